Context: an optimization exercise on an open-source flow, tuned for small area and a short achievable clock period. The choices shown serve that exercise and are no tape-out recipe.
At most, simulation tests tie the RTL to the original design; equivalence was not proved.
Runs are listed by start time; runs that overlapped did not see each other's results, and the first one shown may already differ from the original design.
The series may have gaps, and a smaller design here may also do less where the tests do not look.
No functional check of the RTL was part of run 2.
Power figures rest on the tool's default switching activity, not on a simulated workload.

$ cat flow/config.mk
export PLATFORM = sky130hd
export DESIGN_NAME = reg_file
export DESIGN_NICKNAME = reg_file
export VERILOG_FILES = /design/flow/design.v
export SDC_FILE = /design/flow/constraint.sdc
export NUM_CORES = 4
export LEC_CHECK = 0
export CAP_MARGIN = 20
export CORE_MARGIN = 2
export CORE_UTILIZATION = 55
export SLEW_MARGIN = 20
$ cat flow/design.v
module reg_file #(
    parameter int DATA_W = 32,
    parameter int ADDR_W = 5
) (
    input  logic              clk,
    input  logic              rst_n,
    input  logic              RegWrite,
    input  logic [ADDR_W-1:0] WriteReg,
    input  logic [DATA_W-1:0] WriteData,
    input  logic [ADDR_W-1:0] ReadReg1,
    input  logic [ADDR_W-1:0] ReadReg2,
    output logic [DATA_W-1:0] ReadData1,
    output logic [DATA_W-1:0] ReadData2,
    input  logic [ADDR_W-1:0] DbgReg,
    output logic [DATA_W-1:0] DbgData
);
    localparam int DEPTH = 2 ** ADDR_W;
    logic [DEPTH-1:0][DATA_W-1:0] regs;
    logic [DATA_W-1:0] arr1, arr2, arr_dbg;
    always_ff @(posedge clk) begin
        if (!rst_n) begin
            for (int i = 0; i < DEPTH; i++) begin
                regs[i] <= '0;
            end
        end else if (RegWrite && (WriteReg != '0)) begin
            regs[WriteReg] <= WriteData;
        end
    end
    always_comb begin
        arr1    = (ReadReg1 == '0) ? '0 : regs[ReadReg1];
        arr2    = (ReadReg2 == '0) ? '0 : regs[ReadReg2];
        arr_dbg = (DbgReg   == '0) ? '0 : regs[DbgReg];
    end
    logic wr_live;
    always_comb begin
        wr_live   = rst_n && RegWrite && (WriteReg != '0);
        ReadData1 = (wr_live && (WriteReg == ReadReg1)) ? WriteData : arr1;
        ReadData2 = (wr_live && (WriteReg == ReadReg2)) ? WriteData : arr2;
        DbgData   = (wr_live && (WriteReg == DbgReg))   ? WriteData : arr_dbg;
    end
endmodule
$ cat flow/constraint.sdc
create_clock -name core_clock -period 6.5 [get_ports {clk}]
set_input_delay 1.3000 -clock core_clock [delete_from_list [all_inputs] [get_ports {clk}]]
set_output_delay 1.3000 -clock core_clock [all_outputs]
set_load 0.01 [all_outputs]
$ cat flow/run.sh
#!/bin/bash
# synth_recipe.tcl (not shown) runs the flow's synth.tcl, then flattens the netlist and writes it again
# the make line also repeats each setting of config.mk as NAME=value (left out here)
make -C /OpenROAD-flow-scripts/flow DESIGN_CONFIG=/design/flow/config.mk WORK_HOME=/design/flow/orfs CLKGATE_MAP_FILE= SYNTH_SCRIPT=/design/flow/synth_recipe.tcl finish
==> flow_summary.toml, run 1 <==
[outcome]
outcome = "complete, no violations"

[logic_synthesis]
yosys_most_used_dff = "sky130_fd_sc_hd__dfxtp_1"
ys_top_cells_by_area = "sky130_fd_sc_hd__dfxtp_1 32%, sky130_fd_sc_hd__mux4_2 19%, sky130_fd_sc_hd__mux2i_1 10%"
post_synth_most_frequent_cells = "1,099 x sky130_fd_sc_hd__nand2_1, 1,024 x sky130_fd_sc_hd__dfxtp_1, 652 x sky130_fd_sc_hd__mux2i_1, 543 x sky130_fd_sc_hd__mux4_2, 477 x sky130_fd_sc_hd__clkbuf_1"
synthesis.yosys.warnings = 1
syn_area_per_cell_um2 = 9.68
post_synth_instance_area_um2 = 64300
synth_nets = 6700
async_reset_ff_share_pct = 0
portion_of_synthesized_cell_area_occupied_by_the_leading_cell_type_pct = 31.9
seq_area_frac_synth_pct = 31.9
synth_largest_area_cell = "sky130_fd_sc_hd__dfxtp_1"
synth_enable_flop_cells = 0
synth_cells = 6643
yosys_register_bits = 1024
synth.most_common_cell = "sky130_fd_sc_hd__nand2_1"
synth.lib_cells_used.distinct = 63

[sta]
finalSetupViolCount = 0
max_slew.worst_pin.slew_ps = 1230
tns_ps = 0
rsz0062_at_grt = "false"
finClkSkew_ps = 0
final_worst_path_period_share_pct = 95.8
slew_headroom_pct = 17.9
final_hold_viol_count = 0
max_clock_freq_mhz = 161
final_critical_path_required_period_ps = 6230
max_slew_vio_count = 0

[detailed_routing]
vias = 60800
drt_iter0_markers = 10100
viasPerCell = 7.49
number_of_iterations_in_the_first_detailed_routing_pass = 8
routed_wirelength_um = 308000
drc_errors = 0
ant_nets = 0
wl_per_cell_um = 38.0

[final_layout]
share_of_layout_cells_above_drive_strength_1_pct = 19.1
seqCellArea_um2 = 20500
largest_register_ff_count = 1024
fillers = 9786
biggest_registers_after_layout = "regs (1024)"
design.final.nets = 6533
multi_input_comb_area_um2 = 40700
top_register = "regs"
finish.instance_area_um2 = 72100
core_occupancy_in_the_finished_layout_pct = 62.1
layout-area-overhead-vs-synth_pct = 12.1
count_of_non_filler_cells_in_the_finished_layout = 8112

[worst_setup_path]
critPathLaunchType = "primary input"
worstPathMaxFanout = 17
crit_arrival_ps = 4930
setup.worst_path.class = "in -> out"
cp_data_required_time_ps = 5200
r2r.worst_path.cells = 2
setup.worst_path.end_class = "output port"

[worst_hold_path]
min_delay_path_depth = 2
min_path_type = "reg -> reg"

[clock_network]
post_cts_resized = 0
holdBufCountCts = 0
number_of_h_tree_levels = 3
cts.sinks = 1024
insertion_delay_ps = 750
tritoncts.num_buffers = 116
clock_tree.buffer_depth = 3
tritoncts_clock_tree = "built"
cts-root-buf = "sky130_fd_sc_hd__clkbuf_16"
post-cts-setup-buffers = 0
clkTransAtPathRegs_ps = 60

[power]
p_seq_share_pct = 40.9
power.switching_fraction_pct = 28.9
power_w = 0.0156
worst_case_vdd_ir_drop_mv = 0.209
p_clk_share_pct = 44.5
p_int_w = 0.0111
cellPowerDensity_nw_per_um2 = 217
power.share.combinational_pct = 14.6
power.static_leakage_nw = 23.6
netsw_w = 0.00452

[floorplan]
die-width_um = 346
initial_utilization_pct = 55.4
placement_rows = 125
core-area_um2 = 116000
die-height_um = 346
ios = 151
floorplan.die_area_um2 = 120000

[place]
dpl-instance-area_um2 = 68100
portBuffers = 150
routabilityCongestion = 0.968
place_hpwl_um = 191000
placedCellCount = 7880

[grt]
grt_util_met2_pct = 69.9
grt-ovfl-total = 0
number_of_global_route_vias_before_repair = 56700
track_usage_pct = 50.1
grtUsageMet3_pct = 16.9
antenna_found_initial = 16
groute.layer.met1.usage_pct = 63.6
grt_first_pass_wirelength_um = 433000
gr-max-usage-layer = "met2"
pin_count_of_the_biggest_net_entering_global_routing = 113

[run]
maxCapViolCount = 0
path summary, 6_finish.rpt:
path                     startpoint                endpoint  slack, ps
max                     WriteReg[1]           ReadData2[26]        270
min          regs[708]$_SDFFE_PN0P_  regs[708]$_SDFFE_PN0P_        480
max reg2reg  regs[483]$_SDFFE_PN0P_  regs[483]$_SDFFE_PN0P_       5640
min reg2reg  regs[708]$_SDFFE_PN0P_  regs[708]$_SDFFE_PN0P_        480
layout by cell type, fill, tap and decap left out, types with 21 or more instances in the layout:
master,Yosys,layout
sky130_fd_sc_hd__a22oi_1,96,96
sky130_fd_sc_hd__mux2_2,65,65
sky130_fd_sc_hd__a21oi_1,79,77
sky130_fd_sc_hd__o22ai_1,66,66
sky130_fd_sc_hd__a22o_1,95,95
sky130_fd_sc_hd__dfxtp_1,1024,1024
sky130_fd_sc_hd__mux2i_1,652,652
sky130_fd_sc_hd__buf_4,16,309
sky130_fd_sc_hd__buf_12,0,54
sky130_fd_sc_hd__o221ai_1,50,50
sky130_fd_sc_hd__a211oi_1,82,82
sky130_fd_sc_hd__and2_1,37,34
sky130_fd_sc_hd__a221oi_1,75,75
sky130_fd_sc_hd__clkdlybuf4s50_1,0,136
sky130_fd_sc_hd__clkbuf_16,0,119
sky130_fd_sc_hd__a211o_1,21,21
sky130_fd_sc_hd__mux4_2,543,543
sky130_fd_sc_hd__nor2b_1,309,301
sky130_fd_sc_hd__o211ai_1,68,68
sky130_fd_sc_hd__nand2_1,1099,1097
sky130_fd_sc_hd__a21boi_0,394,394
sky130_fd_sc_hd__nor2_1,35,26
sky130_fd_sc_hd__nand3_1,236,233
sky130_fd_sc_hd__o21ai_0,295,295
sky130_fd_sc_hd__clkinv_2,0,29
sky130_fd_sc_hd__clkbuf_1,477,27
sky130_fd_sc_hd__a21boi_1,342,342
sky130_fd_sc_hd__clkbuf_8,0,28
worst max-delay path, stage by stage:
cell and delay, ps:
sky130_fd_sc_hd__clkdlybuf4s50_1 450, sky130_fd_sc_hd__inv_1 80, sky130_fd_sc_hd__ha_1 200, sky130_fd_sc_hd__nand2b_1 110
sky130_fd_sc_hd__nor2_1 110, sky130_fd_sc_hd__ha_1 240, sky130_fd_sc_hd__and3b_1 290, sky130_fd_sc_hd__nand3_1 150
sky130_fd_sc_hd__nand2_2 420, sky130_fd_sc_hd__o211ai_1 870, sky130_fd_sc_hd__clkdlybuf4s50_1 690
power by group through the flow:
stage | sequential, W | combinational (W) | clock [W]
2_1_floorplan | 0.00650 | 0.00120 | 0
3_3_place_gp | 0.00652 | 0.00217 | 0
3_5_place_dp | 0.00652 | 0.00217 | 0
4_1_cts | 0.00638 | 0.00217 | 0.00695
5_1_grt | 0.00638 | 0.00228 | 0.00719
6_report | 0.00638 | 0.00228 | 0.00696
area by class of cell:
cell class                 instances  share of cell area, %
sequential                      1024                   28.4
clock buffer                     174                   4.81
multi-input combinational       4803                   56.4
tap                             1524                   2.64
inverter                          18                 0.0972
timing repair buffer             513                   6.89
clock inverter                    45                  0.672
antenna                           11                 0.0382
logic make-up after synthesis:
kind of cell | synth area share, %
adders and majority gates | 0.0389
AOI/OAI and AO/OA | 19.2
buffers and inverters | 5.47
muxes | 30.3
xor gates and xnor gates | 0.218
and+or+nand+nor | 12.9
DFF | 31.9
layer usage:
metal / vias to the layer above / routed length (um) / part of all wire, %
li1: 24300 / - / -
met3: 1410 / 43000 / 14
met5: - / 75 / 0.024
met2: 5157 / 125000 / 41
met1: 29900 / 111000 / 36
met4: 12 / 29000 / 9.4
per-stage QoR:
stage          setup WS (ps)  hold slack [ps]
6_report                 275              481
3_5_place_dp             472              467
4_1_cts                  432              476
2_1_floorplan           1810              451
3_3_place_gp             483              465
5_1_grt                  168              496
==> inputs of run 2 (changes only) <==
==> flow/design.v (replaced) <==
module rf_bit_next (
    input  logic en,
    input  logic en_n,
    input  logic d,
    input  logic q,
    output logic nq
);
    assign nq = (en & d) | (en_n & q);
endmodule
module rf_o211a (
    input  logic lo_n, hi_n, lo, hi,
    output logic y
);
    assign y = (lo_n | hi_n) & lo & hi;
endmodule
module rf_nor2 (
    input  logic a, b,
    output logic y
);
    assign y = !(a | b);
endmodule
module rf_nand2 (
    input  logic a, b,
    output logic y
);
    assign y = !(a & b);
endmodule
module rf_nand4 (
    input  logic a, b, c, d,
    output logic y
);
    assign y = !(a & b & c & d);
endmodule
module rf_read_grp8 (
    input  logic [7:0] sel,
    input  logic [7:0] d,
    output logic       y
);
    assign y = |(sel & d);
endmodule
module rf_read_bit (
    input  logic [31:0] sel,
    input  logic [31:0] d,
    output logic        y
);
    logic [3:0] u;
    logic [1:0] v;
    for (genvar k = 0; k < 4; k++) begin : g_grp
        rf_read_grp8 u_g (.sel(sel[8*k +: 8]), .d(d[8*k +: 8]), .y(u[k]));
    end
    rf_nor2  u_v0 (.a(u[0]), .b(u[1]), .y(v[0]));
    rf_nor2  u_v1 (.a(u[2]), .b(u[3]), .y(v[1]));
    rf_nand2 u_y  (.a(v[0]), .b(v[1]), .y(y));
endmodule
module rf_read_dec (
    input  logic [4:0]  a,
    input  logic [4:0]  wa,
    input  logic        we,
    input  logic [7:0]  wlo_n,
    input  logic [3:0]  whi_n,
    output logic [31:0] sel
);
    logic [7:0] lo;
    logic [3:0] hi;
    always_comb begin
        for (int j = 0; j < 8; j++) lo[j] = (a[2:0] == 3'(j));
        for (int k = 0; k < 4; k++) hi[k] = (a[4:3] == 2'(k));
    end
    assign sel[0] = we && (wa == a) && (a != 5'd0);
    for (genvar i = 1; i < 32; i++) begin : g_sel
        rf_o211a u_sel (
            .lo_n(wlo_n[i % 8]),
            .hi_n(whi_n[i / 8]),
            .lo  (lo[i % 8]),
            .hi  (hi[i / 8]),
            .y   (sel[i])
        );
    end
endmodule
module reg_file #(
    parameter int DATA_W = 32,
    parameter int ADDR_W = 5
) (
    input  logic              clk,
    input  logic              rst_n,
    input  logic              RegWrite,
    input  logic [ADDR_W-1:0] WriteReg,
    input  logic [DATA_W-1:0] WriteData,
    input  logic [ADDR_W-1:0] ReadReg1,
    input  logic [ADDR_W-1:0] ReadReg2,
    output logic [DATA_W-1:0] ReadData1,
    output logic [DATA_W-1:0] ReadData2,
    input  logic [ADDR_W-1:0] DbgReg,
    output logic [DATA_W-1:0] DbgData
);
    localparam int DEPTH = 2 ** ADDR_W;
    logic [DEPTH-1:1][DATA_W-1:0] regs;
    logic [DEPTH-1:1][DATA_W-1:0] regs_nxt;
    logic [DEPTH-1:1]             wen;      
    logic [DEPTH-1:1]             wen_n;
    logic [DATA_W-1:0]            wdata;    
    logic                         we;       
    logic [7:0]                   wlo_n;
    logic [3:0]                   whi_n;
    always_comb begin
        we = rst_n && RegWrite;
        for (int i = 1; i < DEPTH; i++) begin
            wen[i]   = !rst_n || (RegWrite && (WriteReg == ADDR_W'(i)));
            wen_n[i] = !wen[i];
        end
        for (int j = 0; j < 8; j++) wlo_n[j] = !(WriteReg[2:0] == 3'(j));
        wdata = rst_n ? WriteData : '0;
    end
    logic [4:3] wa_n;
    assign wa_n = ~WriteReg[4:3];
    for (genvar k = 0; k < 4; k++) begin : g_whi
        rf_nand4 u_whi (
            .a(rst_n),
            .b(RegWrite),
            .c((k / 2) == 1 ? WriteReg[4] : wa_n[4]),
            .d((k % 2) == 1 ? WriteReg[3] : wa_n[3]),
            .y(whi_n[k])
        );
    end
    for (genvar i = 1; i < DEPTH; i++) begin : g_reg
        for (genvar b = 0; b < DATA_W; b++) begin : g_bit
            rf_bit_next u_nxt (
                .en  (wen[i]),
                .en_n(wen_n[i]),
                .d   (wdata[b]),
                .q   (regs[i][b]),
                .nq  (regs_nxt[i][b])
            );
        end
    end
    always_ff @(posedge clk) begin
        regs <= regs_nxt;
    end
    logic [2:0][ADDR_W-1:0] raddr;
    logic [2:0][DEPTH-1:0]  rsel;
    logic [2:0][DATA_W-1:0] rdata;
    assign raddr = {DbgReg, ReadReg2, ReadReg1};
    for (genvar p = 0; p < 3; p++) begin : g_port
        rf_read_dec u_dec (
            .a    (raddr[p]),
            .wa   (WriteReg),
            .we   (we),
            .wlo_n(wlo_n),
            .whi_n(whi_n),
            .sel  (rsel[p])
        );
        for (genvar b = 0; b < DATA_W; b++) begin : g_bit
            logic [DEPTH-1:0] col;
            assign col[0] = WriteData[b];
            for (genvar i = 1; i < DEPTH; i++) begin : g_col
                assign col[i] = regs[i][b];
            end
            rf_read_bit u_rd (
                .sel(rsel[p]),
                .d  (col),
                .y  (rdata[p][b])
            );
        end
    end
    assign ReadData1 = rdata[0];
    assign ReadData2 = rdata[1];
    assign DbgData   = rdata[2];
endmodule
==> flow/flow/run.sh (new file) <==
#!/bin/bash
# Own layout flow: the standard synthesis unchanged, then the standard ORFS layout with
# a few placement/optimisation options changed:
#  - cell-footprint matching off, so repair may swap e.g. a delay buffer for a plain buffer;
#  - port buffers are plain buffers (sky130_fd_sc_hd__buf_2) instead of the default pick;
#  - clock tree synthesis without dummy loads, with smaller clock buffers;
#  - global routing reserves more of met1/met2 (flow/fastroute.tcl).
# Each step's output goes to a log file of its own here; ORFS's own per-step logs are
# under orfs/logs/.
set -uo pipefail
HERE=$(pwd)
bash standard.sh synth > synth.log 2>&1 || exit 1
bash standard.sh \
    MATCH_CELL_FOOTPRINT=0 \
    "BUFFER_PORTS_ARGS=-buffer_cell sky130_fd_sc_hd__buf_2" \
    "CTS_ARGS=-sink_clustering_enable -repair_clock_nets -dont_use_dummy_load -buf_list {sky130_fd_sc_hd__clkbuf_4 sky130_fd_sc_hd__clkbuf_8}" \
    "FASTROUTE_TCL=$HERE/flow/fastroute.tcl" \
    finish > layout.log 2>&1 || exit 1
==> flow/flow/fastroute.tcl (new file) <==
# Global-routing capacity: reserve more of met1/met2 (used by cell pins and rails) so that
# global routing moves more wiring to the upper layers.
set_global_routing_layer_adjustment met1 0.5
set_global_routing_layer_adjustment met2 0.35
set_global_routing_layer_adjustment met3-$::env(MAX_ROUTING_LAYER) 0.2

set_routing_layers -clock $::env(MIN_CLK_ROUTING_LAYER)-$::env(MAX_ROUTING_LAYER)
set_routing_layers -signal $::env(MIN_ROUTING_LAYER)-$::env(MAX_ROUTING_LAYER)
==> flow/standard.sh (new file) <==
#!/bin/bash
# synth_recipe.tcl (not shown) runs the flow's synth.tcl, then flattens the netlist and writes it again
# the make line also repeats each setting of config.mk as NAME=value (left out here)
make -C /OpenROAD-flow-scripts/flow DESIGN_CONFIG=/design/flow/config.mk WORK_HOME=/design/flow/orfs CLKGATE_MAP_FILE= SYNTH_SCRIPT=/design/flow/synth_recipe.tcl "${@:-finish}"
--- a/flow/config.mk
+++ b/flow/config.mk
@@ -8,4 +8,9 @@
 export CAP_MARGIN = 20
+export CELL_PAD_IN_SITES_DETAIL_PLACEMENT = 1
+export CELL_PAD_IN_SITES_GLOBAL_PLACEMENT = 1
 export CORE_MARGIN = 2
-export CORE_UTILIZATION = 55
+export CORE_UTILIZATION = 40
+export PLACE_DENSITY = 0.5
+export SETUP_SLACK_MARGIN = 2.0
 export SLEW_MARGIN = 20
+export SYNTH_HIERARCHICAL = 1
removed: flow/run.sh
==> run 2 against run 1 <==
  * The run now fails in global routing
  * Synthesized area is 28% lower
  * Synthesized cell count is 32% lower
==> flow_summary.toml, run 2 <==
[outcome]
outcome = "did not finish"
outcome.stop_stage = "global routing"
flow.first_error = "[ERROR GRT-0232] Routing congestion too high. Check the congestion heatmap in the GUI."

[floorplan]
placement_rows = 124
initial_utilization_pct = 40.3
ios = 151
die-height_um = 343
die-width_um = 343

[clock_network]
tritoncts.num_buffers = 180
holdBufCountCts = 0
cts-root-buf = "sky130_fd_sc_hd__clkbuf_8"
cts.sinks = 992
clock_tree.buffer_depth = 3
number_of_h_tree_levels = 4

[logic_synthesis]
synthesis.yosys.warnings = 8
synth_enable_flop_cells = 0
ys_top_cells_by_area = "sky130_fd_sc_hd__dfxtp_1 43%, sky130_fd_sc_hd__a22oi_1 25%, sky130_fd_sc_hd__a22o_1 19%"
yosys_most_used_dff = "sky130_fd_sc_hd__dfxtp_1"
post_synth_instance_area_um2 = 46000
yosys_register_bits = 992
synth.lib_cells_used.distinct = 37
portion_of_synthesized_cell_area_occupied_by_the_leading_cell_type_pct = 43.2
syn_area_per_cell_um2 = 10.2
synth_largest_area_cell = "sky130_fd_sc_hd__dfxtp_1"
async_reset_ff_share_pct = 0
synth.most_common_cell = "sky130_fd_sc_hd__a22oi_1"
synth_cells = 4503
synth_nets = 4558
seq_area_frac_synth_pct = 43.2
post_synth_most_frequent_cells = "1,536 x sky130_fd_sc_hd__a22oi_1, 992 x sky130_fd_sc_hd__a22o_1, 992 x sky130_fd_sc_hd__dfxtp_1, 392 x sky130_fd_sc_hd__nand4_1, 199 x sky130_fd_sc_hd__nor2_1"

[place]
routabilityCongestion = 1.01
place_hpwl_um = 176000
portBuffers = 150

[grt]
grt-ovfl-total = 2
track_usage_pct = 74.4
pin_count_of_the_biggest_net_entering_global_routing = 50
run 2: how the worst max path moves through the flow:
stage | from | end | slack, ps | cells after the start
2_1_floorplan | WriteReg[3] | DbgData[0] | 1960 | 8
3_3_place_gp | rst_n | ReadData2[22] | 570 | 11
3_5_place_dp | rst_n | ReadData2[22] | 590 | 11
4_1_cts | WriteReg[1] | ReadData2[6] | 1680 | 10
run 2: what timing repair did:
action                                  CTS
resized for setup                       860
setup buffers                           313
pin swaps                               406
endpoints found under the setup margin   96
gates cloned                             86
run 2: power by group through the flow:
| stage | Clock [W] | Combinational (W) | Sequential, W |
|---|---|---|---|
| floorplan | 0 | 0.00105 | 0.00712 |
| global placement | 0 | 0.00199 | 0.00726 |
| detailed placement | 0 | 0.00203 | 0.00727 |
| CTS | 0.00501 | 0.00243 | 0.00718 |
run 2: per-stage QoR:
step	total power, W	setup slack, ps	cells	area [um2]	hold WS (ps)
after CTS	0.0146	1680	6937	61100	524
after detailed placement	0.00930	592	6358	50600	509
after global placement	0.00925	573	6356	50500	500
after floorplan	0.00817	1960	4503	46000	486
run 2: Yosys stat by module (local to each module, per instance), excerpt:
module | flip-flops and latches | times used
reg_file | 992 | 1
rf_read_dec | 0 | 3
rf_read_grp8 | 0 | 384
rf_o211a | 0 | 93
rf_bit_next | 0 | 992
rf_nand4 | 0 | 4
rf_nand2 | 0 | 96
rf_nor2 | 0 | 192
run 2: layer usage:
| layer | track usage [%] | GRT overflow |
|---|---|---|
| met3 | 67.0 | 0 |
| met2 | 85.1 | 0 |
| met5 | 40.4 | 0 |
| met1 | 81.2 | 1 |
| met4 | 64.6 | 1 |
run 2: cell families after synthesis:
family,after synthesis,share of synthesized area (%)
simple gates,779,9.11
buf+inv,31,0.427
xor+xnor,15,0.384
flops,992,43.2
compound gates,2686,46.9
==> inputs of run 3 (changes only) <==
--- a/flow/design.v
+++ b/flow/design.v
@@ -33,2 +33,8 @@
 endmodule
+module rf_nand3 (
+    input  logic a, b, c,
+    output logic y
+);
+    assign y = !(a & b & c);
+endmodule
 module rf_read_grp8 (
@@ -57,9 +63,28 @@
     input  logic [4:0]  wa,
-    input  logic        we,
-    input  logic [7:0]  wlo_n,
-    input  logic [3:0]  whi_n,
+    input  logic        rst_n,
+    input  logic        wr,
     output logic [31:0] sel
 );
-    logic [7:0] lo;
-    logic [3:0] hi;
+    logic [7:0] lo, wlo_n;
+    logic [3:0] hi, whi_n;
+    logic [4:0] a_n, wa_n;
+    assign a_n  = ~a;
+    assign wa_n = ~wa;
+    for (genvar j = 0; j < 8; j++) begin : g_wlo
+        rf_nand3 u_wlo (
+            .a(((j / 4) % 2) == 1 ? wa[2] : wa_n[2]),
+            .b(((j / 2) % 2) == 1 ? wa[1] : wa_n[1]),
+            .c((j % 2) == 1 ? wa[0] : wa_n[0]),
+            .y(wlo_n[j])
+        );
+    end
+    for (genvar k = 0; k < 4; k++) begin : g_whi
+        rf_nand4 u_whi (
+            .a(rst_n),
+            .b(wr),
+            .c((k / 2) == 1 ? wa[4] : wa_n[4]),
+            .d((k % 2) == 1 ? wa[3] : wa_n[3]),
+            .y(whi_n[k])
+        );
+    end
     always_comb begin
@@ -68,3 +93,3 @@
     end
-    assign sel[0] = we && (wa == a) && (a != 5'd0);
+    assign sel[0] = rst_n && wr && (wa == a) && (a != 5'd0);
     for (genvar i = 1; i < 32; i++) begin : g_sel
@@ -101,7 +126,3 @@
     logic [DATA_W-1:0]            wdata;    
-    logic                         we;       
-    logic [7:0]                   wlo_n;
-    logic [3:0]                   whi_n;
     always_comb begin
-        we = rst_n && RegWrite;
         for (int i = 1; i < DEPTH; i++) begin
@@ -110,15 +131,3 @@
         end
-        for (int j = 0; j < 8; j++) wlo_n[j] = !(WriteReg[2:0] == 3'(j));
         wdata = rst_n ? WriteData : '0;
-    end
-    logic [4:3] wa_n;
-    assign wa_n = ~WriteReg[4:3];
-    for (genvar k = 0; k < 4; k++) begin : g_whi
-        rf_nand4 u_whi (
-            .a(rst_n),
-            .b(RegWrite),
-            .c((k / 2) == 1 ? WriteReg[4] : wa_n[4]),
-            .d((k % 2) == 1 ? WriteReg[3] : wa_n[3]),
-            .y(whi_n[k])
-        );
     end
@@ -139,3 +148,2 @@
     logic [2:0][ADDR_W-1:0] raddr;
-    logic [2:0][DEPTH-1:0]  rsel;
     logic [2:0][DATA_W-1:0] rdata;
@@ -143,21 +151,23 @@
     for (genvar p = 0; p < 3; p++) begin : g_port
-        rf_read_dec u_dec (
-            .a    (raddr[p]),
-            .wa   (WriteReg),
-            .we   (we),
-            .wlo_n(wlo_n),
-            .whi_n(whi_n),
-            .sel  (rsel[p])
-        );
-        for (genvar b = 0; b < DATA_W; b++) begin : g_bit
-            logic [DEPTH-1:0] col;
-            assign col[0] = WriteData[b];
-            for (genvar i = 1; i < DEPTH; i++) begin : g_col
-                assign col[i] = regs[i][b];
+        for (genvar h = 0; h < 2; h++) begin : g_half
+            logic [DEPTH-1:0] rsel;
+            rf_read_dec u_dec (
+                .a    (raddr[p]),
+                .wa   (WriteReg),
+                .rst_n(rst_n),
+                .wr   (RegWrite),
+                .sel  (rsel)
+            );
+            for (genvar b = 16 * h; b < 16 * h + 16; b++) begin : g_bit
+                logic [DEPTH-1:0] col;
+                assign col[0] = WriteData[b];
+                for (genvar i = 1; i < DEPTH; i++) begin : g_col
+                    assign col[i] = regs[i][b];
+                end
+                rf_read_bit u_rd (
+                    .sel(rsel),
+                    .d  (col),
+                    .y  (rdata[p][b])
+                );
             end
-            rf_read_bit u_rd (
-                .sel(rsel[p]),
-                .d  (col),
-                .y  (rdata[p][b])
-            );
         end
==> flow/flow/run.sh (replaced) <==
#!/bin/bash
# Own layout flow: the standard synthesis unchanged, then the standard ORFS layout with
# a few placement/optimisation options changed:
#  - cell-footprint matching off, so repair may swap e.g. a delay buffer for a plain buffer;
#  - port buffers are plain buffers (sky130_fd_sc_hd__buf_2) instead of the default pick;
#  - clock tree synthesis without dummy loads.
# Each step's output goes to a log file of its own here; ORFS's own per-step logs are
# under orfs/logs/.
set -uo pipefail
bash standard.sh synth > synth.log 2>&1 || exit 1
bash standard.sh \
    MATCH_CELL_FOOTPRINT=0 \
    "BUFFER_PORTS_ARGS=-buffer_cell sky130_fd_sc_hd__buf_2" \
    "CTS_ARGS=-sink_clustering_enable -repair_clock_nets -dont_use_dummy_load -sink_clustering_size 20 -sink_clustering_max_diameter 70" \
    finish > layout.log 2>&1 || exit 1
--- a/flow/config.mk
+++ b/flow/config.mk
@@ -8,4 +8,2 @@
 export CAP_MARGIN = 20
-export CELL_PAD_IN_SITES_DETAIL_PLACEMENT = 1
-export CELL_PAD_IN_SITES_GLOBAL_PLACEMENT = 1
 export CORE_MARGIN = 2
@@ -13,3 +11,3 @@
 export PLACE_DENSITY = 0.5
-export SETUP_SLACK_MARGIN = 2.0
+export SETUP_SLACK_MARGIN = 1.5
 export SLEW_MARGIN = 20
removed: flow/flow/fastroute.tcl
==> run 3 against run 2 <==
  * The run now finishes clean
  * Synthesized area up 4.3%
  * Synthesized cell count up 5.4%
==> flow_summary.toml, run 3 <==
[sta]
final_critical_path_required_period_ps = 5120
holdWs_ps = 526
rsz0062_at_grt = "true"
final_worst_path_period_share_pct = 78.8
max_slew_vio_count = 0
tns_ps = 0
max_clock_freq_mhz = 195
final_hold_viol_count = 0
max_slew.worst_pin.slew_ps = 1260
slew_headroom_pct = 15.7
finClkSkew_ps = 0
finalSetupViolCount = 0

[clock_network]
cts.sinks = 992
clkTransAtPathRegs_ps = 60
cts-root-buf = "sky130_fd_sc_hd__clkbuf_16"
holdBufCountCts = 0
tritoncts_clock_tree = "built"
clock_tree.buffer_depth = 3
insertion_delay_ps = 690
number_of_h_tree_levels = 3
tritoncts.num_buffers = 80

[logic_synthesis]
yosys_most_used_dff = "sky130_fd_sc_hd__dfxtp_1"
post_synth_most_frequent_cells = "1,536 x sky130_fd_sc_hd__a22oi_1, 992 x sky130_fd_sc_hd__a22o_1, 992 x sky130_fd_sc_hd__dfxtp_1, 415 x sky130_fd_sc_hd__nand4_1, 204 x sky130_fd_sc_hd__nor2_1"
synth.lib_cells_used.distinct = 30
post_synth_instance_area_um2 = 48000
yosys_register_bits = 992
synth_enable_flop_cells = 0
synth.most_common_cell = "sky130_fd_sc_hd__a22oi_1"
ys_top_cells_by_area = "sky130_fd_sc_hd__dfxtp_1 41%, sky130_fd_sc_hd__a22oi_1 24%, sky130_fd_sc_hd__a22o_1 18%"
synth_nets = 4803
syn_area_per_cell_um2 = 10.1
portion_of_synthesized_cell_area_occupied_by_the_leading_cell_type_pct = 41.4
seq_area_frac_synth_pct = 41.4
async_reset_ff_share_pct = 0
synth_largest_area_cell = "sky130_fd_sc_hd__dfxtp_1"
synth_cells = 4748
synthesis.yosys.warnings = 8

[power]
power.static_leakage_nw = 20.1
power_w = 0.0140
worst_case_vdd_ir_drop_mv = 0.196
cellPowerDensity_nw_per_um2 = 250

[worst_setup_path]
setup.worst_path.class = "in -> out"
crit_family = "simple AND/OR/NAND/NOR gates"
worst_path_max_stage_delay_ps = 520
worstPathMaxFanout = 38
cp_data_required_time_ps = 5200
crit_chain = "buf_6, nand3_1, o211a_2, a22oi_1, nand4_1, nor2_1, nand2_1, buf_2"
crit_arrival_ps = 3820
setup.worst_path.end_class = "output port"
cpMaxStageDelayCell = "sky130_fd_sc_hd__o211a_2"
cp.buffers_inverters = 2
critPathLaunchType = "primary input"

[detailed_routing]
number_of_iterations_in_the_first_detailed_routing_pass = 9
routed_wirelength_um = 280000
vias = 53400
ant_nets = 0
viasPerCell = 7.91
drc_errors = 0
wl_per_cell_um = 41.4
drt_iter0_markers = 10200

[grt]
number_of_global_route_vias_before_repair = 47700
grt_first_pass_wirelength_um = 384000
pin_count_of_the_biggest_net_entering_global_routing = 41
track_usage_pct = 43.4
grt-ovfl-total = 0
antenna_found_initial = 17

[floorplan]
ios = 151
core-area_um2 = 119000
floorplan.die_area_um2 = 123000
placement_rows = 127
die-width_um = 350
initial_utilization_pct = 40.1
die-height_um = 350

[place]
place_hpwl_um = 181000
routabilityCongestion = 1.03
dpl-instance-area_um2 = 51900
portBuffers = 150

[final_layout]
share_of_layout_cells_above_drive_strength_1_pct = 16.5
core_occupancy_in_the_finished_layout_pct = 47.0
top_register = "regs"
design.final.nets = 5187
fillers = 11300
layout-area-overhead-vs-synth_pct = 17.1
mostFrequentLayoutCell = "sky130_fd_sc_hd__a22oi_1"
biggest_registers_after_layout = "regs (992)"
finish.instance_area_um2 = 56200
commonest_non_fill_non_tap_cells_in_the_layout = "1,536 x sky130_fd_sc_hd__a22oi_1, 992 x sky130_fd_sc_hd__a22o_1, 992 x sky130_fd_sc_hd__dfxtp_1"
largest_register_ff_count = 992

[outcome]
outcome = "complete, no violations"

[worst_hold_path]
min_path_type = "reg -> reg"

[run]
maxCapViolCount = 0
## run 3: cell types whose count changed after synthesis, sizes merged, moves of 5 or more
cell and change:
nand3 +53, inv +28, and3b +6, nor2b +6, o211a +93, buf +7
nand4 +23, nor3b +9, nor2 +5, xnor2 +15
## run 3: modules after synthesis (local to each module, per instance), excerpt
module | cell area, um2 | cells inside | copies in the design
rf_bit_next | 8.76 | 1 | 992
rf_nand4 | 6.26 | 1 | 24
rf_nor2 | 3.75 | 1 | 192
rf_read_grp8 | 36.3 | 5 | 384
rf_nand3 | 5.00 | 1 | 48
rf_read_dec | 229 | 29 | 6
reg_file | 20600 | 1116 | 1
rf_nand2 | 3.75 | 1 | 96
rf_o211a | 10.0 | 1 | 186
## run 3: logic make-up after synthesis
logic type / share of synthesized area, %
AOI/OAI and AO/OA: 47.0
xor gates and xnor gates: 0.830
buffers and inverters: 0.770
DFF: 41.4
and+or+nand+nor: 9.98
## run 3: metal layers
metal,vias to the layer above,GRT usage [%],routed length [um]
met5,-,0.275,208
met4,28,22.6,17900
met3,845,14.6,39800
met2,4598,60.2,111000
met1,26300,59.2,110000
li1,21600,-,-
## run 3: timing repair
item                                    in CTS  in global routing
endpoints found under the setup margin      96                 95
pin swaps                                   20                 13
setup buffers                               37                  0
gates resized for setup                    441                113
cloned                                       3                  0
## run 3: worst paths after layout
| check | startpoint | to | slack (ps) | depth (start not counted) |
|---|---|---|---|---|
| setup / recovery | WriteReg[1] | ReadData2[21] | 1380 | 8 |
| hold / removal | regs[273]$_DFF_P_ | regs[273]$_DFF_P_ | 530 | 1 |
| setup reg to reg | regs[900]$_DFF_P_ | regs[900]$_DFF_P_ | 5730 | 1 |
| hold reg to reg | regs[273]$_DFF_P_ | regs[273]$_DFF_P_ | 530 | 1 |
## run 3: final cells by class
| cell class | instances | area (um2) | area share, % |
|---|---|---|---|
| sequential | 992 | 19900 | 35.4 |
| timing repair buffer | 331 | 2240 | 3.99 |
| multi-input combinational | 3697 | 29900 | 53.3 |
| inverter | 30 | 116 | 0.207 |
| tap | 1612 | 2020 | 3.59 |
| clock buffer | 80 | 2000 | 3.57 |
| antenna | 5 | 12.5 | 0.0223 |
## run 3: per-stage QoR
stage               std cells  setup slack, ps
finish                   6747             1380
global route             6742             1440
CTS                      6740             1500
detailed placement       6620              815
global placement         6619              756
floorplan                4748             2560
## run 3: power breakdown
part	internal, W	switching, W
clock	0.00216	0.00231
combinational	0.000753	0.00152
sequential	0.00660	0.000670
==> inputs of run 4 (changes only) <==
--- a/flow/design.v
+++ b/flow/design.v
@@ -63,28 +63,9 @@
     input  logic [4:0]  wa,
-    input  logic        rst_n,
-    input  logic        wr,
+    input  logic        we,
+    input  logic [7:0]  wlo_n,
+    input  logic [3:0]  whi_n,
     output logic [31:0] sel
 );
-    logic [7:0] lo, wlo_n;
-    logic [3:0] hi, whi_n;
-    logic [4:0] a_n, wa_n;
-    assign a_n  = ~a;
-    assign wa_n = ~wa;
-    for (genvar j = 0; j < 8; j++) begin : g_wlo
-        rf_nand3 u_wlo (
-            .a(((j / 4) % 2) == 1 ? wa[2] : wa_n[2]),
-            .b(((j / 2) % 2) == 1 ? wa[1] : wa_n[1]),
-            .c((j % 2) == 1 ? wa[0] : wa_n[0]),
-            .y(wlo_n[j])
-        );
-    end
-    for (genvar k = 0; k < 4; k++) begin : g_whi
-        rf_nand4 u_whi (
-            .a(rst_n),
-            .b(wr),
-            .c((k / 2) == 1 ? wa[4] : wa_n[4]),
-            .d((k % 2) == 1 ? wa[3] : wa_n[3]),
-            .y(whi_n[k])
-        );
-    end
+    logic [7:0] lo;
+    logic [3:0] hi;
     always_comb begin
@@ -93,3 +74,3 @@
     end
-    assign sel[0] = rst_n && wr && (wa == a) && (a != 5'd0);
+    assign sel[0] = we && (wa == a) && (a != 5'd0);
     for (genvar i = 1; i < 32; i++) begin : g_sel
@@ -126,3 +107,7 @@
     logic [DATA_W-1:0]            wdata;    
+    logic                         we;       
+    logic [7:0]                   wlo_n;
+    logic [3:0]                   whi_n;
     always_comb begin
+        we = rst_n && RegWrite;
         for (int i = 1; i < DEPTH; i++) begin
@@ -132,2 +117,21 @@
         wdata = rst_n ? WriteData : '0;
+    end
+    logic [4:0] wa_n;
+    assign wa_n = ~WriteReg;
+    for (genvar j = 0; j < 8; j++) begin : g_wlo
+        rf_nand3 u_wlo (
+            .a(((j / 4) % 2) == 1 ? WriteReg[2] : wa_n[2]),
+            .b(((j / 2) % 2) == 1 ? WriteReg[1] : wa_n[1]),
+            .c((j % 2) == 1 ? WriteReg[0] : wa_n[0]),
+            .y(wlo_n[j])
+        );
+    end
+    for (genvar k = 0; k < 4; k++) begin : g_whi
+        rf_nand4 u_whi (
+            .a(rst_n),
+            .b(RegWrite),
+            .c((k / 2) == 1 ? WriteReg[4] : wa_n[4]),
+            .d((k % 2) == 1 ? WriteReg[3] : wa_n[3]),
+            .y(whi_n[k])
+        );
     end
@@ -148,2 +152,3 @@
     logic [2:0][ADDR_W-1:0] raddr;
+    logic [2:0][DEPTH-1:0]  rsel;
     logic [2:0][DATA_W-1:0] rdata;
@@ -151,23 +156,21 @@
     for (genvar p = 0; p < 3; p++) begin : g_port
-        for (genvar h = 0; h < 2; h++) begin : g_half
-            logic [DEPTH-1:0] rsel;
-            rf_read_dec u_dec (
-                .a    (raddr[p]),
-                .wa   (WriteReg),
-                .rst_n(rst_n),
-                .wr   (RegWrite),
-                .sel  (rsel)
+        rf_read_dec u_dec (
+            .a    (raddr[p]),
+            .wa   (WriteReg),
+            .we   (we),
+            .wlo_n(wlo_n),
+            .whi_n(whi_n),
+            .sel  (rsel[p])
+        );
+        for (genvar b = 0; b < DATA_W; b++) begin : g_bit
+            logic [DEPTH-1:0] col;
+            assign col[0] = WriteData[b];
+            for (genvar i = 1; i < DEPTH; i++) begin : g_col
+                assign col[i] = regs[i][b];
+            end
+            rf_read_bit u_rd (
+                .sel(rsel[p]),
+                .d  (col),
+                .y  (rdata[p][b])
             );
-            for (genvar b = 16 * h; b < 16 * h + 16; b++) begin : g_bit
-                logic [DEPTH-1:0] col;
-                assign col[0] = WriteData[b];
-                for (genvar i = 1; i < DEPTH; i++) begin : g_col
-                    assign col[i] = regs[i][b];
-                end
-                rf_read_bit u_rd (
-                    .sel(rsel),
-                    .d  (col),
-                    .y  (rdata[p][b])
-                );
-            end
         end
--- a/flow/config.mk
+++ b/flow/config.mk
@@ -11,3 +11,3 @@
 export PLACE_DENSITY = 0.5
-export SETUP_SLACK_MARGIN = 1.5
+export SETUP_SLACK_MARGIN = 1.2
 export SLEW_MARGIN = 20
==> run 4 against run 3 <==
  * Critical path type unchanged
  * Maximum frequency is 6.4% lower
  * Synthesized area is 4.2% lower
  * Largest cell class unchanged
  * Critical path depth is 1 higher
  * Sequential power is 1% lower
  * Synthesized cell count is 5.2% lower
  * Flip-flop and latch count stayed put
  * Count of clock-buffer cells in the layout is 2 lower
  * Highest routed layer unchanged
  * Core utilization is 0.13 points higher
  * Hold slack better by 2.2 ps
  * Clock power hardly changed
==> flow_summary.toml, run 4 <==
[outcome]
outcome = "complete, no violations"

[sta]
final_hold_viol_count = 0
final_worst_path_period_share_pct = 84.2
finClkSkew_ps = 0
tns_ps = 0
final_critical_path_required_period_ps = 5470
rsz0062_at_grt = "true"
max_slew_vio_count = 0
finalSetupViolCount = 0
max_clock_freq_mhz = 183
max_slew.worst_pin.slew_ps = 1180
slew_headroom_pct = 21.3

[final_layout]
top_register = "regs"
commonest_non_fill_non_tap_cells_in_the_layout = "1,535 x sky130_fd_sc_hd__a22oi_1, 992 x sky130_fd_sc_hd__a22o_1, 992 x sky130_fd_sc_hd__dfxtp_1"
largest_register_ff_count = 992
layout-area-overhead-vs-synth_pct = 17.1
mostFrequentLayoutCell = "sky130_fd_sc_hd__a22oi_1"
biggest_registers_after_layout = "regs (992)"
design.final.nets = 5010
share_of_layout_cells_above_drive_strength_1_pct = 14.4
count_of_non_filler_cells_in_the_finished_layout = 6481
finish.instance_area_um2 = 53800

[power]
power_w = 0.0139
worst_case_vdd_ir_drop_mv = 0.179
cellPowerDensity_nw_per_um2 = 258
power.static_leakage_nw = 19.5

[clock_network]
insertion_delay_ps = 710
holdBufCountCts = 0
number_of_h_tree_levels = 3
tritoncts.num_buffers = 78
cts.sinks = 992
clkTransAtPathRegs_ps = 50
tritoncts_clock_tree = "built"
cts-root-buf = "sky130_fd_sc_hd__clkbuf_16"
clock_tree.buffer_depth = 3

[run]
maxCapViolCount = 0

[place]
routabilityCongestion = 0.998
placedCellCount = 6359
dpl-instance-area_um2 = 50600
portBuffers = 150
place_hpwl_um = 178000

[logic_synthesis]
synthesis.yosys.warnings = 8
async_reset_ff_share_pct = 0
portion_of_synthesized_cell_area_occupied_by_the_leading_cell_type_pct = 43.2
yosys_register_bits = 992
ys_top_cells_by_area = "sky130_fd_sc_hd__dfxtp_1 43%, sky130_fd_sc_hd__a22oi_1 25%, sky130_fd_sc_hd__a22o_1 19%"
synth.lib_cells_used.distinct = 29
synth_nets = 4556
post_synth_instance_area_um2 = 46000
synth_enable_flop_cells = 0
synth_largest_area_cell = "sky130_fd_sc_hd__dfxtp_1"
seq_area_frac_synth_pct = 43.2
synth_cells = 4501
syn_area_per_cell_um2 = 10.2
synth.most_common_cell = "sky130_fd_sc_hd__a22oi_1"
post_synth_most_frequent_cells = "1,536 x sky130_fd_sc_hd__a22oi_1, 992 x sky130_fd_sc_hd__a22o_1, 992 x sky130_fd_sc_hd__dfxtp_1, 392 x sky130_fd_sc_hd__nand4_1, 198 x sky130_fd_sc_hd__nor2_1"
yosys_most_used_dff = "sky130_fd_sc_hd__dfxtp_1"

[floorplan]
die-height_um = 343
die-width_um = 343
core-area_um2 = 114000
initial_utilization_pct = 40.2
floorplan.die_area_um2 = 118000
placement_rows = 124
ios = 151

[detailed_routing]
routed_wirelength_um = 290000
wl_per_cell_um = 44.8
ant_nets = 0
drc_errors = 0
vias = 53000
drt_iter0_markers = 9780
viasPerCell = 8.18
number_of_iterations_in_the_first_detailed_routing_pass = 9

[grt]
pin_count_of_the_biggest_net_entering_global_routing = 47
grt-ovfl-total = 0
number_of_global_route_vias_before_repair = 47400
antenna_found_initial = 28
track_usage_pct = 46.8
grt_first_pass_wirelength_um = 391000

[worst_setup_path]
worstPathMaxFanout = 19
setup.worst_path.end_class = "output port"
critPathLaunchType = "primary input"
crit_arrival_ps = 4170
cp_data_required_time_ps = 5200
setup.worst_path.class = "in -> out"
rrSetupSlack_ps = 5750

[worst_hold_path]
min_path_type = "reg -> reg"
[run 4: layout make-up]
type	instances	area [um2]
fill	10900	60400
multi-input combinational	3480	27300
sequential	992	19900
timing repair buffer	398	2740
clock buffer	78	1950
tap	1512	1890
antenna	16	40.0
inverter	5	30.0
[run 4: critical path, stage by stage]
cell and delay [ps]:
sky130_fd_sc_hd__buf_2 210, sky130_fd_sc_hd__and2_1 810, sky130_fd_sc_hd__o211a_4 670, sky130_fd_sc_hd__buf_4 400
sky130_fd_sc_hd__a22oi_1 110, sky130_fd_sc_hd__nand4_1 240, sky130_fd_sc_hd__nor2_1 150, sky130_fd_sc_hd__nand2_1 110
sky130_fd_sc_hd__buf_2 140
[run 4: modules after synthesis, one instance, submodules excluded, a selection]
module | copies in the design | flops+latches | cells
reg_file | 1 | 992 | 1124
rf_bit_next | 992 | 0 | 1
rf_nand2 | 96 | 0 | 1
rf_nand3 | 8 | 0 | 1
rf_nand4 | 4 | 0 | 1
rf_nor2 | 192 | 0 | 1
rf_o211a | 93 | 0 | 1
rf_read_dec | 3 | 0 | 24
rf_read_grp8 | 384 | 0 | 5
[run 4: metrics by stage]
step	hold WS [ps]	utilization, %	setup WS [ps]
2_1_floorplan	486	-	1900
3_3_place_gp	502	44.3	765
3_5_place_dp	506	44.3	701
4_1_cts	524	46.6	1100
5_1_grt	540	47.1	1150
6_report	528	47.1	1030
[run 4: worst paths after layout]
kind                           from                 to  cells after the start
setup reg to reg  regs[543]$_DFF_P_  regs[543]$_DFF_P_                      1
setup / recovery        ReadReg1[4]       ReadData1[8]                      9
hold / removal    regs[530]$_DFF_P_  regs[530]$_DFF_P_                      1
hold reg to reg   regs[530]$_DFF_P_  regs[530]$_DFF_P_                      1
[run 4: timing repair]
| item | CTS | global route |
|---|---|---|
| resized for setup | 112 | 77 |
| gates cloned | 0 | 1 |
| setup buffers | 2 | 25 |
| pin swaps | 1 | 11 |
| setup endpoints to repair | 95 | 95 |
[run 4: layer usage]
layer	wire [um]	GRT usage (%)
met5	287	0
met4	21700	27.0
met3	46700	20.2
met2	114000	64.9
met1	107000	59.9
[run 4: logic make-up (layout without fill, tap and decap cells)]
kind of cell / count (synthesis) / after routing / share of synthesized area (%)
AOI/OAI and AO/OA: 2686 / 2687 / 46.9
xor gates and xnor gates: 15 / 15 / 0.384
buffers and inverters: 30 / 481 / 0.392
DFF: 992 / 992 / 43.2
other: 0 / 16 / 0
and+or+nand+nor: 778 / 778 / 9.06
[run 4: power breakdown]
group	switching (W)	internal, W	leakage (nW)
Clock	0.00237	0.00212	0.961
Combinational	0.00149	0.000706	10.3
Sequential	0.000580	0.00660	8.25
==> inputs of run 5 (changes only) <==
==> flow/design.v: back to that of run 3 <==
--- a/flow/config.mk
+++ b/flow/config.mk
@@ -7,3 +7,3 @@
 export LEC_CHECK = 0
-export CAP_MARGIN = 20
+export CAP_MARGIN = 10
 export CORE_MARGIN = 2
@@ -11,4 +11,4 @@
 export PLACE_DENSITY = 0.5
-export SETUP_SLACK_MARGIN = 1.2
-export SLEW_MARGIN = 20
+export SETUP_SLACK_MARGIN = 1.5
+export SLEW_MARGIN = 10
 export SYNTH_HIERARCHICAL = 1
==> run 5 against run 4 <==
  * Hold slack is essentially flat
  * First-iteration DRC count grew 1.3%
  * Maximum frequency increased by 6.6%
  * Core utilization decreased by 0.29 points
  * Non-clock buffer count is 64 lower
  * Synthesized cell count up 5.5%
==> flow_summary.toml, run 5 <==
[outcome]
outcome = "complete, no violations"

[clock_network]
cts.sinks = 992
insertion_delay_ps = 720
cts-root-buf = "sky130_fd_sc_hd__clkbuf_16"
holdBufCountCts = 0
tritoncts.num_buffers = 78
clock_tree.buffer_depth = 3
number_of_h_tree_levels = 3
tritoncts_clock_tree = "built"
clkTransAtPathRegs_ps = 40

[sta]
slew_headroom_pct = 11.2
max_slew_vio_count = 0
final_worst_path_period_share_pct = 79.0
final_critical_path_required_period_ps = 5130
max_clock_freq_mhz = 195
max_slew.worst_pin.slew_ps = 1330
final_hold_viol_count = 0
finClkSkew_ps = 0
finalSetupViolCount = 0
tns_ps = 0
rsz0062_at_grt = "true"

[worst_setup_path]
worstPathMaxFanout = 16
setup.worst_path.class = "in -> out"
critPathLaunchType = "primary input"
rrSetupSlack_ps = 5750
crit_arrival_ps = 3830
cpMaxStageDelayCell = "sky130_fd_sc_hd__o211a_2"
crit_chain = "buf_2, nor2b_2, o211a_2, a22oi_1, nand4_1, nor2_4, nand2_1, buf_2"
worst_path_max_stage_delay_ps = 630
critical_path.reg2reg.startpoint = "regs[745]$_DFF_P_"
timing.rr.end = "regs[745]$_DFF_P_"
setup.worst_path.end_class = "output port"
cp_data_required_time_ps = 5200
timing.critical_path.mode_cell = "sky130_fd_sc_hd__buf_2"
r2r.worst_path.cells = 1

[power]
power.switching_fraction_pct = 32.1
worst_case_vdd_ir_drop_mv = 0.207
p_int_w = 0.00946
power.share.combinational_pct = 16.3
cellPowerDensity_nw_per_um2 = 249
netsw_w = 0.00446
p_seq_share_pct = 52.2
p_clk_share_pct = 31.5
power.static_leakage_nw = 20.0

[detailed_routing]
viasPerCell = 7.90
vias = 53300
ant_nets = 0
number_of_iterations_in_the_first_detailed_routing_pass = 7
wl_per_cell_um = 41.5
routed_wirelength_um = 280000
drt_iter0_markers = 9912
drc_errors = 0

[grt]
grt_first_pass_wirelength_um = 385000
grt-ovfl-total = 0
pin_count_of_the_biggest_net_entering_global_routing = 41
number_of_global_route_vias_before_repair = 48100
track_usage_pct = 43.6
antenna_found_initial = 17

[logic_synthesis]
yosys_register_bits = 992
synth.lib_cells_used.distinct = 30
synth.most_common_cell = "sky130_fd_sc_hd__a22oi_1"
syn_area_per_cell_um2 = 10.1
synth_largest_area_cell = "sky130_fd_sc_hd__dfxtp_1"
synth_enable_flop_cells = 0
async_reset_ff_share_pct = 0
post_synth_most_frequent_cells = "1,536 x sky130_fd_sc_hd__a22oi_1, 992 x sky130_fd_sc_hd__a22o_1, 992 x sky130_fd_sc_hd__dfxtp_1, 415 x sky130_fd_sc_hd__nand4_1, 204 x sky130_fd_sc_hd__nor2_1"
yosys_most_used_dff = "sky130_fd_sc_hd__dfxtp_1"
synth_nets = 4803
portion_of_synthesized_cell_area_occupied_by_the_leading_cell_type_pct = 41.4
post_synth_instance_area_um2 = 48000
synth_cells = 4748
synthesis.yosys.warnings = 8
ys_top_cells_by_area = "sky130_fd_sc_hd__dfxtp_1 41%, sky130_fd_sc_hd__a22oi_1 24%, sky130_fd_sc_hd__a22o_1 18%"
seq_area_frac_synth_pct = 41.4

[floorplan]
die-height_um = 350
floorplan.die_area_um2 = 123000
core-area_um2 = 119000
die-width_um = 350
initial_utilization_pct = 40.1
ios = 151
placement_rows = 127

[place]
routabilityCongestion = 1.03
dpl-instance-area_um2 = 51900
place_hpwl_um = 181000
portBuffers = 150

[worst_hold_path]
min_path_type = "reg -> reg"
hold_path_startpoint = "regs[406]$_DFF_P_"
min_delay_path_depth = 1
timing.hold.worst_endpoint = "regs[406]$_DFF_P_"

[run]
maxCapViolCount = 0

[final_layout]
design.final.nets = 5185
commonest_non_fill_non_tap_cells_in_the_layout = "1,535 x sky130_fd_sc_hd__a22oi_1, 992 x sky130_fd_sc_hd__a22o_1, 992 x sky130_fd_sc_hd__dfxtp_1"
finish.instance_area_um2 = 56000
layout-area-overhead-vs-synth_pct = 16.7
largest_register_ff_count = 992
mostFrequentLayoutCell = "sky130_fd_sc_hd__a22oi_1"
biggest_registers_after_layout = "regs (992)"
top_register = "regs"
share_of_layout_cells_above_drive_strength_1_pct = 16.4
fillers = 11400
[run 5: cell types whose count changed in the layout (fill, tap and decap cells not counted), sizes merged, moves of 6 or more]
| cell | previous run | this run |
|---|---|---|
| and3b | 6 | 12 |
| buf | 393 | 331 |
| diode | 16 | 2 |
| inv | 2 | 29 |
| nand3 | 8 | 54 |
| nand4 | 392 | 415 |
| nor2 | 198 | 204 |
| nor2b | 6 | 12 |
| nor3b | 9 | 18 |
| o211a | 94 | 186 |
| xnor2 | 15 | 30 |
[run 5: power groups by stage]
stage	Combinational [W]	Clock, W	Sequential, W
3_5_place_dp	0.00204	0	0.00736
3_3_place_gp	0.00203	0	0.00737
4_1_cts	0.00211	0.00442	0.00723
2_1_floorplan	0.00111	0	0.00712
6_report	0.00226	0.00439	0.00727
5_1_grt	0.00230	0.00462	0.00733
[run 5: Yosys stat by module (local to each module, per instance), excerpt]
| module | copies in the design | cells inside | area (um2) |
|---|---|---|---|
| rf_read_grp8 | 384 | 5 | 36.3 |
| rf_o211a | 186 | 1 | 10.0 |
| rf_nand4 | 24 | 1 | 6.26 |
| rf_read_dec | 6 | 29 | 229 |
| rf_nand3 | 48 | 1 | 5.00 |
| rf_nor2 | 192 | 1 | 3.75 |
| reg_file | 1 | 1116 | 20600 |
| rf_bit_next | 992 | 1 | 8.76 |
| rf_nand2 | 96 | 1 | 3.75 |
[run 5: worst max-delay path by stage]
stage	end	start	slack, ps	depth (start not counted)
2_1_floorplan	DbgData[0]	DbgReg[2]	2560	8
3_3_place_gp	ReadData2[12]	WriteReg[1]	760	8
3_5_place_dp	ReadData2[12]	WriteReg[1]	810	8
4_1_cts	ReadData2[12]	ReadReg2[4]	1440	8
5_1_grt	ReadData2[25]	ReadReg2[3]	1440	9
6_report	ReadData2[12]	ReadReg2[4]	1370	8
[run 5: cell type report]
cell class,count,area [um2],share of cell area [%]
diodes,2,5.00,0.00894
clock buffers,78,1950,3.49
inverters,30,116,0.208
multi-input cells,3694,29800,53.3
flip-flops and latches,992,19900,35.5
well taps,1612,2020,3.60
repair buffers,334,2210,3.95
[run 5: what timing repair did]
item | CTS | global route
setup buffers | 38 | 5
endpoints found under the hold margin | 0 | 0
endpoints found under the setup margin | 96 | 95
gates resized for setup | 415 | 129
cloned | 0 | 0
pin swaps | 19 | 23
[run 5: routing by layer]
layer  vias to the layer above  routed length [um]  share of wire, %  GRT usage, %
met5                         -                 150             0.054         0.942
li1                      21500                   -                 -             -
met1                     26300              112000                40          59.2
met4                        22               17300               6.2          20.9
met2                      4504              112000                40          60.7
met3                       897               39300                14          15.5
[run 5: cell families (layout without fill, tap and decap cells)]
group / after synthesis / after routing / synth area share (%)
AO/OA/AOI/OAI: 2782 / 2782 / 47.0
XOR/XNOR: 30 / 30 / 0.830
buffers and inverters: 62 / 442 / 0.770
flip-flops: 992 / 992 / 41.4
other: 0 / 2 / 0
AND/OR/NAND/NOR: 882 / 882 / 9.98
[run 5: stage by stage]
stage	total power (W)	utilization, %	cells	hold slack (ps)	setup WS (ps)
2_1_floorplan	0.00823	-	4748	486	2560
3_3_place_gp	0.00940	43.5	6619	501	756
3_5_place_dp	0.00940	43.5	6619	506	808
4_1_cts	0.0138	46.3	6735	524	1440
5_1_grt	0.0143	46.8	6741	546	1440
6_report	0.0139	46.8	6742	528	1370
[run 5: critical path: cells and delay by family]
| family | cells | cell delay [ps] |
|---|---|---|
| buffers and inverters | 2 | 600 |
| AO/OA/AOI/OAI | 2 | 810 |
| AND/OR/NAND/NOR | 4 | 1060 |
==> inputs of run 6 (changes only) <==
--- a/flow/design.v
+++ b/flow/design.v
@@ -14,14 +14,2 @@
     assign y = (lo_n | hi_n) & lo & hi;
-endmodule
-module rf_nor2 (
-    input  logic a, b,
-    output logic y
-);
-    assign y = !(a | b);
-endmodule
-module rf_nand2 (
-    input  logic a, b,
-    output logic y
-);
-    assign y = !(a & b);
 endmodule
@@ -42,5 +30,5 @@
     input  logic [7:0] d,
-    output logic       y
+    output logic       y_n
 );
-    assign y = |(sel & d);
+    assign y_n = !(|(sel & d));
 endmodule
@@ -51,10 +39,7 @@
 );
-    logic [3:0] u;
-    logic [1:0] v;
+    logic [3:0] u_n;
     for (genvar k = 0; k < 4; k++) begin : g_grp
-        rf_read_grp8 u_g (.sel(sel[8*k +: 8]), .d(d[8*k +: 8]), .y(u[k]));
+        rf_read_grp8 u_g (.sel(sel[8*k +: 8]), .d(d[8*k +: 8]), .y_n(u_n[k]));
     end
-    rf_nor2  u_v0 (.a(u[0]), .b(u[1]), .y(v[0]));
-    rf_nor2  u_v1 (.a(u[2]), .b(u[3]), .y(v[1]));
-    rf_nand2 u_y  (.a(v[0]), .b(v[1]), .y(y));
+    rf_nand4 u_y (.a(u_n[0]), .b(u_n[1]), .c(u_n[2]), .d(u_n[3]), .y(y));
 endmodule
--- a/flow/config.mk
+++ b/flow/config.mk
@@ -7,3 +7,3 @@
 export LEC_CHECK = 0
-export CAP_MARGIN = 10
+export CAP_MARGIN = 20
 export CORE_MARGIN = 2
@@ -12,3 +12,3 @@
 export SETUP_SLACK_MARGIN = 1.5
-export SLEW_MARGIN = 10
+export SLEW_MARGIN = 20
 export SYNTH_HIERARCHICAL = 1
==> run 6 against run 5 <==
  * Clock power up 3%
  * Largest power group unchanged
  * Synthesized area grew 1.0%
  * Clock skew stayed put
  * Flip-flop and latch count did not move
  * Via count is 0.73% higher
  * Highest routed layer unchanged
  * Still clean on timing, DRC and antenna
  * Critical path type unchanged
==> flow_summary.toml, run 6 <==
[sta]
final_hold_viol_count = 0
setup_ws_ps = 1340
slew_headroom_pct = 14.9
final_critical_path_required_period_ps = 5160
finClkSkew_ps = 0
max_clock_freq_mhz = 194
max_slew_vio_count = 0
rsz0062_at_grt = "true"
tns_ps = 0
finalSetupViolCount = 0
final_worst_path_period_share_pct = 79.3
max_slew.worst_pin.slew_ps = 1280

[final_layout]
share_of_layout_cells_above_drive_strength_1_pct = 16.0
mostFrequentLayoutCell = "sky130_fd_sc_hd__a22oi_1"
layout-area-overhead-vs-synth_pct = 16.7
top_register = "regs"
count_of_non_filler_cells_in_the_finished_layout = 6590
design.final.nets = 5029
commonest_non_fill_non_tap_cells_in_the_layout = "1,536 x sky130_fd_sc_hd__a22oi_1, 992 x sky130_fd_sc_hd__a22o_1, 992 x sky130_fd_sc_hd__dfxtp_1"
largest_register_ff_count = 992
biggest_registers_after_layout = "regs (992)"

[detailed_routing]
vias = 53700
number_of_iterations_in_the_first_detailed_routing_pass = 8
ant_nets = 0
wl_per_cell_um = 44.6
viasPerCell = 8.14
drc_errors = 0
drt_iter0_markers = 9953
routed_wirelength_um = 294000

[grt]
grt-ovfl-total = 0
track_usage_pct = 44.7
number_of_global_route_vias_before_repair = 47800
antenna_found_initial = 29
pin_count_of_the_biggest_net_entering_global_routing = 44
grt_first_pass_wirelength_um = 399000

[power]
power_w = 0.0140
worst_case_vdd_ir_drop_mv = 0.214
power.static_leakage_nw = 18.3
power.switching_fraction_pct = 31.9
cellPowerDensity_nw_per_um2 = 248
power.share.combinational_pct = 16.2
p_clk_share_pct = 32.3
p_int_w = 0.00955
netsw_w = 0.00447
p_seq_share_pct = 51.5

[logic_synthesis]
post_synth_instance_area_um2 = 48400
async_reset_ff_share_pct = 0
syn_area_per_cell_um2 = 10.6
yosys_register_bits = 992
synth.most_common_cell = "sky130_fd_sc_hd__a22oi_1"
synth_nets = 4611
synth.lib_cells_used.distinct = 31
synth_enable_flop_cells = 0
post_synth_most_frequent_cells = "1,536 x sky130_fd_sc_hd__a22oi_1, 992 x sky130_fd_sc_hd__a22o_1, 992 x sky130_fd_sc_hd__dfxtp_1, 384 x sky130_fd_sc_hd__and4_1, 186 x sky130_fd_sc_hd__o211a_1"
portion_of_synthesized_cell_area_occupied_by_the_leading_cell_type_pct = 41.0
yosys_most_used_dff = "sky130_fd_sc_hd__dfxtp_1"
synth_cells = 4556
seq_area_frac_synth_pct = 41.0
synth_largest_area_cell = "sky130_fd_sc_hd__dfxtp_1"
synthesis.yosys.warnings = 8
ys_top_cells_by_area = "sky130_fd_sc_hd__dfxtp_1 41%, sky130_fd_sc_hd__a22oi_1 24%, sky130_fd_sc_hd__a22o_1 18%"

[clock_network]
number_of_h_tree_levels = 3
clock_tree.buffer_depth = 3
tritoncts.num_buffers = 81
cts.sinks = 992
tritoncts_clock_tree = "built"
insertion_delay_ps = 670
clkTransAtPathRegs_ps = 60
cts-root-buf = "sky130_fd_sc_hd__clkbuf_16"

[floorplan]
die-height_um = 352
die-width_um = 352
ios = 151
placement_rows = 127
core-area_um2 = 120000
initial_utilization_pct = 40.4
floorplan.die_area_um2 = 124000

[worst_hold_path]
min_path_type = "reg -> reg"

[worst_setup_path]
worst_path_max_stage_delay_ps = 550
crit_chain = "buf_6, nand3_1, o211a_4, a22oi_1, and4_1, nand4_1, buf_2"
critPathLaunchType = "primary input"
crit_family = "simple AND/OR/NAND/NOR gates"
crit_arrival_ps = 3860
cp.buffers_inverters = 2
rrSetupSlack_ps = 5770
cpMaxStageDelayCell = "sky130_fd_sc_hd__and4_1"
cp_data_required_time_ps = 5200
setup.worst_path.end_class = "output port"
setup.worst_path.class = "in -> out"
worstPathMaxFanout = 35

[outcome]
outcome = "complete, no violations"

[place]
portBuffers = 150
pre_cts_slack_ps = 805
routabilityCongestion = 1.05
place_hpwl_um = 194000
placedCellCount = 6474

[run]
maxCapViolCount = 0
-- run 6: changes by cell type in the layout (fill, tap and decap cells not counted), sizes merged --
cell	before	now
and4	0	384
buf	331	361
clkbuf	81	87
clkinvlp	1	0
diode	2	6
inv	29	30
nand2	104	8
nand4	415	127
nor2	204	12
-- run 6: stage by stage --
| step | instance area [um2] | hold WS, ps | utilization (%) |
|---|---|---|---|
| 6_report | 56500 | 525 | 47.1 |
| 3_5_place_dp | 52700 | 507 | 44.0 |
| 4_1_cts | 56100 | 523 | 46.7 |
| 5_1_grt | 56500 | 536 | 47.1 |
| 2_1_floorplan | 48400 | 486 | - |
| 3_3_place_gp | 52700 | 501 | 44.0 |
-- run 6: what timing repair did --
item                       CTS  global route
pin swaps                   14             8
hold endpoints to repair     0             0
setup buffers               22             7
gates resized for setup    363            92
hold buffers                 0             0
setup endpoints to repair   96            89
-- run 6: final cells by class --
cell class,instances,area [um2]
Antenna cell,6,15.0
Clock buffer,81,2030
Fill cell,11200,63400
Inverter,30,113
Multi-Input combinational cell,3502,30000
Sequential cell,992,19900
Tap cell,1612,2020
Timing Repair Buffer,367,2500
-- run 6: logic make-up (layout without fill, tap and decap cells) --
logic type      Yosys count  after routing  share of synthesized area (%)
xor+xnor                 30             30                          0.821
other cells               0              6                              0
flops                   992            992                           41.0
compound gates         2782           2782                           46.5
simple gates            690            690                           10.9
buf+inv                  62            478                          0.762
-- run 6: layer usage --
layer  vias to the layer above  track usage, %  wire (um)
met3                       920            22.5      49200
met2                      4761            59.6     113000
li1                      21200               -          -
met1                     26700            60.8     118000
met4                        46            16.1      13600
met5                         -            1.42        507
-- run 6: per-module statistics from Yosys (local to each module, per instance), excerpt --
module / copies in the design / cell area (um2) / cells inside / flip-flops and latches
rf_bit_next: 992 / 8.76 / 1 / 0
reg_file: 1 / 20600 / 1116 / 992
rf_nand4: 120 / 6.26 / 1 / 0
rf_nand3: 48 / 5.00 / 1 / 0
rf_read_dec: 6 / 229 / 29 / 0
rf_read_grp8: 384 / 38.8 / 5 / 0
rf_o211a: 186 / 10.0 / 1 / 0
-- run 6: power by group through the flow --
stage | clock, W | combinational [W] | sequential (W)
2_1_floorplan | 0 | 0.00109 | 0.00712
3_3_place_gp | 0 | 0.00206 | 0.00733
3_5_place_dp | 0 | 0.00207 | 0.00732
4_1_cts | 0.00453 | 0.00213 | 0.00719
5_1_grt | 0.00473 | 0.00229 | 0.00728
6_report | 0.00452 | 0.00228 | 0.00722
-- run 6: worst paths after layout --
check / endpoint / from / cells past startpoint
min: regs[484]$_DFF_P_ / regs[484]$_DFF_P_ / 1
min reg2reg: regs[484]$_DFF_P_ / regs[484]$_DFF_P_ / 1
max: DbgData[31] / WriteReg[2] / 7
max reg2reg: regs[870]$_DFF_P_ / regs[870]$_DFF_P_ / 1
==> inputs of run 7 (changes only) <==
--- a/flow/design.v
+++ b/flow/design.v
@@ -14,2 +14,14 @@
     assign y = (lo_n | hi_n) & lo & hi;
+endmodule
+module rf_nor2 (
+    input  logic a, b,
+    output logic y
+);
+    assign y = !(a | b);
+endmodule
+module rf_nand2 (
+    input  logic a, b,
+    output logic y
+);
+    assign y = !(a & b);
 endmodule
@@ -30,5 +42,5 @@
     input  logic [7:0] d,
-    output logic       y_n
+    output logic       y
 );
-    assign y_n = !(|(sel & d));
+    assign y = |(sel & d);
 endmodule
@@ -39,7 +51,10 @@
 );
-    logic [3:0] u_n;
+    logic [3:0] u;
+    logic [1:0] v;
     for (genvar k = 0; k < 4; k++) begin : g_grp
-        rf_read_grp8 u_g (.sel(sel[8*k +: 8]), .d(d[8*k +: 8]), .y_n(u_n[k]));
+        rf_read_grp8 u_g (.sel(sel[8*k +: 8]), .d(d[8*k +: 8]), .y(u[k]));
     end
-    rf_nand4 u_y (.a(u_n[0]), .b(u_n[1]), .c(u_n[2]), .d(u_n[3]), .y(y));
+    rf_nor2  u_v0 (.a(u[0]), .b(u[1]), .y(v[0]));
+    rf_nor2  u_v1 (.a(u[2]), .b(u[3]), .y(v[1]));
+    rf_nand2 u_y  (.a(v[0]), .b(v[1]), .y(y));
 endmodule
--- a/flow/config.mk
+++ b/flow/config.mk
@@ -7,3 +7,3 @@
 export LEC_CHECK = 0
-export CAP_MARGIN = 20
+export CAP_MARGIN = 10
 export CORE_MARGIN = 2
@@ -11,4 +11,4 @@
 export PLACE_DENSITY = 0.5
-export SETUP_SLACK_MARGIN = 1.5
-export SLEW_MARGIN = 20
+export SETUP_SLACK_MARGIN = 1.3
+export SLEW_MARGIN = 10
 export SYNTH_HIERARCHICAL = 1
==> run 7 against run 6 <==
  * Still clean on timing, DRC and antenna
  * Clock power is 3% lower
  * Worst setup slack worse by 160 ps
  * Global-route usage is 1.3 points lower
  * Register-to-register slack worse by 30 ps
  * Core utilization is 0.98 points lower
  * Combinational power is 3% lower
  * Sequential power is 0.7% higher
  * Final area is 2.5% lower
  * Count of clock-buffer cells in the layout is 3 lower
  * Via count is 0.65% lower
==> flow_summary.toml, run 7 <==
[detailed_routing]
viasPerCell = 7.92
drt_iter0_markers = 10300
routed_wirelength_um = 280000
ant_nets = 0
wl_per_cell_um = 41.5
number_of_iterations_in_the_first_detailed_routing_pass = 7
drc_errors = 0
vias = 53300

[sta]
finClkSkew_ps = 0
max_clock_freq_mhz = 188
final_hold_viol_count = 0
max_slew_vio_count = 0
final_worst_path_period_share_pct = 81.8
finalSetupViolCount = 0
slew_headroom_pct = 11.2
max_slew.worst_pin.slew_ps = 1330
final_critical_path_required_period_ps = 5320
tns_ps = 0
rsz0062_at_grt = "true"
holdWs_ps = 527

[clock_network]
clkTransAtPathRegs_ps = 40
cts.sinks = 992
clock_tree.buffer_depth = 3
tritoncts_clock_tree = "built"
tritoncts.num_buffers = 78
cts-root-buf = "sky130_fd_sc_hd__clkbuf_16"
number_of_h_tree_levels = 3
insertion_delay_ps = 720
holdBufCountCts = 0

[floorplan]
die-height_um = 350
floorplan.die_area_um2 = 123000
initial_utilization_pct = 40.1
ios = 151
placement_rows = 127
die-width_um = 350
core-area_um2 = 119000

[worst_setup_path]
worstPathMaxFanout = 34
crit_arrival_ps = 4020
critPathLaunchType = "primary input"
setup.worst_path.class = "in -> out"
setup.worst_path.end_class = "output port"
cp_data_required_time_ps = 5200

[logic_synthesis]
async_reset_ff_share_pct = 0
post_synth_most_frequent_cells = "1,536 x sky130_fd_sc_hd__a22oi_1, 992 x sky130_fd_sc_hd__a22o_1, 992 x sky130_fd_sc_hd__dfxtp_1, 415 x sky130_fd_sc_hd__nand4_1, 204 x sky130_fd_sc_hd__nor2_1"
syn_area_per_cell_um2 = 10.1
synth_largest_area_cell = "sky130_fd_sc_hd__dfxtp_1"
post_synth_instance_area_um2 = 48000
synth.most_common_cell = "sky130_fd_sc_hd__a22oi_1"
yosys_register_bits = 992
synthesis.yosys.warnings = 8
seq_area_frac_synth_pct = 41.4
synth.lib_cells_used.distinct = 30
ys_top_cells_by_area = "sky130_fd_sc_hd__dfxtp_1 41%, sky130_fd_sc_hd__a22oi_1 24%, sky130_fd_sc_hd__a22o_1 18%"
yosys_most_used_dff = "sky130_fd_sc_hd__dfxtp_1"
synth_nets = 4803
synth_enable_flop_cells = 0
portion_of_synthesized_cell_area_occupied_by_the_leading_cell_type_pct = 41.4
synth_cells = 4748

[grt]
number_of_global_route_vias_before_repair = 47700
gr-max-usage-layer = "met2"
groute.layer.met1.usage_pct = 59.0
grtUsageMet3_pct = 15.6
pin_count_of_the_biggest_net_entering_global_routing = 41
antenna_found_initial = 16
grt_util_met2_pct = 60.3
grt-ovfl-total = 0
grt_first_pass_wirelength_um = 383000
track_usage_pct = 43.4

[final_layout]
fillers = 11500
top_register = "regs"
count_of_non_filler_cells_in_the_finished_layout = 6735
share_of_layout_cells_above_drive_strength_1_pct = 15.0
layout-area-overhead-vs-synth_pct = 15.0
largest_register_ff_count = 992
core_occupancy_in_the_finished_layout_pct = 46.1
mostFrequentLayoutCell = "sky130_fd_sc_hd__a22oi_1"
commonest_non_fill_non_tap_cells_in_the_layout = "1,536 x sky130_fd_sc_hd__a22oi_1, 992 x sky130_fd_sc_hd__a22o_1, 992 x sky130_fd_sc_hd__dfxtp_1"
design.final.nets = 5178
biggest_registers_after_layout = "regs (992)"

[place]
place_hpwl_um = 181000
placedCellCount = 6619
routabilityCongestion = 1.03
portBuffers = 150

[power]
cellPowerDensity_nw_per_um2 = 252
power.static_leakage_nw = 19.8
worst_case_vdd_ir_drop_mv = 0.207

[run]
maxCapViolCount = 0

[worst_hold_path]
min_path_type = "reg -> reg"

[outcome]
outcome = "complete, no violations"
==> run 7: cells by family after synthesis <==
group	after synthesis	share of synthesized area, %
AOI/OAI and AO/OA	2782	47.0
xor gates and xnor gates	30	0.830
buffers and inverters	62	0.770
DFF	992	41.4
and+or+nand+nor	882	9.98
==> run 7: report_power, final <==
part | switching (W) | internal, W
Combinational | 0.00149 | 0.000727
Clock | 0.00227 | 0.00211
Sequential | 0.000671 | 0.00660
==> run 7: per-stage QoR <==
step | cell area (um2) | power (W) | setup WS [ps]
floorplan | 48000 | 0.00823 | 2560
global placement | 51900 | 0.00940 | 756
detailed placement | 51900 | 0.00940 | 808
CTS | 54300 | 0.0137 | 1200
global route | 55100 | 0.0142 | 1240
finish | 55100 | 0.0139 | 1180
==> run 7: path summary, 6_finish.rpt <==
check | start | endpoint | slack (ps) | cells after the start
setup / recovery | WriteReg[2] | ReadData1[6] | 1180 | 10
hold / removal | regs[261]$_DFF_P_ | regs[261]$_DFF_P_ | 530 | 1
setup reg to reg | regs[900]$_DFF_P_ | regs[900]$_DFF_P_ | 5740 | 1
hold reg to reg | regs[261]$_DFF_P_ | regs[261]$_DFF_P_ | 530 | 1
==> run 7: repair_timing <==
item	4_1_cts	5_1_grt
gates resized for setup	234	153
setup buffers	12	24
pin swaps	7	13
endpoints found under the setup margin	96	95
==> run 7: worst max-delay path: stages <==
cell and delay, ps:
sky130_fd_sc_hd__buf_4 250, sky130_fd_sc_hd__inv_1 200, sky130_fd_sc_hd__nand3_1 340, sky130_fd_sc_hd__o211a_2 480, sky130_fd_sc_hd__buf_4 210, sky130_fd_sc_hd__a22oi_1 320
sky130_fd_sc_hd__nand4_1 300, sky130_fd_sc_hd__nor2_1 290, sky130_fd_sc_hd__nand2_1 110, sky130_fd_sc_hd__buf_2 150
==> run 7: routing by layer <==
metal,up-vias,part of all wire (%)
met5,-,0.10
met4,24,6.2
met3,897,14
met2,4600,40
met1,26300,40
li1,21500,-
==> run 7: per-module statistics from Yosys, one instance, submodules excluded, a selection <==
module	cells	copies in the design	flops+latches
reg_file	1116	1	992
rf_read_grp8	5	384	0
rf_o211a	1	186	0
rf_bit_next	1	992	0
rf_nand4	1	24	0
rf_nand3	1	48	0
rf_nand2	1	96	0
rf_nor2	1	192	0
==> run 7: final cells by class <==
class	instances	area (um2)	share of cell area (%)
Inverter	30	113	0.204
Antenna cell	2	5.00	0.00908
Clock buffer	78	1950	3.54
Multi-Input combinational cell	3694	29100	52.7
Timing Repair Buffer	327	2110	3.83
Tap cell	1612	2020	3.66
Sequential cell	992	19900	36.0
==> inputs of run 8 (changes only) <==
--- a/flow/config.mk
+++ b/flow/config.mk
@@ -9,5 +9,5 @@
 export CORE_MARGIN = 2
-export CORE_UTILIZATION = 40
-export PLACE_DENSITY = 0.5
-export SETUP_SLACK_MARGIN = 1.3
+export CORE_UTILIZATION = 45
+export PLACE_DENSITY = 0.55
+export SETUP_SLACK_MARGIN = 1.5
 export SLEW_MARGIN = 10
==> run 8 against run 7 <==
  * Hold slack hardly changed
  * Routed wire length is 6.8% lower
  * Sequential share of layout area is 0.12 points lower
  * Critical endpoint is now ReadData2[18]
  * Highest routed layer unchanged
==> flow_summary.toml, run 8 <==
[floorplan]
placement_rows = 119
initial_utilization_pct = 45.4
floorplan.die_area_um2 = 109000
core-area_um2 = 106000
die-width_um = 330
ios = 151
die-height_um = 330

[detailed_routing]
dr_wl_met3_um = 38500
drc_errors = 0
highest_layer = "met5"
number_of_iterations_in_the_first_detailed_routing_pass = 9
met1_length_um = 99100
wl_per_cell_um = 40.1
vias = 53000
ant_nets = 0
met2_routed_length_um = 104000
viasPerCell = 8.16
routed_wirelength_um = 260000
drt_iter0_markers = 9109

[clock_network]
insertion_delay_ps = 670
number_of_h_tree_levels = 3
tritoncts_clock_tree = "built"
clkTransAtPathRegs_ps = 70
cts.sinks = 992
tritoncts.num_buffers = 74
clock_tree.buffer_depth = 3
holdBufCountCts = 0
cts-root-buf = "sky130_fd_sc_hd__clkbuf_16"

[final_layout]
largest_register_ff_count = 992
finish.instance_area_um2 = 55300
count_of_non_filler_cells_in_the_finished_layout = 6499
mostFrequentLayoutCell = "sky130_fd_sc_hd__a22oi_1"
design.final.nets = 5159
layout-area-overhead-vs-synth_pct = 15.4
top_register = "regs"
core_occupancy_in_the_finished_layout_pct = 52.4
biggest_registers_after_layout = "regs (992)"
share_of_layout_cells_above_drive_strength_1_pct = 15.6
commonest_non_fill_non_tap_cells_in_the_layout = "1,535 x sky130_fd_sc_hd__a22oi_1, 992 x sky130_fd_sc_hd__a22o_1, 992 x sky130_fd_sc_hd__dfxtp_1"

[place]
dpl-instance-area_um2 = 51500
placedCellCount = 6386
routabilityCongestion = 1.02
portBuffers = 150
place_hpwl_um = 168000

[worst_setup_path]
rrSetupSlack_ps = 5790
cp_data_required_time_ps = 5200
crit_arrival_ps = 3790
critical_path.reg2reg.startpoint = "regs[901]$_DFF_P_"
setup.worst_path.end_class = "output port"
critPathLaunchType = "primary input"
timing.rr.end = "regs[901]$_DFF_P_"
setup.worst_path.class = "in -> out"
r2r.worst_path.cells = 1
worstPathMaxFanout = 35

[sta]
tns_ps = 0
final_worst_path_period_share_pct = 78.4
slew_headroom_pct = 6.52
finClkSkew_ps = 0
final_critical_path_required_period_ps = 5090
final_hold_viol_count = 0
max_slew.worst_pin.slew_ps = 1400
rsz0062_at_grt = "true"
finalSetupViolCount = 0
max_slew_vio_count = 0
holdWs_ps = 527
max_clock_freq_mhz = 196

[grt]
track_usage_pct = 45.5
grt-ovfl-total = 0
antenna_found_initial = 21
number_of_global_route_vias_before_repair = 47900
grt_first_pass_wirelength_um = 363000
pin_count_of_the_biggest_net_entering_global_routing = 45

[power]
netsw_w = 0.00434
power.switching_fraction_pct = 31.7
p_seq_share_pct = 52.8
worst_case_vdd_ir_drop_mv = 0.216
power.share.combinational_pct = 16.2
p_clk_share_pct = 31.0
p_int_w = 0.00935
cellPowerDensity_nw_per_um2 = 247
power.static_leakage_nw = 19.9

[worst_hold_path]
timing.hold.worst_endpoint = "regs[708]$_DFF_P_"
min_path_type = "reg -> reg"
hold_path_startpoint = "regs[708]$_DFF_P_"
min_delay_path_depth = 1

[logic_synthesis]
post_synth_most_frequent_cells = "1,536 x sky130_fd_sc_hd__a22oi_1, 992 x sky130_fd_sc_hd__a22o_1, 992 x sky130_fd_sc_hd__dfxtp_1, 415 x sky130_fd_sc_hd__nand4_1, 204 x sky130_fd_sc_hd__nor2_1"
seq_area_frac_synth_pct = 41.4
yosys_register_bits = 992
synth_enable_flop_cells = 0
async_reset_ff_share_pct = 0
synthesis.yosys.warnings = 8
yosys_most_used_dff = "sky130_fd_sc_hd__dfxtp_1"
ys_top_cells_by_area = "sky130_fd_sc_hd__dfxtp_1 41%, sky130_fd_sc_hd__a22oi_1 24%, sky130_fd_sc_hd__a22o_1 18%"
synth_cells = 4748
syn_area_per_cell_um2 = 10.1
synth_nets = 4803
portion_of_synthesized_cell_area_occupied_by_the_leading_cell_type_pct = 41.4
synth.most_common_cell = "sky130_fd_sc_hd__a22oi_1"
post_synth_instance_area_um2 = 48000
synth_largest_area_cell = "sky130_fd_sc_hd__dfxtp_1"
synth.lib_cells_used.distinct = 30

[run]
maxCapViolCount = 0

[outcome]
outcome = "complete, no violations"
[run 8: cell counts after synthesis]
Identical to the previous run, type by type.
[run 8: cells by family (layout without fill, tap and decap cells)]
group                     after synthesis  in the layout  synth area share [%]
DFF                                   992            992                  41.4
xor gates and xnor gates               30             30                 0.830
other                                   0              6                     0
and+or+nand+nor                       882            882                  9.98
AOI/OAI and AO/OA                    2782           2783                  47.0
buffers and inverters                  62            415                 0.770
[run 8: final cells by class]
class	count	area (um2)
clock buffers	74	1850
diodes	6	15.0
inverters	30	124
well taps	1391	1740
repair buffers	311	2020
fillers	9648	50200
multi-input cells	3695	29700
flip-flops and latches	992	19900
[run 8: worst max-delay path, stage by stage]
cell,delay (ps)
sky130_fd_sc_hd__buf_6,180
sky130_fd_sc_hd__inv_1,220
sky130_fd_sc_hd__nand3_1,280
sky130_fd_sc_hd__o211a_2,510
sky130_fd_sc_hd__a22oi_1,300
sky130_fd_sc_hd__nand4_1,160
sky130_fd_sc_hd__nor2_2,370
sky130_fd_sc_hd__nand2_1,230
sky130_fd_sc_hd__buf_2,200
[run 8: per-stage QoR]
step | total power [W] | setup slack (ps)
6_report | 0.0137 | 1410
4_1_cts | 0.0135 | 1480
5_1_grt | 0.0140 | 1440
3_5_place_dp | 0.00931 | 909
2_1_floorplan | 0.00823 | 2560
3_3_place_gp | 0.00929 | 912
[run 8: power groups by stage]
stage	sequential [W]	clock (W)	combinational [W]
2_1_floorplan	0.00712	0	0.00111
3_3_place_gp	0.00733	0	0.00197
3_5_place_dp	0.00732	0	0.00199
4_1_cts	0.00719	0.00426	0.00204
5_1_grt	0.00729	0.00446	0.00225
6_report	0.00723	0.00425	0.00221
[run 8: worst max-delay path by stage]
stage / cells past startpoint / slack (ps) / to / start
6_report: 9 / 1410 / ReadData2[18] / WriteReg[2]
5_1_grt: 8 / 1440 / ReadData1[26] / ReadReg1[1]
4_1_cts: 11 / 1480 / ReadData2[16] / WriteReg[1]
3_5_place_dp: 8 / 910 / ReadData2[5] / WriteReg[4]
3_3_place_gp: 9 / 910 / DbgData[14] / RegWrite
2_1_floorplan: 8 / 2560 / DbgData[0] / DbgReg[2]
[run 8: layer usage]
metal  global-route usage (%)  up-vias
met5                     2.13        -
met4                     24.4       34
met3                     18.4     1055
met2                     63.4     4573
met1                     59.4    25900
li1                         -    21500
[run 8: what timing repair did]
item / CTS / global route
cloned: 0 / 1
setup buffers: 25 / 7
gates resized for setup: 363 / 153
hold endpoints to repair: 0 / 0
setup endpoints to repair: 96 / 96
pin swaps: 10 / 25
[run 8: per-module statistics from Yosys (local to each module, per instance), a selection]
module / cell area, um2 / cells inside / flops+latches / times used
rf_nand3: 5.00 / 1 / 0 / 48
rf_read_dec: 229 / 29 / 0 / 6
reg_file: 20600 / 1116 / 992 / 1
rf_nor2: 3.75 / 1 / 0 / 192
rf_bit_next: 8.76 / 1 / 0 / 992
rf_nand4: 6.26 / 1 / 0 / 24
rf_o211a: 10.0 / 1 / 0 / 186
rf_read_grp8: 36.3 / 5 / 0 / 384
rf_nand2: 3.75 / 1 / 0 / 96

-- afterwards: timing with drivers on the ports --
In the flow no input, the clock included, has a driving cell. The finished layouts below were timed again as built, in two steps.
Step 1 assumes that a clkbuf_16 drives the clock port and a buf_2 every other input.
Step 2 times the ports against the registers' clock, not the clock port: input delays grow and output delays shrink by t, the midpoint of the rising clock arrivals with the driver on.
Three values: ideal, step 1, step 2; two values: the first two.
| run | shift t [ns] | slack for setup (ns) | worst hold slack (ns) | worst data-port slew with drivers (ns) |
|---|---|---|---|---|
| run 1 | 0.837 | 0.275 / 0.248 / 0.248 | 0.481 / 0.481 / 0.481 | 0.06 |
| run 3 | 0.758 | 1.380 / 1.222 / 1.222 | 0.526 / 0.526 / 0.526 | 0.18 |
| run 4 | 0.762 | 1.029 / 0.818 / 0.818 | 0.528 / 0.528 / 0.528 | 0.20 |
| run 5 | 0.773 | 1.368 / 1.290 / 1.290 | 0.528 / 0.528 / 0.528 | 0.16 |
| run 6 | 0.765 | 1.342 / 1.302 / 1.302 | 0.525 / 0.525 / 0.525 | 0.16 |
| run 7 | 0.770 | 1.183 / 1.111 / 1.111 | 0.527 / 0.527 / 0.527 | 0.17 |
| run 8 | 0.725 | 1.406 / 1.240 / 1.240 | 0.527 / 0.527 / 0.527 | 0.20 |
After both steps setup and hold are still met in every run listed. For run 4, which loses most, drivers alone change the setup slack by -0.211 ns; drivers and shift together by -0.211 ns.
